This is an optimization exercise on Yosys and OpenROAD, whose aim is small area, a short achievable clock period and few clock cycles per item, not a production implementation.
The RTL was checked by simulation tests, not by an equivalence proof against the original design.
Runs are listed by start time; runs that overlapped did not see each other's results, and the first one shown may already differ from the original design.
The series may have gaps, and a smaller design here may also do less where the tests do not look.
Power is estimated from default activity; no workload was simulated.

[run.sh]
#!/bin/bash
# synth_recipe.tcl (not shown) runs the flow's synth.tcl, then flattens the netlist and writes it again
# the make line also repeats each setting of config.mk as NAME=value (left out here)
make -C /OpenROAD-flow-scripts/flow DESIGN_CONFIG=/design/flow/config.mk WORK_HOME=/design/flow/orfs CLKGATE_MAP_FILE= SYNTH_SCRIPT=/design/flow/synth_recipe.tcl finish
[config.mk]
export PLATFORM = sky130hd
export DESIGN_NAME = mode_select_container
export DESIGN_NICKNAME = mode_select_container
export VERILOG_FILES = /design/flow/design.v
export SDC_FILE = /design/flow/constraint.sdc
export NUM_CORES = 4
export LEC_CHECK = 0
export ABC_AREA = 1
export CAP_MARGIN = 20
export CORE_MARGIN = 2
export CORE_UTILIZATION = 40
export SETUP_SLACK_MARGIN = 3
export SLEW_MARGIN = 20
[constraint.sdc]
create_clock -name core_clock -period 12.0 [get_ports {clk}]
set_input_delay 2.4000 -clock core_clock [delete_from_list [all_inputs] [get_ports {clk}]]
set_output_delay 2.4000 -clock core_clock [all_outputs]
set_load 0.01 [all_outputs]
[design.v]
package msc_pkg;
	localparam int CAPACITY_DEF   = 32;
	localparam int DATA_WIDTH_DEF = 8;
	localparam logic [1:0] OP_INSERT = 2'd0;
	localparam logic [1:0] OP_QUERY  = 2'd1;
	localparam logic [1:0] OP_REMOVE = 2'd2;
	localparam logic [1:0] MODE_FIFO = 2'd0;
	localparam logic [1:0] MODE_LIFO = 2'd1;
	localparam logic [1:0] MODE_SET  = 2'd2;
	localparam logic [1:0] MODE_PQ   = 2'd3;
	localparam logic [1:0] ST_OK        = 2'd0;
	localparam logic [1:0] ST_UNDERFLOW = 2'd1;
	localparam logic [1:0] ST_OVERFLOW  = 2'd2;
	typedef enum logic [1:0] {
		S_IDLE,
		S_SCAN,
		S_DONE
	} state_t;
	typedef struct packed {
		logic ins;
		logic shift;
	} cmd_t;
	typedef struct packed {
		logic has;
		logic found;
	} scan_flags_t;
endpackage
module mode_select_container #(
	parameter int CAPACITY   = msc_pkg::CAPACITY_DEF,
	parameter int DATA_WIDTH = msc_pkg::DATA_WIDTH_DEF,
	parameter int IN_TDATA_W  = ((DATA_WIDTH + 7) / 8) * 8,
	parameter int OUT_TDATA_W = ((DATA_WIDTH + 1 + 7) / 8) * 8
) (
	input  logic                   clk,
	input  logic                   arst_n,
	input  logic                   cfg_valid,
	output logic                   cfg_ready,
	input  logic [1:0]             cfg_data,
	input  logic                   s_tvalid,
	output logic                   s_tready,
	input  logic [IN_TDATA_W-1:0]  s_tdata,   
	input  logic [1:0]             s_tuser,   
	output logic                   m_tvalid,
	input  logic                   m_tready,
	output logic [OUT_TDATA_W-1:0] m_tdata,   
	output logic [1:0]             m_tuser    
);
	localparam int N  = CAPACITY;
	localparam int DW = DATA_WIDTH;
	localparam int NS = (DW + 1) / 2;   
	logic [1:0]    disc_q;
	logic [N-1:0]  valid_q;
	logic [DW-1:0] val_q [N];
	logic          out_v_q;
	logic [DW-1:0] rm_q;
	logic          empty_q;
	logic [1:0]    st_q;
	logic [DW-1:0] key;
	logic          take, is_ins, is_rm, full, empty, single, dup, skip;
	logic          do_ins, do_rm;
	logic [N-1:0]  lower_v, higher_v, head, tail, upper, cand0, cand, sel, eq;
	logic [N-1:0]  col [DW+1];
	logic [DW:0]   minval;
	assign cfg_ready = 1'b1;
	assign key       = s_tdata[DW-1:0];
	assign s_tready  = !out_v_q || m_tready;
	assign take      = s_tvalid && s_tready;
	assign is_ins    = (s_tuser == msc_pkg::OP_INSERT);
	assign is_rm     = (s_tuser == msc_pkg::OP_REMOVE);
	function automatic [N-1:0] pfx_or(input [N-1:0] x);
		reg [N-1:0] y;
		y = x;
		for (int k = 1; k < N; k = k * 2) y = y | (y << k);
		pfx_or = y;
	endfunction
	function automatic [N-1:0] sfx_or(input [N-1:0] x);
		reg [N-1:0] y;
		y = x;
		for (int k = 1; k < N; k = k * 2) y = y | (y >> k);
		sfx_or = y;
	endfunction
	always_comb begin
		lower_v  = pfx_or(valid_q) << 1;
		higher_v = sfx_or(valid_q) >> 1;
		upper    = ~(sfx_or(~valid_q) >> 1);
		head = valid_q & ~lower_v;
		tail = valid_q & ~higher_v;
		for (int i = 0; i < N; i++) begin
			eq[i] = valid_q[i] && (val_q[i] == key);
			for (int b = 0; b < DW; b++) col[b][i] = val_q[i][b];
		end
		col[DW] = '0;
	end
	assign full   = &valid_q;
	assign empty  = !(|valid_q);
	assign single = !(|(valid_q & ~head));
	assign dup    = (disc_q == msc_pkg::MODE_SET) && (|eq);
	always_comb begin
		logic [1:0] d;
		logic [2:0] a;   
		case (disc_q)
			msc_pkg::MODE_FIFO: cand0 = head;
			msc_pkg::MODE_LIFO: cand0 = tail;
			default:            cand0 = valid_q;
		endcase
		cand = cand0;
		for (int s = NS - 1; s >= 0; s--) begin
			a = '0;
			for (int i = 0; i < N; i++) begin
				d = {col[2*s+1][i], col[2*s][i]};
				for (int k = 0; k < 3; k++) a[k] = a[k] | (cand[i] && (d == 2'(k)));
			end
			minval[2*s+1 -: 2] = a[0] ? 2'd0 : a[1] ? 2'd1 : a[2] ? 2'd2 : 2'd3;
			for (int i = 0; i < N; i++) begin
				d = {col[2*s+1][i], col[2*s][i]};
				cand[i] = cand[i] && (d == minval[2*s+1 -: 2]);
			end
		end
		sel = cand & ~(pfx_or(cand) << 1);
	end
	assign skip   = dup || full;
	assign do_ins = take && is_ins && !skip;
	assign do_rm  = take && is_rm && !empty;
	always_ff @(posedge clk) begin
		for (int i = 0; i < N; i++) begin
			if (do_ins && upper[i]) val_q[i] <= (i == N - 1) ? key : val_q[(i + 1) % N];
		end
	end
	always_ff @(posedge clk or negedge arst_n) begin
		if (!arst_n) begin
			disc_q  <= msc_pkg::MODE_FIFO;
			valid_q <= '0;
			out_v_q <= 1'b0;
		end else begin
			if (cfg_valid) disc_q <= cfg_data;
			if (do_ins) valid_q <= valid_q | upper;
			else if (do_rm) valid_q <= valid_q & ~sel;
			if (take) out_v_q <= 1'b1;
			else if (m_tready) out_v_q <= 1'b0;
		end
	end
	always_ff @(posedge clk) begin
		if (take) begin
			rm_q    <= do_rm ? minval[DW-1:0] : '0;
			empty_q <= is_ins ? 1'b0 : is_rm ? (empty || single) : empty;
			if (is_ins && skip && !dup)
				st_q <= msc_pkg::ST_OVERFLOW;
			else if (is_rm && empty)
				st_q <= msc_pkg::ST_UNDERFLOW;
			else
				st_q <= msc_pkg::ST_OK;
		end
	end
	assign m_tvalid = out_v_q;
	assign m_tdata  = OUT_TDATA_W'({empty_q, rm_q});
	assign m_tuser  = st_q;
endmodule
==> flow_metrics.env, run 1 <==
export IMPL_cts_root_buf="clkbuf_16"
export IMPL_vias=28600
export IMPL_async_flop_share_pct=11.6
export IMPL_grt_max_degree=36
export IMPL_yosysWarnings=3
export IMPL_worstPathRequired_ns=12.49
export IMPL_route_detailed_drc=0
export IMPL_netlist_top_cell_by_area="edfxtp_1"
export IMPL_rsz0062_at_grt="no"
export IMPL_gp_congestion=1.12
export IMPL_max_freq_mhz=111
export IMPL_slowest_stage="dfrtp_2"
export IMPL_vdd_ir_drop_max_v=0.000106
export IMPL_synth_flop_cell="edfxtp_1"
export IMPL_path_common_cell="nand2_1"
export IMPL_r2r_slack_ns=3.00
export IMPL_min_period_ns=9.00
export IMPL_coreArea_um2=60000
export IMPL_synth_cell_types=58
export IMPL_ctsLongestPathBuffers=3
export IMPL_hpwl_um=95500
export IMPL_slowest_delay_ns=0.46
export IMPL_crit_type="reg -> reg"
export IMPL_dieArea_um2=62500
export IMPL_syn_avg_cell_area_um2=6.69
export IMPL_layout_cells_non_filler=4624
export IMPL_netlist_area_leader_share_pct=33.1
export IMPL_num_fill_cells=6142
export IMPL_synth_area_um2=24200
export IMPL_numCtsBuffers=40
export IMPL_slew_violations=0
export IMPL_syn_to_final_growth_pct=22.0
export IMPL_hold_viol=0
export IMPL_cp_start_kind="flop"
export IMPL_worstSkewPairLatency_ns=0.60
export IMPL_ant_nets=0
export IMPL_cp_max_fo=8
export IMPL_die_h_um=250
export IMPL_antenna_found_initial=6
export IMPL_grt_use_total_pct=39.3
export IMPL_vias_per_cell=6.18
export IMPL_finalSetupViolations=0
export IMPL_die_w_um=250
export IMPL_slew_headroom_pct=12.6
export IMPL_cts_tree="built"
export IMPL_synth_edf_count=267
export IMPL_cp_arrival_ns=9.49
export IMPL_cts_hold_buf=0
export IMPL_hp_class="reg -> reg"
export IMPL_seq_area_um2=8920
export IMPL_maxCapViolCount=0
export IMPL_cts_htree_levels=2
export IMPL_grt_pass1_wl_um=177000
export IMPL_start_util_pct=40.3
export IMPL_finalCritPeriodShare_pct=75.0
export IMPL_status="timing/DRC/antenna clean"
export IMPL_worstMarginPinSlew_ns=1.28
export IMPL_holdWs_ns=0.503
export IMPL_io_buffers=29
export IMPL_grt_pass1_vias=25000
export IMPL_cts_sinks=302
export IMPL_drive_gt1_share_pct=16.4
export IMPL_path_clk_slew_ns=0.06
export IMPL_netlist_top_cells_area="edfxtp_1 33%, nand2_1 13%, nor2_1 12%"
export IMPL_ys_ff_latch=302
export IMPL_whs_endpoint="val_q[28][7]"
export IMPL_cp_end_kind="flop"
export IMPL_cpLargestDelayFamily="simple AND/OR/NAND/NOR gates"
export IMPL_crit_buf_inv=11
export IMPL_synth_seq_area_share_pct=36.8
export IMPL_rr_endpoint="valid_q[29]"
export IMPL_synth_cells=3617
export IMPL_num_io_pins=38
export IMPL_hp_start="val_q[29][7]"
export IMPL_final_nets=3823
export IMPL_dp_cells=4492
export IMPL_num_rows=90
export IMPL_drt_iter0_drc=4242
export IMPL_min_path_cells=0
export IMPL_power_density_nw_per_um2=128
export IMPL_r2r_start="disc_q[0]"
export IMPL_totalNegativeSetupSlack_ns=0
export IMPL_leakagePower_nw=13.1
export IMPL_finalClockSkew_ns=0.0300
export IMPL_firstDrtPassIters=7
export IMPL_reg2reg_depth=59
export IMPL_wl_per_cell_um=28.4
export IMPL_overflow=0
export IMPL_wl_um=131000
export IMPL_multi_input_area_um2=14200
## power by group
part	internal, W	switching [W]
Sequential	0.00118	0.0000623
Combinational	0.000405	0.000928
Clock	0.000688	0.000523
Total	0.00228	0.00151
## worst reg2reg max path: cells and delay by family (launching register included)
kind	cells	cell delay, ns
AO/OA/AOI/OAI	1	0.24
buffers and inverters	11	1.58
AND/OR/NAND/NOR	47	6.67
flip-flops	1	0.46
## logic make-up (layout without fill, tap and decap cells)
family / after synthesis / count (layout) / synth area share (%)
buf+inv: 551 / 759 / 9.52
xor+xnor: 55 / 55 / 1.99
compound gates: 373 / 373 / 9.72
flops: 302 / 302 / 36.8
simple gates: 2334 / 2339 / 42.0
other cells: 2 / 14 / 0.0310
## Yosys cell counts (all sizes together), types with 2 or more instances
cell type	n
a2111oi	36
a211oi	3
a21boi	4
a21oi	71
a221oi	16
a22oi	3
and2	2
and3	3
buf	88
clkbuf	47
clkinv	11
conb	2
dfrtp	35
edfxtp	267
inv	405
nand2	851
nand3	395
nand3b	7
nand4	238
nor2	801
nor3	16
nor4	17
o2111ai	16
o211ai	2
o21ai	119
o221ai	3
o22ai	81
o41ai	12
or2	2
xnor2	18
xor2	37
## per-layer routing
layer  share of wire [%]  global-route usage, %  vias to the layer above
li1                    -                      -                    12600
met1                  38                   54.3                    13300
met2                  40                   57.1                     2160
met3                  14                   8.26                      471
met4                 7.6                   22.2                        4
met5               0.021                      0                        -
## per-stage QoR
| step | util (%) | total power, W | area (um^2) | setup WS [ns] |
|---|---|---|---|---|
| CTS | 46.9 | 0.00356 | 28200 | 3.00 |
| detailed placement | 44.1 | 0.00231 | 26400 | 1.16 |
| finish | 49.2 | 0.00379 | 29500 | 3.00 |
| global placement | 44.0 | 0.00231 | 26400 | 1.03 |
| floorplan | - | 0.00181 | 24200 | 3.00 |
| global route | 49.2 | 0.00385 | 29500 | 2.96 |
## sequential cells by signal, summed over array words and instances, names as in the netlist
name,cells
disc_q,2
valid_q,32
empty_q,1
st_q,2
rm_q,8
val_q,256
out_v_q,1
## cells in the final DEF (no fill, tap or decap), types with 20 or more instances in the layout
| cell type | count |
|---|---|
| nand2_1 | 790 |
| nor2_1 | 655 |
| inv_1 | 393 |
| nand3_1 | 373 |
| edfxtp_1 | 267 |
| nand4_1 | 237 |
| buf_4 | 201 |
| nor2_2 | 91 |
| o22ai_1 | 81 |
| o21ai_0 | 72 |
| a21oi_1 | 62 |
| nor2_4 | 55 |
| nand2_2 | 52 |
| clkbuf_16 | 48 |
| xor2_1 | 37 |
| a2111oi_0 | 36 |
| dfrtp_2 | 25 |
| buf_12 | 24 |
| nand3_2 | 21 |
| o21ai_1 | 21 |
| clkdlybuf4s50_1 | 20 |
## what timing repair did
action / CTS / global route
setup endpoints to repair: 154 / 72
gates resized for setup: 100 / 239
cloned: 4 / 11
pin swaps: 9 / 40
setup buffers: 7 / 32
## final cells by class
| type | count | area share (%) |
|---|---|---|
| antenna | 6 | 0.0509 |
| clock buffer | 47 | 3.55 |
| clock inverter | 25 | 0.682 |
| inverter | 416 | 5.39 |
| multi-input combinational | 2775 | 48.0 |
| sequential | 302 | 30.2 |
| tap | 782 | 3.31 |
| timing repair buffer | 271 | 8.75 |
## worst max-delay path by stage
stage                      startpoint     endpoint  depth (start not counted)
final                       disc_q[0]  valid_q[29]                         59
after global routing       valid_q[9]  valid_q[28]                         62
after CTS                 valid_q[20]  valid_q[28]                         61
after detailed placement   s_tdata[0]  val_q[0][3]                         35
after global placement     s_tdata[0]  val_q[0][2]                         35
after floorplan            s_tdata[2]  val_q[0][0]                         30
Testbench counts, summed over its fixed seeds: cycles 7,744, items 7,680.
==> inputs of run 2 (changes only) <==
--- a/design.v
+++ b/design.v
@@ -47,26 +47,35 @@
 );
 	localparam int N  = CAPACITY;
 	localparam int DW = DATA_WIDTH;
-	localparam int NS = (DW + 1) / 2;   
+	localparam int LW = DW / 2;    
+	localparam int HW = DW - LW;   
 	logic [1:0]    disc_q;
 	logic [N-1:0]  valid_q;
 	logic [DW-1:0] val_q [N];
+	logic [N-1:0]  hset_q;
+	logic [HW-1:0] hmin_q;
 	logic          out_v_q;
 	logic [DW-1:0] rm_q;
 	logic          empty_q;
 	logic [1:0]    st_q;
 	logic [DW-1:0] key;
-	logic          take, is_ins, is_rm, full, empty, single, dup, skip;
-	logic          do_ins, do_rm;
-	logic [N-1:0]  lower_v, higher_v, head, tail, upper, cand0, cand, sel, eq;
-	logic [N-1:0]  col [DW+1];
-	logic [DW:0]   minval;
+	logic [HW-1:0] key_hi;
+	logic          take, is_ins, is_rm, ordered, full, empty, single, dup, skip;
+	logic          do_ins, do_rm, hset_one, hset_gone;
+	logic [N-1:0]  lower_v, higher_v, upper, head, tail, ends, eq;
+	logic [N-1:0]  lcand, gcand, sel_pq, sel, hset_shift, hset_ins, hset_rm;
+	logic [N-1:0]  col [DW];
+	logic [LW-1:0] lmin;
+	logic [HW-1:0] gmin;
+	logic [DW-1:0] end_val, rm_val;
 	assign cfg_ready = 1'b1;
 	assign key       = s_tdata[DW-1:0];
+	assign key_hi    = key[DW-1:LW];
 	assign s_tready  = !out_v_q || m_tready;
 	assign take      = s_tvalid && s_tready;
 	assign is_ins    = (s_tuser == msc_pkg::OP_INSERT);
 	assign is_rm     = (s_tuser == msc_pkg::OP_REMOVE);
+	assign ordered   = disc_q[1];   
 	function automatic [N-1:0] pfx_or(input [N-1:0] x);
 		reg [N-1:0] y;
 		y = x;
@@ -82,66 +91,83 @@
 	always_comb begin
 		lower_v  = pfx_or(valid_q) << 1;
 		higher_v = sfx_or(valid_q) >> 1;
-		upper    = ~(sfx_or(~valid_q) >> 1);
+		upper[N-1] = 1'b1;
+		for (int i = N - 2; i >= 0; i--) upper[i] = upper[i+1] & valid_q[i+1];
 		head = valid_q & ~lower_v;
 		tail = valid_q & ~higher_v;
 		for (int i = 0; i < N; i++) begin
 			eq[i] = valid_q[i] && (val_q[i] == key);
 			for (int b = 0; b < DW; b++) col[b][i] = val_q[i][b];
 		end
-		col[DW] = '0;
 	end
 	assign full   = &valid_q;
 	assign empty  = !(|valid_q);
 	assign single = !(|(valid_q & ~head));
 	assign dup    = (disc_q == msc_pkg::MODE_SET) && (|eq);
+	assign ends = disc_q[0] ? tail : head;
 	always_comb begin
-		logic [1:0] d;
-		logic [2:0] a;   
-		case (disc_q)
-			msc_pkg::MODE_FIFO: cand0 = head;
-			msc_pkg::MODE_LIFO: cand0 = tail;
-			default:            cand0 = valid_q;
-		endcase
-		cand = cand0;
-		for (int s = NS - 1; s >= 0; s--) begin
-			a = '0;
-			for (int i = 0; i < N; i++) begin
-				d = {col[2*s+1][i], col[2*s][i]};
-				for (int k = 0; k < 3; k++) a[k] = a[k] | (cand[i] && (d == 2'(k)));
-			end
-			minval[2*s+1 -: 2] = a[0] ? 2'd0 : a[1] ? 2'd1 : a[2] ? 2'd2 : 2'd3;
-			for (int i = 0; i < N; i++) begin
-				d = {col[2*s+1][i], col[2*s][i]};
-				cand[i] = cand[i] && (d == minval[2*s+1 -: 2]);
-			end
+		end_val = '0;
+		for (int i = 0; i < N; i++) if (ends[i]) end_val = end_val | val_q[i];
+	end
+	always_comb begin
+		lcand = hset_q;
+		for (int b = LW - 1; b >= 0; b--) begin
+			lmin[b] = !(|(lcand & ~col[b]));
+			if (!lmin[b]) lcand = lcand & ~col[b];
 		end
-		sel = cand & ~(pfx_or(cand) << 1);
+		sel_pq = lcand & ~(pfx_or(lcand) << 1);
 	end
+	always_comb begin
+		gcand = valid_q & ~hset_q;
+		for (int b = HW - 1; b >= 0; b--) begin
+			gmin[b] = !(|(gcand & ~col[LW+b]));
+			if (!gmin[b]) gcand = gcand & ~col[LW+b];
+		end
+	end
+	assign sel    = ordered ? sel_pq : ends;
+	assign rm_val = ordered ? {hmin_q, lmin} : end_val;
 	assign skip   = dup || full;
 	assign do_ins = take && is_ins && !skip;
 	assign do_rm  = take && is_rm && !empty;
+	always_comb begin
+		for (int i = 0; i < N; i++)
+			hset_shift[i] = upper[i] ? ((i == N - 1) ? 1'b0 : hset_q[(i + 1) % N]) : hset_q[i];
+		if (empty || (key_hi < hmin_q)) hset_ins = N'(1) << (N - 1);
+		else if (key_hi == hmin_q) hset_ins = hset_shift | (N'(1) << (N - 1));
+		else hset_ins = hset_shift;
+	end
+	assign hset_one  = !(|(hset_q & ~(hset_q & ~(pfx_or(hset_q) << 1))));
+	assign hset_gone = ordered ? hset_one : !(|(hset_q & ~ends));
+	assign hset_rm   = hset_gone ? gcand : (hset_q & ~sel);
 	always_ff @(posedge clk) begin
 		for (int i = 0; i < N; i++) begin
 			if (do_ins && upper[i]) val_q[i] <= (i == N - 1) ? key : val_q[(i + 1) % N];
 		end
+		if (do_ins && (empty || (key_hi < hmin_q))) hmin_q <= key_hi;
+		else if (do_rm && hset_gone) hmin_q <= gmin;
 	end
 	always_ff @(posedge clk or negedge arst_n) begin
 		if (!arst_n) begin
 			disc_q  <= msc_pkg::MODE_FIFO;
 			valid_q <= '0;
+			hset_q  <= '0;
 			out_v_q <= 1'b0;
 		end else begin
 			if (cfg_valid) disc_q <= cfg_data;
-			if (do_ins) valid_q <= valid_q | upper;
-			else if (do_rm) valid_q <= valid_q & ~sel;
+			if (do_ins) begin
+				valid_q <= valid_q | upper;
+				hset_q  <= hset_ins;
+			end else if (do_rm) begin
+				valid_q <= valid_q & ~sel;
+				hset_q  <= hset_rm;
+			end
 			if (take) out_v_q <= 1'b1;
 			else if (m_tready) out_v_q <= 1'b0;
 		end
 	end
 	always_ff @(posedge clk) begin
 		if (take) begin
-			rm_q    <= do_rm ? minval[DW-1:0] : '0;
+			rm_q    <= do_rm ? rm_val : '0;
 			empty_q <= is_ins ? 1'b0 : is_rm ? (empty || single) : empty;
 			if (is_ins && skip && !dup)
 				st_q <= msc_pkg::ST_OVERFLOW;
--- a/config.mk
+++ b/config.mk
@@ -5,9 +5,8 @@
 export SDC_FILE = /design/flow/constraint.sdc
 export NUM_CORES = 4
 export LEC_CHECK = 0
-export ABC_AREA = 1
 export CAP_MARGIN = 20
 export CORE_MARGIN = 2
 export CORE_UTILIZATION = 40
-export SETUP_SLACK_MARGIN = 3
+export SETUP_SLACK_MARGIN = 5
 export SLEW_MARGIN = 20
==> flow_metrics.env, run 2 <==
export IMPL_status="timing/DRC/antenna clean"
export IMPL_syn_avg_cell_area_um2=9.40
export IMPL_vias=27000
export IMPL_firstDrtPassIters=10
export IMPL_maxCapViolCount=0
export IMPL_cp_arrival_ns=7.83
export IMPL_grt_use_total_pct=53.2
export IMPL_io_buffers=29
export IMPL_worstSkewPairLatency_ns=0.62
export IMPL_max_flop_register="val_q"
export IMPL_num_fill_cells=5487
export IMPL_layout_cells_most_common="edfxtp_1"
export IMPL_cts_htree_levels=2
export IMPL_synth_area_um2=23600
export IMPL_antenna_found_initial=15
export IMPL_hold_viol=0
export IMPL_cts_hold_buf=0
export IMPL_multi_input_area_um2=13600
export IMPL_min_period_ns=7.33
export IMPL_netlist_top_cells_area="edfxtp_1 34%, dfrtp_1 7.1%, xor2_1 7.0%"
export IMPL_seq_area_um2=9840
export IMPL_final_cell_mix="271 x edfxtp_1, 236 x buf_4, 183 x xor2_1"
export IMPL_hpwl_um=122000
export IMPL_path_clk_slew_ns=0.06
export IMPL_die_w_um=247
export IMPL_netlist_area_leader_share_pct=34.5
export IMPL_hp_class="reg -> reg"
export IMPL_ys_ff_latch=338
export IMPL_final_nets=2693
export IMPL_crit_type="reg -> reg"
export IMPL_power_density_nw_per_um2=147
export IMPL_max_freq_mhz=136
export IMPL_slew_headroom_pct=14.6
export IMPL_min_path_cells=2
export IMPL_gp_congestion=1.19
export IMPL_netlist_top_cell_by_area="edfxtp_1"
export IMPL_synthTopCellsByCount="271 x edfxtp_1, 190 x xor2_1, 164 x a21oi_1"
export IMPL_syn_to_final_growth_pct=22.4
export IMPL_totalNegativeSetupSlack_ns=0
export IMPL_ctsLongestPathBuffers=3
export IMPL_overflow=0
export IMPL_die_h_um=247
export IMPL_cp_max_fo=22
export IMPL_dieArea_um2=61000
export IMPL_wl_per_cell_um=47.6
export IMPL_top_regs="val_q: 256 flops, hset_q: 32 flops, valid_q: 32 flops"
export IMPL_cts_root_buf="clkbuf_16"
export IMPL_start_util_pct=40.2
export IMPL_grt_max_degree=58
export IMPL_leakagePower_nw=10.2
export IMPL_synth_flop_cell="edfxtp_1"
export IMPL_drt_iter0_drc=5877
export IMPL_slew_violations=0
export IMPL_vias_per_cell=7.75
export IMPL_finalClockSkew_ns=0.0262
export IMPL_ant_nets=0
export IMPL_route_detailed_drc=0
export IMPL_finalSetupViolations=0
export IMPL_finalCritPeriodShare_pct=61.1
export IMPL_reg2reg_depth=24
export IMPL_largest_reg_flops=256
export IMPL_synth_cells=2513
export IMPL_holdWs_ns=0.534
export IMPL_drive_gt1_share_pct=21.2
export IMPL_grt_pass1_wl_um=218000
export IMPL_dp_cells=3277
export IMPL_rsz0062_at_grt="yes"
export IMPL_async_flop_share_pct=19.8
export IMPL_grt_pass1_vias=24700
export IMPL_stdcell_area_um2=28900
export IMPL_cp_start_kind="flop"
export IMPL_cts_tree="built"
export IMPL_vdd_ir_drop_max_v=0.000123
export IMPL_num_io_pins=38
export IMPL_yosysWarnings=3
export IMPL_cts_sinks=338
export IMPL_worstMarginPinSlew_ns=1.27
export IMPL_num_rows=89
export IMPL_synth_edf_count=271
export IMPL_wl_um=166000
export IMPL_numCtsBuffers=43
export IMPL_coreArea_um2=58700
export IMPL_synth_most_common_cell="edfxtp_1"
export IMPL_synth_seq_area_share_pct=41.6
export IMPL_cp_end_kind="flop"
export IMPL_layout_cells_non_filler=3486
export IMPL_placed_cell_area_um2=25200
export IMPL_worstPathRequired_ns=12.49
export IMPL_synth_cell_types=91
-- run 2: path summary, 6_finish.rpt --
check                            start         end  slack [ns]
max                        valid_q[23]   hset_q[0]        4.67
max reg2reg                valid_q[23]   hset_q[0]        4.67
max in group asynchronous       arst_n   disc_q[0]        8.97
min reg2reg                    out_v_q     out_v_q        0.53
min in group asynchronous       arst_n  hset_q[26]        1.74
min                            out_v_q     out_v_q        0.53
-- run 2: cell families after synthesis --
group / Yosys count / synth area share, %
compound gates: 844 / 25.1
simple gates: 775 / 18.2
flops: 338 / 41.6
buf+inv: 289 / 5.21
xor+xnor: 256 / 9.49
fa+ha+maj: 6 / 0.297
mux: 3 / 0.138
other cells: 2 / 0.0318
-- run 2: critical path: stages, from the launching register on --
cell      delay, ns
dfrtp_1        0.69
nand2b_1       0.29
o22ai_1        0.11
nor4_1         0.54
nand4_1        0.26
buf_4          0.23
buf_4          0.16
a21o_1         0.19
o22ai_1        0.46
nor4_2         0.15
nand4_1        0.23
buf_4          0.21
a221o_1        0.45
o22ai_1        0.15
nor4_1         0.30
nand4_1        0.35
buf_4          0.33
and2_1         0.21
o32ai_2        0.50
or4_1          0.25
nor3_4         0.08
buf_6          0.19
o211ai_1       0.44
a21oi_1        0.16
o22a_1         0.24
-- run 2: repair_timing --
| item | in CTS | in global routing |
|---|---|---|
| cloned | 5 | 4 |
| setup buffers | 56 | 57 |
| gates resized for setup | 140 | 110 |
| pin swaps | 23 | 28 |
| setup endpoints to repair | 321 | 209 |
-- run 2: area by class of cell --
| cell class | count | area share [%] |
|---|---|---|
| clock buffers | 50 | 3.81 |
| multi-input cells | 1896 | 47.0 |
| diodes | 7 | 0.0606 |
| well taps | 773 | 3.35 |
| repair buffers | 290 | 9.08 |
| inverters | 103 | 1.48 |
| clock inverters | 29 | 1.23 |
| flip-flops and latches | 338 | 34.0 |
-- run 2: where the power goes --
group          total (W)  internal (W)  switching (W)  leakage (nW)
Combinational    0.00141      0.000454       0.000955          6.22
Sequential       0.00143       0.00131       0.000123          3.26
Clock            0.00140      0.000798       0.000604         0.694
Total            0.00424       0.00256        0.00168          10.2
-- run 2: layer usage --
metal	routed length, um	GRT usage (%)	vias up
met5	394	1.72	-
met3	26800	26.3	963
met2	64500	73.0	3005
met1	57100	63.5	13000
met4	17000	39.5	21
li1	-	-	9992
-- run 2: per-stage QoR --
stage	total power (W)	setup WS, ns	utilization (%)
6_report	0.00424	4.67	49.2
5_1_grt	0.00427	4.90	49.2
4_1_cts	0.00402	4.98	47.4
3_5_place_dp	0.00255	1.20	42.9
3_3_place_gp	0.00255	1.30	42.9
2_1_floorplan	0.00202	5.01	-
Testbench counts for the RTL of run 2, summed over its fixed seeds: cycles 7,744, items 7,680.
==> inputs of run 3 (changes only) <==
--- a/design.v
+++ b/design.v
@@ -61,7 +61,7 @@
 	logic [DW-1:0] key;
 	logic [HW-1:0] key_hi;
 	logic          take, is_ins, is_rm, ordered, full, empty, single, dup, skip;
-	logic          do_ins, do_rm, hset_one, hset_gone;
+	logic          ins_go, do_ins, do_rm, hset_one, hset_gone;
 	logic [N-1:0]  lower_v, higher_v, upper, head, tail, ends, eq;
 	logic [N-1:0]  lcand, gcand, sel_pq, sel, hset_shift, hset_ins, hset_rm;
 	logic [N-1:0]  col [DW];
@@ -91,8 +91,7 @@
 	always_comb begin
 		lower_v  = pfx_or(valid_q) << 1;
 		higher_v = sfx_or(valid_q) >> 1;
-		upper[N-1] = 1'b1;
-		for (int i = N - 2; i >= 0; i--) upper[i] = upper[i+1] & valid_q[i+1];
+		upper = ~(sfx_or(~valid_q) >> 1);
 		head = valid_q & ~lower_v;
 		tail = valid_q & ~higher_v;
 		for (int i = 0; i < N; i++) begin
@@ -127,12 +126,14 @@
 	assign sel    = ordered ? sel_pq : ends;
 	assign rm_val = ordered ? {hmin_q, lmin} : end_val;
 	assign skip   = dup || full;
-	assign do_ins = take && is_ins && !skip;
+	assign ins_go = take && is_ins && !full;
+	assign do_ins = ins_go && !dup;
 	assign do_rm  = take && is_rm && !empty;
 	always_comb begin
 		for (int i = 0; i < N; i++)
 			hset_shift[i] = upper[i] ? ((i == N - 1) ? 1'b0 : hset_q[(i + 1) % N]) : hset_q[i];
-		if (empty || (key_hi < hmin_q)) hset_ins = N'(1) << (N - 1);
+		if (dup) hset_ins = hset_shift;
+		else if (empty || (key_hi < hmin_q)) hset_ins = N'(1) << (N - 1);
 		else if (key_hi == hmin_q) hset_ins = hset_shift | (N'(1) << (N - 1));
 		else hset_ins = hset_shift;
 	end
@@ -141,7 +142,7 @@
 	assign hset_rm   = hset_gone ? gcand : (hset_q & ~sel);
 	always_ff @(posedge clk) begin
 		for (int i = 0; i < N; i++) begin
-			if (do_ins && upper[i]) val_q[i] <= (i == N - 1) ? key : val_q[(i + 1) % N];
+			if (ins_go && upper[i]) val_q[i] <= (i == N - 1) ? key : val_q[(i + 1) % N];
 		end
 		if (do_ins && (empty || (key_hi < hmin_q))) hmin_q <= key_hi;
 		else if (do_rm && hset_gone) hmin_q <= gmin;
@@ -154,8 +155,8 @@
 			out_v_q <= 1'b0;
 		end else begin
 			if (cfg_valid) disc_q <= cfg_data;
-			if (do_ins) begin
-				valid_q <= valid_q | upper;
+			if (ins_go) begin
+				valid_q <= (valid_q | upper) & ~((N'(dup)) << (N - 1));
 				hset_q  <= hset_ins;
 			end else if (do_rm) begin
 				valid_q <= valid_q & ~sel;
==> flow_metrics.env, run 3 <==
export IMPL_status="timing/DRC/antenna clean"
export IMPL_route_detailed_drc=0
export IMPL_cts_htree_levels=2
export IMPL_min_period_ns=7.14
export IMPL_num_rows=89
export IMPL_yosysWarnings=3
export IMPL_grt_use_total_pct=51.8
export IMPL_vias_per_cell=7.86
export IMPL_cts_hold_buf=0
export IMPL_antenna_found_initial=8
export IMPL_rsz0062_at_grt="yes"
export IMPL_synth_most_common_cell="edfxtp_1"
export IMPL_worstPathCellList="buf_4 > nand2b_1 > o22ai_4 > or4_4 > or3_1 > buf_12 > a211oi_4 > a2111o_1 > nor4_2 > buf_4 > a21boi_1 > o32ai_2 > nor4_1 > nand4_1 > buf_6 > a21oi_1 > a22oi_1 > nand3_1 > a2111oi_0 > nand4_1 > buf_12 > a21oi_1 > a2111oi_2 > o211ai_1"
export IMPL_grt_use_met1_pct=62.9
export IMPL_max_freq_mhz=140
export IMPL_top_regs="val_q: 256 flops, hset_q: 32 flops, valid_q: 32 flops"
export IMPL_slew_violations=0
export IMPL_worstSkewPairLatency_ns=0.61
export IMPL_numCtsBuffers=42
export IMPL_firstDrtPassIters=8
export IMPL_maxCapViolCount=0
export IMPL_stdcell_area_um2=28100
export IMPL_vdd_ir_drop_max_v=0.000119
export IMPL_drt_iter0_drc=5881
export IMPL_slowest_stage="or4_4"
export IMPL_wl_per_cell_um=47.0
export IMPL_cts_sinks=338
export IMPL_wl_um=163000
export IMPL_hold_viol=0
export IMPL_cp_arrival_ns=7.58
export IMPL_grt_use_met2_pct=70.8
export IMPL_path_clk_slew_ns=0.07
export IMPL_grt_pass1_vias=24600
export IMPL_leakagePower_nw=9.76
export IMPL_netlist_top_cell_by_area="edfxtp_1"
export IMPL_synth_edf_count=271
export IMPL_start_util_pct=40.3
export IMPL_io_buffers=29
export IMPL_die_h_um=247
export IMPL_dieArea_um2=61200
export IMPL_synth_cell_types=94
export IMPL_overflow=0
export IMPL_vias=27200
export IMPL_ctsLongestPathBuffers=3
export IMPL_crit_type="reg -> reg"
export IMPL_gp_congestion=1.12
export IMPL_synth_cells=2558
export IMPL_hp_class="reg -> reg"
export IMPL_largest_reg_flops=256
export IMPL_grt_max_degree=64
export IMPL_use_met3_pct=24.6
export IMPL_cpLargestDelayFamily="compound AO/OA/AOI/OAI gates"
export IMPL_crit_buf_inv=5
export IMPL_syn_avg_cell_area_um2=9.26
export IMPL_ant_nets=0
export IMPL_synthTopCellsByCount="271 x edfxtp_1, 219 x nand2_1, 160 x xor2_1"
export IMPL_netlist_top_cells_area="edfxtp_1 34%, dfrtp_1 7.1%, xor2_1 5.9%"
export IMPL_syn_to_final_growth_pct=18.6
export IMPL_ys_ff_latch=338
export IMPL_power_density_nw_per_um2=143
export IMPL_finalSetupViolations=0
export IMPL_netlist_area_leader_share_pct=34.4
export IMPL_cp_max_fo=45
export IMPL_cp_end_kind="flop"
export IMPL_worstMarginPinSlew_ns=1.30
export IMPL_cts_tree="built"
export IMPL_layout_cells_most_common="edfxtp_1"
export IMPL_grt_pass1_wl_um=214000
export IMPL_worstPathRequired_ns=12.44
export IMPL_finalClockSkew_ns=0.0271
export IMPL_cts_root_buf="clkbuf_16"
export IMPL_die_w_um=247
export IMPL_cp_start_kind="flop"
export IMPL_synth_flop_cell="edfxtp_1"
export IMPL_placed_cell_area_um2=25100
export IMPL_grt_busiest_layer="met2"
export IMPL_slowest_delay_ns=0.63
export IMPL_finalCritPeriodShare_pct=59.5
export IMPL_final_cell_mix="271 x edfxtp_1, 218 x nand2_1, 182 x buf_4"
export IMPL_num_io_pins=38
export IMPL_drive_gt1_share_pct=18.0
export IMPL_synth_seq_area_share_pct=41.4
export IMPL_slew_headroom_pct=13.5
export IMPL_async_flop_share_pct=19.8
export IMPL_max_flop_register="val_q"
export IMPL_final_nets=2674
export IMPL_synth_area_um2=23700
export IMPL_totalNegativeSetupSlack_ns=0
export IMPL_hpwl_um=119000
export IMPL_coreArea_um2=58800
[run 3: stage by stage]
step | power [W] | cells | hold WS [ns] | utilization [%] | setup slack (ns)
after floorplan | 0.00196 | 2564 | 0.471 | - | 5.53
after global placement | 0.00233 | 3298 | 0.509 | 42.7 | 3.01
after detailed placement | 0.00232 | 3298 | 0.531 | 42.7 | 2.89
after CTS | 0.00380 | 3424 | 0.545 | 46.4 | 4.99
after global routing | 0.00405 | 3458 | 0.570 | 47.8 | 4.94
final | 0.00402 | 3462 | 0.553 | 47.8 | 4.86
[run 3: repair_timing]
action,4_1_cts,5_1_grt
setup buffers,40,26
cloned,11,4
resized for setup,100,124
pin swaps,18,28
setup endpoints to repair,70,83
[run 3: cells by family after synthesis]
family	after synthesis	synth area share, %
AOI/OAI and AO/OA	784	23.9
muxes	2	0.0845
and+or+nand+nor	866	19.5
xor gates and xnor gates	256	9.47
adders and majority gates	10	0.465
other	2	0.0317
DFF	338	41.4
buffers and inverters	300	5.18
[run 3: final timing paths]
kind,from,end,slack [ns],cells after the start
max,valid_q[21],hset_q[31],4.86,24
min,val_q[5][6],val_q[4][6],0.55,0
max reg2reg,valid_q[21],hset_q[31],4.86,24
min reg2reg,val_q[5][6],val_q[4][6],0.55,0
max in group asynchronous,arst_n,hset_q[30],9.06,2
min in group asynchronous,arst_n,valid_q[14],1.63,1
[run 3: power by group]
group / internal (W) / switching, W
sequential: 0.00128 / 0.0000533
clock: 0.000727 / 0.000581
combinational: 0.000430 / 0.000953
total: 0.00244 / 0.00159
[run 3: cell type report]
cell class | count | area [um^2]
fillers | 5688 | 30700
multi-input cells | 1940 | 13700
flip-flops and latches | 338 | 9850
repair buffers | 230 | 1870
clock buffers | 45 | 1080
well taps | 773 | 967
inverters | 101 | 382
clock inverters | 30 | 284
diodes | 5 | 12.5
[run 3: metal layers]
metal	part of all wire, %	wire length (um)	vias to the layer above
met1	34	55500	13100
met4	10	16800	2
met5	0.0068	11	-
met2	39	62800	3157
met3	17	27500	934
li1	-	-	10000
Testbench counts for the RTL of run 3, summed over its fixed seeds: cycles 7,744, items 7,680.
==> inputs of run 4 (changes only) <==
--- a/design.v
+++ b/design.v
@@ -108,19 +108,31 @@
 		end_val = '0;
 		for (int i = 0; i < N; i++) if (ends[i]) end_val = end_val | val_q[i];
 	end
+	function automatic [N+1:0] step2(input [N-1:0] c, input [N-1:0] b1, input [N-1:0] b0);
+		reg z1, z0a, z0b, z0;
+		z1  = |(c & ~b1);
+		z0a = |(c & ~b0);
+		z0b = |(c & ~b1 & ~b0);
+		z0  = z1 ? z0b : z0a;
+		step2 = {!z1, !z0, c & ~(b1 & {N{z1}}) & ~(b0 & {N{z0}})};
+	endfunction
 	always_comb begin
+		logic [N+1:0] r;
 		lcand = hset_q;
-		for (int b = LW - 1; b >= 0; b--) begin
-			lmin[b] = !(|(lcand & ~col[b]));
-			if (!lmin[b]) lcand = lcand & ~col[b];
+		for (int s = LW / 2 - 1; s >= 0; s--) begin
+			r = step2(lcand, col[2*s+1], col[2*s]);
+			lmin[2*s+1 -: 2] = r[N+1:N];
+			lcand = r[N-1:0];
 		end
 		sel_pq = lcand & ~(pfx_or(lcand) << 1);
 	end
 	always_comb begin
+		logic [N+1:0] r;
 		gcand = valid_q & ~hset_q;
-		for (int b = HW - 1; b >= 0; b--) begin
-			gmin[b] = !(|(gcand & ~col[LW+b]));
-			if (!gmin[b]) gcand = gcand & ~col[LW+b];
+		for (int s = HW / 2 - 1; s >= 0; s--) begin
+			r = step2(gcand, col[LW+2*s+1], col[LW+2*s]);
+			gmin[2*s+1 -: 2] = r[N+1:N];
+			gcand = r[N-1:0];
 		end
 	end
 	assign sel    = ordered ? sel_pq : ends;
==> flow_metrics.env, run 4 <==
export IMPL_seq_area_um2=9810
export IMPL_syn_to_final_growth_pct=12.2
export IMPL_hpwl_um=124000
export IMPL_r2r_slack_ns=4.66
export IMPL_p_clk_share_pct=38.6
export IMPL_cts_htree_levels=2
export IMPL_route_detailed_drc=0
export IMPL_vdd_ir_drop_max_v=0.000126
export IMPL_finalCritPeriodShare_pct=61.1
export IMPL_overflow=0
export IMPL_grt_pass1_vias=25100
export IMPL_wl_um=169000
export IMPL_synth_edf_count=271
export IMPL_maxCapViolCount=0
export IMPL_cts_root_buf="clkbuf_16"
export IMPL_cpLargestDelayFamily="simple AND/OR/NAND/NOR gates"
export IMPL_cp_start_kind="flop"
export IMPL_hp_class="reg -> reg"
export IMPL_netlist_top_cell_by_area="edfxtp_1"
export IMPL_max_freq_mhz=136
export IMPL_async_flop_share_pct=19.8
export IMPL_grt_use_total_pct=52.6
export IMPL_path_common_cell="nand4_1"
export IMPL_synthTopCellsByCount="271 x edfxtp_1, 180 x xor2_1, 149 x nand2_1"
export IMPL_multi_input_area_um2=13100
export IMPL_syn_avg_cell_area_um2=9.48
export IMPL_layout_cells_most_common="edfxtp_1"
export IMPL_p_int_w=0.00228
export IMPL_power_w=0.00352
export IMPL_drt_iter0_drc=6486
export IMPL_totalNegativeSetupSlack_ns=0
export IMPL_largest_reg_flops=256
export IMPL_die_h_um=248
export IMPL_vias_per_cell=8.21
export IMPL_critPathLaunch="valid_q[5]"
export IMPL_netlist_top_cells_area="edfxtp_1 34%, dfrtp_1 7.0%, xor2_1 6.6%"
export IMPL_worstSkewPairLatency_ns=0.61
export IMPL_ctsLongestPathBuffers=3
export IMPL_crit_type="reg -> reg"
export IMPL_leakagePower_nw=9.30
export IMPL_p_sw_share_pct=35.2
export IMPL_numCtsBuffers=42
export IMPL_cp_end_kind="flop"
export IMPL_pwr_share_seq_pct=38.2
export IMPL_max_flop_register="val_q"
export IMPL_synth_most_common_cell="edfxtp_1"
export IMPL_num_rows=89
export IMPL_ant_nets=0
export IMPL_cts_tree="built"
export IMPL_cp_arrival_ns=7.83
export IMPL_worstPathCellList="nor4b_1 > a2111o_1 > a2111oi_1 > nand4_1 > mux2_2 > buf_4 > a221oi_1 > nand2b_1 > nand4_1 > nor4_1 > nand4_1 > buf_4 > mux2_4 > nand2_1 > nand3_1 > o32ai_1 > o2bb2ai_1 > a41o_1"
export IMPL_final_nets=2546
export IMPL_synth_cells=2520
export IMPL_slew_headroom_pct=8.39
export IMPL_min_period_ns=7.34
export IMPL_num_io_pins=38
export IMPL_yosysWarnings=3
export IMPL_synth_area_um2=23900
export IMPL_r2r_start="valid_q[5]"
export IMPL_cp_max_fo=34
export IMPL_top_regs="val_q: 256 flops, hset_q: 32 flops, valid_q: 32 flops"
export IMPL_grt_pass1_wl_um=224000
export IMPL_cts_hold_buf=0
export IMPL_slew_violations=0
export IMPL_start_util_pct=40.5
export IMPL_die_w_um=248
export IMPL_status="timing/DRC/antenna clean"
export IMPL_num_fill_cells=5676
export IMPL_io_buffers=29
export IMPL_finalClockSkew_ns=0.0192
export IMPL_netlist_area_leader_share_pct=34.0
export IMPL_final_cell_mix="271 x edfxtp_1, 180 x xor2_1, 148 x nand2_1"
export IMPL_crit_buf_inv=2
export IMPL_synth_flop_cell="edfxtp_1"
export IMPL_vias=27400
export IMPL_synth_cell_types=90
export IMPL_antenna_found_initial=11
export IMPL_reg2reg_depth=18
export IMPL_ys_ff_latch=338
export IMPL_gp_congestion=1.18
export IMPL_slowest_stage="nor4b_1"
export IMPL_rr_endpoint="hset_q[28]"
export IMPL_critPathCapture="hset_q[28]"
export IMPL_drive_gt1_share_pct=11.7
export IMPL_finalSetupViolations=0
export IMPL_coreArea_um2=59000
export IMPL_p_comb_share_pct=23.2
export IMPL_worstMarginPinSlew_ns=1.36
export IMPL_switchingPower_w=0.00124
export IMPL_dieArea_um2=61700
export IMPL_rsz0062_at_grt="no"
export IMPL_wl_per_cell_um=50.6
export IMPL_slowest_delay_ns=1.15
export IMPL_power_density_nw_per_um2=131
export IMPL_hold_viol=0
export IMPL_cts_sinks=338
export IMPL_grt_max_degree=57
export IMPL_cp_depth=18
export IMPL_synth_seq_area_share_pct=41.1
export IMPL_worstPathRequired_ns=12.49
export IMPL_path_clk_slew_ns=0.06
export IMPL_firstDrtPassIters=9
run 4: changes by cell type after synthesis, sizes merged, moves of 21 or more:
cell and delta:
a21o +21, a21oi -50, o22ai +21, nand3 -24, a211o -34, a221oi +27, nand2 -70, a2bb2oi +24
run 4: kinds of logic (layout without fill, tap and decap cells):
family	after synthesis	after routing	synth area share, %
AO/OA/AOI/OAI	776	776	24.2
XOR/XNOR	256	256	9.38
adder cells (fa/ha/maj)	10	10	0.461
buffers and inverters	283	316	4.83
flip-flops	338	338	41.1
multiplexers	11	11	0.482
other	2	16	0.0314
AND/OR/NAND/NOR	844	844	19.5
run 4: power groups by stage:
| stage | Combinational, W | Clock (W) | Sequential [W] |
|---|---|---|---|
| final | 0.000817 | 0.00136 | 0.00134 |
| after CTS | 0.000739 | 0.00135 | 0.00134 |
| after global placement | 0.000739 | 0 | 0.00136 |
| after global routing | 0.000806 | 0.00140 | 0.00134 |
| after floorplan | 0.000450 | 0 | 0.00132 |
| after detailed placement | 0.000736 | 0 | 0.00136 |
run 4: per-stage QoR:
stage	hold WS, ns	area [um^2]	instances	util, %	setup slack (ns)
5_1_grt	0.604	26800	3333	45.4	5.02
4_1_cts	0.563	26700	3327	45.2	5.05
2_1_floorplan	0.424	23900	2526	-	6.07
3_3_place_gp	0.514	25200	3247	42.7	3.71
3_5_place_dp	0.547	25300	3249	42.8	4.52
6_report	0.564	26800	3340	45.4	4.66
run 4: worst min-delay path by stage:
stage / startpoint / to / slack, ns / cells after the start
floorplan: val_q[13][2] / val_q[12][2] / 0.42 / 0
global placement: out_v_q / out_v_q / 0.51 / 2
detailed placement: valid_q[16] / valid_q[16] / 0.55 / 1
CTS: valid_q[16] / valid_q[16] / 0.56 / 1
global route: valid_q[16] / valid_q[16] / 0.60 / 1
finish: valid_q[16] / valid_q[16] / 0.56 / 1
run 4: metal layers:
metal / share of wire (%) / vias to the layer above / GRT usage, %
met4: 9.8 / 14 / 37.4
met2: 39 / 3251 / 71.2
met3: 17 / 973 / 27.8
met5: 0.14 / - / 1.00
li1: - / 9878 / -
met1: 34 / 13300 / 63.1
run 4: timing repair:
action / CTS / global route
gates resized for setup: 0 / 10
endpoints found under the setup margin: 0 / 52
setup buffers: 0 / 2
run 4: worst reg2reg max path, stage by stage (launching register included):
cell       delay [ns]
dfrtp_1          0.83
nor4b_1          1.16
a2111o_1         0.37
a2111oi_1        0.14
nand4_1          0.12
mux2_2           0.51
buf_4            0.40
a221oi_1         0.24
nand2b_1         0.43
nand4_1          0.53
nor4_1           0.46
nand4_1          0.13
buf_4            0.33
mux2_4           0.66
nand2_1          0.12
nand3_1          0.30
o32ai_1          0.13
o2bb2ai_1        0.15
a41o_1           0.21
run 4: layout make-up:
type                    instances  area share [%]
multi-input cells            1905            48.8
flip-flops and latches        338            36.6
well taps                     773            3.61
clock inverters                28            1.15
repair buffers                154            4.43
inverters                      84            1.18
clock buffers                  50            4.11
diodes                          8          0.0747
Testbench counts for the RTL of run 4, summed over its fixed seeds: cycles 7,744, items 7,680.
==> inputs of run 5 (changes only) <==
==> flow/run.sh (new file) <==
#!/bin/bash
set -euo pipefail
bash standard.sh finish SETUP_SLACK_MARGIN=6.5 > make.log 2>&1
==> standard.sh (new file) <==
#!/bin/bash
# synth_recipe.tcl (not shown) runs the flow's synth.tcl, then flattens the netlist and writes it again
# the make line also repeats each setting of config.mk as NAME=value (left out here)
make -C /OpenROAD-flow-scripts/flow DESIGN_CONFIG=/design/flow/config.mk WORK_HOME=/design/flow/orfs CLKGATE_MAP_FILE= SYNTH_SCRIPT=/design/flow/synth_recipe.tcl "${@:-finish}"
--- a/config.mk
+++ b/config.mk
@@ -8,5 +8,4 @@
 export CAP_MARGIN = 20
 export CORE_MARGIN = 2
 export CORE_UTILIZATION = 40
-export SETUP_SLACK_MARGIN = 5
 export SLEW_MARGIN = 20
removed: run.sh
==> flow_metrics.env, run 5 <==
export IMPL_grt_max_degree=38
export IMPL_worstPathRequired_ns=12.52
export IMPL_vias=28400
export IMPL_syn_to_final_growth_pct=24.4
export IMPL_ys_ff_latch=338
export IMPL_synth_cell_types=90
export IMPL_cts_hold_buf=0
export IMPL_synth_cells=2520
export IMPL_post_place_ws_ns=4.35
export IMPL_dp_cells=3245
export IMPL_ctsLongestPathBuffers=3
export IMPL_largest_reg_flops=256
export IMPL_yosysWarnings=3
export IMPL_overflow=0
export IMPL_cp_max_fo=13
export IMPL_route_detailed_drc=0
export IMPL_wl_met3_um=30500
export IMPL_antenna_found_initial=13
export IMPL_hp_class="reg -> reg"
export IMPL_num_fill_cells=5507
export IMPL_vias_per_cell=8.06
export IMPL_dieArea_um2=61700
export IMPL_cts_tree="built"
export IMPL_num_io_pins=38
export IMPL_synth_edf_count=271
export IMPL_cts_sinks=338
export IMPL_layout_cells_non_filler=3520
export IMPL_synthTopCellsByCount="271 x edfxtp_1, 180 x xor2_1, 149 x nand2_1"
export IMPL_wl_met1_um=59400
export IMPL_finalClockSkew_ns=0.0508
export IMPL_crit_type="reg -> reg"
export IMPL_cts_root_buf="clkbuf_16"
export IMPL_final_cell_mix="272 x buf_4, 271 x edfxtp_1, 180 x xor2_1"
export IMPL_cpLargestDelayFamily="compound AO/OA/AOI/OAI gates"
export IMPL_worstPathCellList="o22ai_1 > nor2_1 > nand4_1 > a211o_4 > buf_12 > buf_4 > a21oi_1 > a2111oi_0 > buf_4 > o2111ai_1 > nor4_4 > o21ai_4 > buf_12 > a221oi_2 > or3_4 > nor4_2 > buf_4 > a32oi_2 > a21oi_1 > o21ai_0"
export IMPL_synth_area_um2=23900
export IMPL_async_flop_share_pct=19.8
export IMPL_die_h_um=248
export IMPL_netlist_top_cells_area="edfxtp_1 34%, dfrtp_1 7.0%, xor2_1 6.6%"
export IMPL_hpwl_um=122000
export IMPL_hold_viol=0
export IMPL_die_w_um=248
export IMPL_rsz0062_at_grt="yes"
export IMPL_netlist_top_cell_by_area="edfxtp_1"
export IMPL_syn_avg_cell_area_um2=9.48
export IMPL_grt_pass1_vias=25300
export IMPL_top_regs="val_q: 256 flops, hset_q: 32 flops, valid_q: 32 flops"
export IMPL_maxCapViolCount=0
export IMPL_final_nets=2731
export IMPL_max_freq_mhz=176
export IMPL_slowest_delay_ns=0.72
export IMPL_finalSetupViolations=0
export IMPL_synth_flop_cell="edfxtp_1"
export IMPL_slowest_stage="edfxtp_1"
export IMPL_wl_um=172000
export IMPL_cts_htree_levels=2
export IMPL_vdd_ir_drop_max_v=0.000110
export IMPL_power_w=0.00371
export IMPL_start_util_pct=40.5
export IMPL_grt_use_total_pct=52.7
export IMPL_met2WireLength_um=65400
export IMPL_path_clk_slew_ns=0.07
export IMPL_leakagePower_nw=10.7
export IMPL_fin_util_pct=50.4
export IMPL_cp_arrival_ns=6.21
export IMPL_wl_per_cell_um=49.0
export IMPL_synth_seq_area_share_pct=41.1
export IMPL_totalNegativeSetupSlack_ns=0
export IMPL_slew_headroom_pct=22.2
export IMPL_ant_nets=0
export IMPL_firstDrtPassIters=14
export IMPL_num_rows=89
export IMPL_coreArea_um2=59000
export IMPL_numCtsBuffers=41
export IMPL_io_buffers=29
export IMPL_crit_buf_inv=5
export IMPL_finalCritPeriodShare_pct=47.4
export IMPL_worstSkewPairLatency_ns=0.64
export IMPL_cp_end_kind="flop"
export IMPL_layout_cells_most_common="buf_4"
export IMPL_cp_start_kind="flop"
export IMPL_path_common_cell="buf_4"
export IMPL_power_density_nw_per_um2=125
export IMPL_status="timing/DRC/antenna clean"
export IMPL_slew_violations=0
export IMPL_top_layer="met5"
export IMPL_min_period_ns=5.69
export IMPL_gp_congestion=1.16
export IMPL_drive_gt1_share_pct=23.7
export IMPL_fin_ws_ns=6.31
export IMPL_synth_most_common_cell="edfxtp_1"
export IMPL_grt_pass1_wl_um=224000
export IMPL_max_flop_register="val_q"
export IMPL_worstMarginPinSlew_ns=1.16
export IMPL_drt_iter0_drc=6374
export IMPL_netlist_area_leader_share_pct=34.0
run 5: cell counts after synthesis:
No cell type changed its count.
run 5: final timing paths:
kind	start	cells after the start	slack, ns	endpoint
worst min-delay path	valid_q[15]	1	0.54	valid_q[15]
min in group asynchronous	arst_n	1	1.84	valid_q[3]
max in group asynchronous	arst_n	2	8.99	valid_q[30]
worst min register to register	valid_q[15]	1	0.54	valid_q[15]
worst max-delay path	val_q[23][2]	20	6.31	hset_q[18]
worst max register to register	val_q[23][2]	20	6.31	hset_q[18]
run 5: cells by family after synthesis:
family / after synthesis / synth area share (%)
AND/OR/NAND/NOR: 844 / 19.5
AO/OA/AOI/OAI: 776 / 24.2
flip-flops: 338 / 41.1
buffers and inverters: 283 / 4.83
XOR/XNOR: 256 / 9.38
multiplexers: 11 / 0.482
adder cells (fa/ha/maj): 10 / 0.461
other: 2 / 0.0314
run 5: stage by stage:
step	instance area [um^2]	hold WS, ns
after detailed placement	25200	0.522
final	29700	0.545
after global placement	25200	0.492
after global routing	29700	0.568
after floorplan	24000	0.424
after CTS	28200	0.537
run 5: final cells by class:
type	instances	area, um^2	share of cell area [%]
clock buffers	47	1060	3.56
repair buffers	339	3120	10.5
diodes	4	10.0	0.0337
well taps	773	967	3.25
flip-flops and latches	338	9870	33.2
multi-input cells	1906	14000	47.2
clock inverters	29	352	1.18
inverters	84	335	1.13
run 5: metal layers:
metal | track usage [%] | up-vias
met4 | 34.7 | 16
li1 | - | 10200
met3 | 27.0 | 1003
met5 | 0.232 | -
met2 | 71.6 | 3356
met1 | 64.8 | 13800
run 5: worst reg2reg max path: stages (launching register included):
cell and delay [ns]:
edfxtp_1 0.72, o22ai_1 0.38, nor2_1 0.08, nand4_1 0.16
a211o_4 0.18, buf_12 0.18, buf_4 0.16, a21oi_1 0.14
a2111oi_0 0.44, buf_4 0.19, o2111ai_1 0.29, nor4_4 0.52
o21ai_4 0.12, buf_12 0.15, a221oi_2 0.52, or3_4 0.28
nor4_2 0.05, buf_4 0.21, a32oi_2 0.41, a21oi_1 0.19
o21ai_0 0.20
run 5: timing repair:
action	CTS	global route
gates cloned	5	6
endpoints found under the setup margin	178	80
setup buffers	80	104
pin swaps	17	36
resized for setup	192	111
run 5: where the power goes:
part | internal [W] | switching (W)
registers | 0.00128 | 0.0000815
clock network | 0.000761 | 0.000607
logic | 0.000326 | 0.000650
==> inputs of run 6 (changes only) <==
==> flow/run.sh (replaced) <==
#!/bin/bash
set -euo pipefail
bash standard.sh finish SETUP_SLACK_MARGIN=6.5 PLACE_DENSITY=0.7 > make.log 2>&1
==> flow_metrics.env, run 6 <==
export IMPL_worstMarginPinSlew_ns=1.41
export IMPL_num_rows=89
export IMPL_reg2reg_depth=18
export IMPL_hp_class="reg -> reg"
export IMPL_power_density_nw_per_um2=124
export IMPL_cp_start_kind="flop"
export IMPL_crit_type="reg -> reg"
export IMPL_cts_sinks=338
export IMPL_route_detailed_drc=0
export IMPL_rr_endpoint="hset_q[14]"
export IMPL_wl_per_cell_um=49.1
export IMPL_post_place_ws_ns=3.96
export IMPL_slew_headroom_pct=5.08
export IMPL_synth_edf_count=271
export IMPL_num_io_pins=38
export IMPL_async_flop_share_pct=19.8
export IMPL_vias=27700
export IMPL_synth_seq_area_share_pct=41.1
export IMPL_r2r_start="val_q[23][7]"
export IMPL_min_period_ns=5.67
export IMPL_finalSetupViolations=0
export IMPL_finalClockSkew_ns=0.0360
export IMPL_hp_start="val_q[1][2]"
export IMPL_drt_iter0_drc=6128
export IMPL_yosysWarnings=3
export IMPL_grt_pass1_vias=25100
export IMPL_worstSkewPairLatency_ns=0.61
export IMPL_grt_max_degree=39
export IMPL_vias_per_cell=7.98
export IMPL_cp_arrival_ns=6.19
export IMPL_cts_htree_levels=2
export IMPL_dieArea_um2=61700
export IMPL_leakagePower_nw=10.2
export IMPL_gp_congestion=1.19
export IMPL_netlist_area_leader_share_pct=34.0
export IMPL_io_buffers=29
export IMPL_finalCritPeriodShare_pct=47.2
export IMPL_cts_root_buf="clkbuf_16"
export IMPL_hold_viol=0
export IMPL_synth_cell_types=90
export IMPL_cp_end_kind="flop"
export IMPL_synth_flop_cell="edfxtp_1"
export IMPL_die_w_um=248
export IMPL_whs_endpoint="val_q[0][2]"
export IMPL_antenna_found_initial=11
export IMPL_slew_violations=0
export IMPL_syn_to_final_growth_pct=21.9
export IMPL_syn_avg_cell_area_um2=9.48
export IMPL_cp_max_fo=33
export IMPL_r2r_slack_ns=6.33
export IMPL_die_h_um=248
export IMPL_stdcell_area_um2=29100
export IMPL_largest_reg_flops=256
export IMPL_dp_cells=3246
export IMPL_grt_use_total_pct=52.3
export IMPL_top_regs="val_q: 256 flops, hset_q: 32 flops, valid_q: 32 flops"
export IMPL_netlist_top_cell_by_area="edfxtp_1"
export IMPL_worstPathRequired_ns=12.52
export IMPL_synth_cells=2520
export IMPL_start_util_pct=40.5
export IMPL_final_nets=2679
export IMPL_max_flop_register="val_q"
export IMPL_wl_um=170000
export IMPL_placed_cell_area_um2=25300
export IMPL_fin_util_pct=49.4
export IMPL_num_fill_cells=5595
export IMPL_synth_area_um2=23900
export IMPL_ctsLongestPathBuffers=3
export IMPL_overflow=0
export IMPL_maxCapViolCount=0
export IMPL_netlist_top_cells_area="edfxtp_1 34%, dfrtp_1 7.0%, xor2_1 6.6%"
export IMPL_layout_cells_most_common="edfxtp_1"
export IMPL_rsz0062_at_grt="yes"
export IMPL_path_clk_slew_ns=0.07
export IMPL_grt_pass1_wl_um=222000
export IMPL_max_freq_mhz=176
export IMPL_synth_most_common_cell="edfxtp_1"
export IMPL_ys_ff_latch=338
export IMPL_fin_ws_ns=6.33
export IMPL_totalNegativeSetupSlack_ns=0
export IMPL_drive_gt1_share_pct=22.5
export IMPL_synthTopCellsByCount="271 x edfxtp_1, 180 x xor2_1, 149 x nand2_1"
export IMPL_status="timing/DRC/antenna clean"
export IMPL_layout_cells_non_filler=3473
export IMPL_min_path_cells=0
export IMPL_firstDrtPassIters=12
export IMPL_cts_tree="built"
export IMPL_final_cell_mix="271 x edfxtp_1, 224 x buf_4, 178 x xor2_1"
export IMPL_ant_nets=0
export IMPL_coreArea_um2=59000
export IMPL_numCtsBuffers=41
export IMPL_cts_hold_buf=0
export IMPL_vdd_ir_drop_max_v=0.000109
export IMPL_hpwl_um=124000
[run 6: cell counts after synthesis]
Identical to the previous run, type by type.
[run 6: power by group]
group	internal (W)	total, W	switching [W]
clock	0.000771	0.00134	0.000574
sequential	0.00128	0.00135	0.0000717
combinational	0.000293	0.000926	0.000633
[run 6: metal layers]
layer / wire length, um / vias to the layer above / global-route usage [%]
li1: - / 10200 / -
met5: 552 / - / 3.01
met4: 16400 / 18 / 35.2
met1: 58500 / 13500 / 64.2
met2: 65200 / 3175 / 71.5
met3: 29600 / 897 / 25.8
[run 6: cell families after synthesis]
family / share of synthesized area (%)
AOI/OAI and AO/OA: 24.2
xor gates and xnor gates: 9.38
adders and majority gates: 0.461
buffers and inverters: 4.83
DFF: 41.1
muxes: 0.482
other: 0.0314
and+or+nand+nor: 19.5
[run 6: through the flow]
step	hold WS, ns	total power (W)
2_1_floorplan	0.424	0.00178
3_3_place_gp	0.512	0.00211
6_report	0.530	0.00363
5_1_grt	0.524	0.00365
4_1_cts	0.557	0.00347
3_5_place_dp	0.533	0.00210
[run 6: worst max-delay path by stage]
stage | from | end | slack (ns) | cells past startpoint
6_report | val_q[23][7] | hset_q[14] | 6.33 | 18
5_1_grt | val_q[23][7] | hset_q[26] | 6.42 | 19
4_1_cts | hset_q[9] | hset_q[23] | 6.50 | 19
3_5_place_dp | hset_q[6] | valid_q[21] | 3.96 | 17
3_3_place_gp | hset_q[6] | valid_q[21] | 3.99 | 17
2_1_floorplan | s_tdata[2] | hset_q[24] | 6.50 | 15
[run 6: repair_timing]
action,in CTS,in global routing
cloned,4,4
pin swaps,15,32
setup endpoints to repair,184,79
setup buffers,52,79
resized for setup,161,141
[run 6: cell type report]
cell class / instances / area (um^2) / share of cell area (%)
multi-input cells: 1912 / 14200 / 48.6
clock buffers: 42 / 1050 / 3.61
inverters: 84 / 350 / 1.20
clock inverters: 32 / 342 / 1.17
diodes: 11 / 27.5 / 0.0944
repair buffers: 281 / 2390 / 8.19
flip-flops and latches: 338 / 9860 / 33.8
well taps: 773 / 967 / 3.32
[run 6: critical path, stage by stage, from the launching register on]
cell	delay [ns]
edfxtp_1	0.75
or3b_2	0.26
o2111ai_1	0.15
nor3_1	0.48
and4_4	0.38
mux2_2	0.36
buf_12	0.20
a221oi_1	0.54
buf_4	0.27
nand2b_1	0.12
o2111a_1	0.15
nand4_1	0.14
clkbuf_16	0.25
mux2_2	0.38
buf_12	0.19
nand2_1	0.11
nand4_1	0.32
a31oi_1	0.28
a2bb2oi_1	0.18
==> inputs of run 7 (changes only) <==
==> flow/run.sh (replaced) <==
#!/bin/bash
set -euo pipefail
bash standard.sh finish SETUP_SLACK_MARGIN=6.5 PLACE_DENSITY=0.7 \
	CTS_CLUSTER_SIZE=25 CTS_CLUSTER_DIAMETER=80 > make.log 2>&1
==> flow_metrics.env, run 7 <==
export IMPL_maxCapViolCount=0
export IMPL_seq_area_um2=9870
export IMPL_path_clk_slew_ns=0.10
export IMPL_drt_iter0_drc=5901
export IMPL_grt_use_total_pct=52.4
export IMPL_final_nets=2687
export IMPL_worstMarginPinSlew_ns=1.32
export IMPL_layout_cells_non_filler=3470
export IMPL_cp_max_fo=33
export IMPL_cts_htree_levels=1
export IMPL_top_regs="val_q: 256 flops, hset_q: 32 flops, valid_q: 32 flops"
export IMPL_wl_um=171000
export IMPL_slew_headroom_pct=11.9
export IMPL_num_rows=89
export IMPL_synth_edf_count=271
export IMPL_multi_input_area_um2=14100
export IMPL_die_w_um=248
export IMPL_netlist_top_cell_by_area="edfxtp_1"
export IMPL_synth_most_common_cell="edfxtp_1"
export IMPL_overflow=0
export IMPL_grt_max_degree=39
export IMPL_numCtsBuffers=28
export IMPL_power_w=0.00335
export IMPL_io_buffers=29
export IMPL_firstDrtPassIters=10
export IMPL_cts_tree="built"
export IMPL_die_h_um=248
export IMPL_num_fill_cells=5608
export IMPL_yosysWarnings=3
export IMPL_grt_pass1_wl_um=223000
export IMPL_finalCritPeriodShare_pct=46.8
export IMPL_hp_class="reg -> reg"
export IMPL_min_period_ns=5.62
export IMPL_grt_pass1_vias=25000
export IMPL_netlist_top_cells_area="edfxtp_1 34%, dfrtp_1 7.0%, xor2_1 6.6%"
export IMPL_dieArea_um2=61700
export IMPL_hold_viol=0
export IMPL_totalNegativeSetupSlack_ns=0
export IMPL_power_density_nw_per_um2=116
export IMPL_vdd_ir_drop_max_v=0.000116
export IMPL_synthTopCellsByCount="271 x edfxtp_1, 180 x xor2_1, 149 x nand2_1"
export IMPL_synth_seq_area_share_pct=41.1
export IMPL_hpwl_um=124000
export IMPL_drive_gt1_share_pct=22.5
export IMPL_vias_per_cell=7.95
export IMPL_finalClockSkew_ns=0.0254
export IMPL_synth_area_um2=23900
export IMPL_route_detailed_drc=0
export IMPL_rsz0062_at_grt="yes"
export IMPL_coreArea_um2=59000
export IMPL_start_util_pct=40.5
export IMPL_layout_cells_most_common="edfxtp_1"
export IMPL_leakagePower_nw=10.2
export IMPL_final_cell_mix="271 x edfxtp_1, 248 x buf_4, 178 x xor2_1"
export IMPL_ctsLongestPathBuffers=3
export IMPL_crit_type="in -> reg"
export IMPL_worstSkewPairLatency_ns=0.64
export IMPL_cts_root_buf="clkbuf_16"
export IMPL_syn_to_final_growth_pct=21.1
export IMPL_holdWs_ns=0.522
export IMPL_status="timing/DRC/antenna clean"
export IMPL_syn_avg_cell_area_um2=9.48
export IMPL_ant_nets=0
export IMPL_ys_ff_latch=338
export IMPL_synth_flop_cell="edfxtp_1"
export IMPL_async_flop_share_pct=19.8
export IMPL_stdcell_area_um2=28900
export IMPL_max_freq_mhz=178
export IMPL_gp_congestion=1.19
export IMPL_antenna_found_initial=11
export IMPL_worstPathRequired_ns=12.47
export IMPL_finalSetupViolations=0
export IMPL_synth_cells=2520
export IMPL_cp_end_kind="flop"
export IMPL_cp_arrival_ns=6.09
export IMPL_cts_sinks=338
export IMPL_num_io_pins=38
export IMPL_largest_reg_flops=256
export IMPL_max_flop_register="val_q"
export IMPL_cp_start_kind="input port"
export IMPL_netlist_area_leader_share_pct=34.0
export IMPL_placed_cell_area_um2=25300
export IMPL_synth_cell_types=90
export IMPL_dp_cells=3246
export IMPL_wl_per_cell_um=49.2
export IMPL_slew_violations=0
export IMPL_vias=27600
==> run 7: cell families after synthesis <==
logic type,Yosys count,share of synthesized area (%)
and+or+nand+nor,844,19.5
AOI/OAI and AO/OA,776,24.2
DFF,338,41.1
buffers and inverters,283,4.83
xor gates and xnor gates,256,9.38
muxes,11,0.482
adders and majority gates,10,0.461
other,2,0.0314
==> run 7: cell type report <==
type,instances,share of cell area [%]
tap,773,3.34
antenna,9,0.0778
clock inverter,22,1.09
sequential,338,34.1
timing repair buffer,303,8.81
clock buffer,30,2.52
multi-input combinational,1911,48.8
inverter,84,1.22
==> run 7: report_power, final <==
group / switching, W / internal, W
sequential: 0.0000708 / 0.00128
clock: 0.000591 / 0.000489
combinational: 0.000626 / 0.000296
==> run 7: stage by stage <==
step           utilization [%]  setup slack (ns)
2_1_floorplan                -              6.50
3_3_place_gp              42.8              3.99
3_5_place_dp              42.8              3.96
4_1_cts                   46.5              6.50
5_1_grt                   49.0              6.47
6_report                  49.0              6.38
==> run 7: worst paths after layout <==
| check | start | cells past startpoint | slack (ns) | endpoint |
|---|---|---|---|---|
| max reg2reg | hset_q[13] | 18 | 6.42 | hset_q[18] |
| min reg2reg | val_q[1][2] | 0 | 0.52 | val_q[0][2] |
| min in group asynchronous | arst_n | 1 | 1.72 | valid_q[0] |
| max | s_tdata[1] | 15 | 6.38 | hset_q[15] |
| min | val_q[1][2] | 0 | 0.52 | val_q[0][2] |
| max in group asynchronous | arst_n | 2 | 9.11 | valid_q[30] |
==> run 7: what timing repair did <==
action,in CTS,in global routing
cloned,4,3
pin swaps,16,30
hold buffers,0,0
setup buffers,53,101
setup endpoints to repair,184,106
resized for setup,163,129
==> run 7: metal layers <==
metal | routed length (um) | share of wire (%) | track usage [%]
met1 | 59200 | 35 | 65.9
met2 | 66300 | 39 | 72.5
met3 | 29100 | 17 | 23.0
met4 | 16000 | 9.4 | 34.4
met5 | 187 | 0.11 | 0
==> run 7: critical path, stage by stage <==
cell and delay [ns]:
buf_2 0.08, buf_6 0.37, xor2_1 0.51, nor4_1 0.12, buf_4 0.22, a41oi_4 0.34, nand4_1 0.22, o311ai_4 0.47
o21ai_4 0.22, nand2_8 0.33, o21ai_0 0.13, a32oi_1 0.23, nand2_1 0.10, a21oi_1 0.15, a211oi_1 0.06

==> afterwards: timing with drivers on the ports <==
Ports are ideal in the flow. The routed layouts listed here were re-timed in OpenROAD. Step 1 assumes that a clkbuf_16 drives the clock port and a buf_2 every other input. Step 2 moves the port delays by t, midway between the first and last clock arrival at a register: inputs arrive t later, outputs are due t later. That takes back most of the time a late clock gives input paths. a / b / c = ideal / step 1 / step 2; a / b = the first two.
| run | t, ns | setup WS [ns] | worst setup path at the end | slew at the worst register clock pin (ns) | pins driven straight from the clock port |
|---|---|---|---|---|---|
| run 1 | 0.647 | 2.999 / 2.999 / 2.422 | input to register | 0.06 / 0.06 | 1 |
| run 2 | 0.659 | 4.666 / 4.666 / 4.104 | input to register | 0.08 / 0.08 | 1 |
| run 3 | 0.661 | 4.858 / 4.858 / 4.292 | input to register | 0.07 / 0.07 | 1 |
| run 4 | 0.665 | 4.664 / 4.664 / 4.252 | input to register | 0.07 / 0.07 | 1 |
| run 5 | 0.677 | 6.307 / 6.307 / 5.788 | input to register | 0.08 / 0.08 | 1 |
| run 6 | 0.645 | 6.331 / 6.331 / 5.831 | input to register | 0.07 / 0.07 | 1 |
| run 7 | 0.684 | 6.380 / 6.416 / 5.732 | input to register | 0.10 / 0.10 | 1 |
After both steps setup and hold are still met in every run listed. For run 7, which loses most, drivers alone change the setup slack by +0.036 ns; drivers and shift together by -0.648 ns.
